Source: an optimization exercise on an open RTL-to-GDS flow (aim: small area, a short achievable clock period and few clock cycles per item). Production flows keep margins and buffers that such runs may drop. At most, simulation tests tie the RTL to the original design; equivalence was not proved. Order is by start time. A run may have started before the one above it ended, and the first run may already hold edits. The series may have gaps, and a smaller design here may also do less where the tests do not look. For runs 3 to 6, only the layout was checked, not whether the RTL still works. Power is estimated from default activity; no workload was simulated.

**flow/run.sh**
```bash
#!/bin/bash
# synth_recipe.tcl (not shown) runs the flow's synth.tcl, then flattens the netlist and writes it again
# the make line also repeats each setting of config.mk as NAME=value (left out here)
make -C /OpenROAD-flow-scripts/flow DESIGN_CONFIG=/design/flow/config.mk WORK_HOME=/design/flow/orfs CLKGATE_MAP_FILE= SYNTH_SCRIPT=/design/flow/synth_recipe.tcl finish
```
**flow/config.mk**
```make
export PLATFORM = sky130hd
export DESIGN_NAME = block_cache_lru_directory_core
export DESIGN_NICKNAME = block_cache_lru_directory_core
export VERILOG_FILES = /design/flow/design.v
export SDC_FILE = /design/flow/constraint.sdc
export NUM_CORES = 4
export LEC_CHECK = 0
export CAP_MARGIN = 40
export CORE_MARGIN = 2
export CORE_UTILIZATION = 40
export SLEW_MARGIN = 40
```
**flow/constraint.sdc**
```tcl
create_clock -name core_clock -period 7.5 [get_ports {i_clk}]
set_input_delay 1.5000 -clock core_clock [delete_from_list [all_inputs] [get_ports {i_clk}]]
set_output_delay 1.5000 -clock core_clock [all_outputs]
set_load 0.01 [all_outputs]
```
**flow/design.v**
```verilog
package bcld_pkg;
    localparam int unsigned BLK_W    = 32;
    localparam int unsigned SLOT_O_W = 4;
    typedef enum logic [0:0] {
        CMD_ACCESS  = 1'b0,
        CMD_RECLAIM = 1'b1
    } t_cmd;
    typedef enum logic [2:0] {
        ST_HIT      = 3'd0,
        ST_INSERTED = 3'd1,
        ST_FULL     = 3'd2,
        ST_RANGE    = 3'd3,
        ST_EVICTED  = 3'd4,
        ST_EMPTY    = 3'd5
    } t_status;
    typedef struct packed {
        logic touch;
        logic insert;
        logic evict;
    } t_lru_op;
endpackage
module bcld_tags #(
    parameter int unsigned SLOTS = 16,
    parameter int unsigned TAG_W = 32
) (
    input  logic               i_clk,
    input  logic               i_we,
    input  logic [SLOTS-1:0]   i_sel,
    input  logic [TAG_W-1:0]   i_wdata,
    input  logic [TAG_W-1:0]   i_key,
    input  logic [SLOTS-1:0]   i_valid,
    output logic [SLOTS-1:0]   o_hit,
    output logic [TAG_W-1:0]   o_rdata
);
    logic [TAG_W-1:0] r_tag [SLOTS];
    logic [SLOTS-1:0] match;
    always_ff @(posedge i_clk) begin
        for (int i = 0; i < SLOTS; i++) begin
            if (i_we && i_sel[i]) begin
                r_tag[i] <= i_wdata;
            end
        end
    end
    always_comb begin
        for (int i = 0; i < SLOTS; i++) begin
            match[i] = i_valid[i] && (r_tag[i] == i_key);
        end
    end
    assign o_hit = match & (~match + SLOTS'(1));
    always_comb begin
        o_rdata = '0;
        for (int i = 0; i < SLOTS; i++) begin
            if (i_sel[i]) begin
                o_rdata = o_rdata | r_tag[i];
            end
        end
    end
endmodule
module bcld_lru #(
    parameter int unsigned SLOTS = 16
) (
    input  logic                          i_clk,
    input  logic                          i_rst_n,
    input  bcld_pkg::t_lru_op             i_op,
    input  logic [SLOTS-1:0]              i_sel,
    output logic [SLOTS-1:0]              o_valid,
    output logic [$clog2(SLOTS+1)-1:0]    o_count,
    output logic [SLOTS-1:0]              o_victim
);
    localparam int unsigned RANK_W = $clog2(SLOTS);
    localparam int unsigned CNT_W  = $clog2(SLOTS + 1);
    logic [SLOTS-1:0]  r_valid, n_valid;
    logic [RANK_W-1:0] r_rank [SLOTS];
    logic [RANK_W-1:0] n_rank [SLOTS];
    logic [CNT_W-1:0]  r_count, n_count;
    logic [RANK_W-1:0] sel_rank;
    logic [SLOTS-1:0]  cand;
    always_comb begin
        sel_rank = '0;
        for (int i = 0; i < SLOTS; i++) begin
            if (i_sel[i]) begin
                sel_rank = sel_rank | r_rank[i];
            end
        end
    end
    always_comb begin
        n_valid = r_valid;
        n_count = r_count;
        for (int i = 0; i < SLOTS; i++) begin
            n_rank[i] = r_rank[i];
            if (i_op.touch) begin
                if (i_sel[i]) begin
                    n_rank[i] = '0;
                end else if (r_valid[i] && (r_rank[i] < sel_rank)) begin
                    n_rank[i] = r_rank[i] + RANK_W'(1);
                end
            end else if (i_op.insert) begin
                if (i_sel[i]) begin
                    n_valid[i] = 1'b1;
                    n_rank[i]  = '0;
                end else if (r_valid[i]) begin
                    n_rank[i] = r_rank[i] + RANK_W'(1);
                end
            end else if (i_op.evict) begin
                if (i_sel[i]) begin
                    n_valid[i] = 1'b0;
                    n_rank[i]  = '0;
                end
            end
        end
        if (i_op.insert) begin
            n_count = r_count + CNT_W'(1);
        end else if (i_op.evict) begin
            n_count = r_count - CNT_W'(1);
        end
    end
    always_ff @(posedge i_clk) begin
        if (!i_rst_n) begin
            r_valid <= '0;
            r_count <= '0;
            for (int i = 0; i < SLOTS; i++) begin
                r_rank[i] <= '0;
            end
        end else begin
            r_valid <= n_valid;
            r_count <= n_count;
            for (int i = 0; i < SLOTS; i++) begin
                r_rank[i] <= n_rank[i];
            end
        end
    end
    always_comb begin
        for (int i = 0; i < SLOTS; i++) begin
            cand[i] = r_valid[i] && ((CNT_W'(r_rank[i]) + CNT_W'(1)) == r_count);
        end
    end
    assign o_victim = cand & (~cand + SLOTS'(1));
    assign o_valid  = r_valid;
    assign o_count  = r_count;
endmodule
module block_cache_lru_directory_core #(
    parameter int unsigned SLOTS      = 16,
    parameter int unsigned BLOCK_BITS = 32
) (
    input  logic                           i_clk,
    input  logic                           i_rst_n,
    input  logic                           i_in_valid,
    output logic                           o_in_stall,
    input  logic [0:0]                     i_cmd,
    input  logic [bcld_pkg::BLK_W-1:0]     i_block_number,
    output logic                           o_out_valid,
    input  logic                           i_out_stall,
    output logic [2:0]                     o_status,
    output logic [bcld_pkg::SLOT_O_W-1:0]  o_slot,
    output logic [bcld_pkg::BLK_W-1:0]     o_evicted_block,
    input  logic                           i_cfg_we,
    input  logic [bcld_pkg::BLK_W-1:0]     i_cfg_data
);
    localparam int unsigned SLOT_W = $clog2(SLOTS);
    localparam int unsigned CNT_W  = $clog2(SLOTS + 1);
    logic                            r_s1_valid;
    logic [0:0]                  r_s1_cmd;
    logic [bcld_pkg::BLK_W-1:0]      r_s1_blk;
    logic [bcld_pkg::BLK_W-1:0]      r_device_blocks;
    logic                            r_out_valid;
    logic [2:0]               r_status, n_status;
    logic [bcld_pkg::SLOT_O_W-1:0]   r_slot, n_slot;
    logic [bcld_pkg::BLK_W-1:0]      r_evict, n_evict;
    logic                            s1_adv;
    bcld_pkg::t_lru_op               lru_op;
    logic [SLOTS-1:0]                sel;
    logic [SLOTS-1:0]                valid_vec, hit_vec, victim_vec, free_vec;
    logic [CNT_W-1:0]                count;
    logic [BLOCK_BITS-1:0]           key, rdata;
    function automatic logic [SLOT_W-1:0] f_encode(input logic [SLOTS-1:0] oh);
        logic [SLOT_W-1:0] idx;
        idx = '0;
        for (int i = 0; i < SLOTS; i++) begin
            if (oh[i]) begin
                idx = idx | SLOT_W'(i);
            end
        end
        f_encode = idx;
    endfunction
    assign s1_adv     = r_s1_valid && (!r_out_valid || !i_out_stall);
    assign o_in_stall = r_s1_valid && !s1_adv;
    assign key        = BLOCK_BITS'(r_s1_blk);
    assign free_vec   = ~valid_vec & (valid_vec + SLOTS'(1));
    always_ff @(posedge i_clk) begin
        if (!i_rst_n) begin
            r_s1_valid      <= 1'b0;
            r_out_valid     <= 1'b0;
            r_device_blocks <= '1;
        end else begin
            if (i_cfg_we) begin
                r_device_blocks <= i_cfg_data;
            end
            if (!o_in_stall) begin
                r_s1_valid <= i_in_valid;
            end
            if (s1_adv) begin
                r_out_valid <= 1'b1;
            end else if (!i_out_stall) begin
                r_out_valid <= 1'b0;
            end
        end
    end
    always_ff @(posedge i_clk) begin
        if (!o_in_stall && i_in_valid) begin
            r_s1_cmd <= bcld_pkg::t_cmd'(i_cmd);
            r_s1_blk <= i_block_number;
        end
        if (s1_adv) begin
            r_status <= n_status;
            r_slot   <= n_slot;
            r_evict  <= n_evict;
        end
    end
    always_comb begin
        lru_op   = '0;
        sel      = '0;
        n_status = bcld_pkg::ST_EMPTY;
        n_slot   = '0;
        n_evict  = '0;
        if (r_s1_cmd == bcld_pkg::CMD_RECLAIM) begin
            if ((count != '0) && (|victim_vec)) begin
                sel          = victim_vec;
                lru_op.evict = s1_adv;
                n_status     = bcld_pkg::ST_EVICTED;
                n_slot       = bcld_pkg::SLOT_O_W'(f_encode(victim_vec));
                n_evict      = bcld_pkg::BLK_W'(rdata);
            end
        end else if (r_s1_blk >= r_device_blocks) begin
            n_status = bcld_pkg::ST_RANGE;
        end else if (|hit_vec) begin
            sel          = hit_vec;
            lru_op.touch = s1_adv;
            n_status     = bcld_pkg::ST_HIT;
            n_slot       = bcld_pkg::SLOT_O_W'(f_encode(hit_vec));
        end else if (|free_vec) begin
            sel           = free_vec;
            lru_op.insert = s1_adv;
            n_status      = bcld_pkg::ST_INSERTED;
            n_slot        = bcld_pkg::SLOT_O_W'(f_encode(free_vec));
        end else begin
            n_status = bcld_pkg::ST_FULL;
        end
    end
    bcld_tags #(
        .SLOTS (SLOTS),
        .TAG_W (BLOCK_BITS)
    ) u_tags (
        .i_clk   (i_clk),
        .i_we    (lru_op.insert),
        .i_sel   (sel),
        .i_wdata (key),
        .i_key   (key),
        .i_valid (valid_vec),
        .o_hit   (hit_vec),
        .o_rdata (rdata)
    );
    bcld_lru #(
        .SLOTS (SLOTS)
    ) u_lru (
        .i_clk    (i_clk),
        .i_rst_n  (i_rst_n),
        .i_op     (lru_op),
        .i_sel    (sel),
        .o_valid  (valid_vec),
        .o_count  (count),
        .o_victim (victim_vec)
    );
    assign o_out_valid     = r_out_valid;
    assign o_status        = r_status;
    assign o_slot          = r_slot;
    assign o_evicted_block = r_evict;
endmodule
```
==> results of run 1 <==
-- state kept, by name, summed over array words and instances (netlist names), 3 cells and up --
name / flops
r_device_blocks: 32
r_evict: 32
r_s1_blk: 32
r_slot: 4
r_status: 3
u_lru.r_count: 5
u_lru.r_rank: 64
u_lru.r_valid: 16
u_tags.r_tag: 512
-- area by class of cell --
type / instances / area, sq um
fillers: 8926 / 51300
flip-flops and latches: 703 / 19900
multi-input cells: 2475 / 17900
repair buffers: 293 / 2640
clock buffers: 95 / 2160
well taps: 1276 / 1600
clock inverters: 57 / 647
inverters: 79 / 297
-- routing by layer --
metal | track usage | vias up | part of all wire
met4 | 0.160 | 2 | 0.058
met5 | 0 | - | 0.000078
met2 | 0.498 | 2249 | 0.44
met3 | 0.0631 | 378 | 0.11
li1 | - | 13727 | -
met1 | 0.448 | 16013 | 0.40
-- power by group through the flow --
| stage | combinational [W] | clock (W) | sequential (W) |
|---|---|---|---|
| after floorplan | 0.000450 | 0 | 0.00439 |
| after global placement | 0.000847 | 0 | 0.00442 |
| after detailed placement | 0.000854 | 0 | 0.00442 |
| after CTS | 0.000858 | 0.00423 | 0.00433 |
| after global routing | 0.000915 | 0.00438 | 0.00433 |
| final | 0.000886 | 0.00420 | 0.00433 |
-- worst reg2reg max path, delay by kind of cell (launching register included) --
kind | cells | cell delay, ns
compound gates | 10 | 2.44
xor+xnor | 1 | 0.44
fa+ha+maj | 1 | 0.25
buf+inv | 2 | 0.64
flops | 1 | 0.70
simple gates | 8 | 2.53
-- synthesized netlist by cell type (all sizes together) (14+ instances only) --
cell type  number  area share
o22ai          25      0.0040
a22oi         103       0.020
a21oi         146       0.019
nor2          108       0.010
edfxtp        584        0.45
xnor2         267       0.060
a221o          27      0.0070
nand3         103       0.013
a31oi          19      0.0031
nand4         156       0.025
and2           22      0.0035
ha             99       0.032
a22o           28      0.0063
a222oi         41       0.011
nand4b         24      0.0054
a221oi         44       0.010
o31ai          14      0.0033
a211oi         14      0.0027
xor2          312       0.070
nor3           74      0.0095
or4            17      0.0035
inv            79      0.0076
buf            91       0.013
o21ai          83       0.011
or3            27      0.0043
dfxtp         119       0.061
nand2         220       0.021
clkbuf        125       0.012
a2111oi        16      0.0067
o211ai         46      0.0089
and3           19      0.0031
nor4          147       0.024
nand3b         22      0.0043
nor2b          23      0.0037
nand2b         49      0.0079
-- through the flow --
stage	cell area, sq um	power [W]
floorplan	38900	0.00484
global placement	42200	0.00527
detailed placement	42300	0.00527
CTS	45100	0.00942
global route	45100	0.00963
finish	45100	0.00942
-- layout by cell type, fill, tap and decap left out, drive strengths merged, types with 83 or more instances in the layout --
cell type / synthesis / routed
nand3: 103 / 103
ha: 99 / 99
a22oi: 103 / 103
a21oi: 146 / 146
xnor2: 267 / 267
nand2: 220 / 220
dfxtp: 119 / 119
nand4: 156 / 156
xor2: 312 / 312
edfxtp: 584 / 584
buf: 91 / 185
o21ai: 83 / 83
nor4: 147 / 147
inv: 79 / 83
nor2: 108 / 108
clkbuf: 125 / 95
clkdlybuf4s50: 0 / 108
-- cells by family after synthesis --
logic type	after synthesis	share of synthesized area
mux	12	0.00322
fa+ha+maj	100	0.0324
xor+xnor	579	0.131
flops	703	0.513
simple gates	1075	0.153
compound gates	709	0.136
buf+inv	295	0.0324
-- final timing paths --
kind	to	startpoint	cells past startpoint	slack [ns]
min	r_device_blocks[0]	r_device_blocks[0]	2	0.48
min reg2reg	r_device_blocks[0]	r_device_blocks[0]	2	0.48
max reg2reg	u_lru.r_rank[0][3]	r_s1_blk[9]	22	0.41
max	u_lru.r_rank[0][3]	r_s1_blk[9]	22	0.41
==> impl_metrics.tcl, run 1 <==
set metrics [dict create \
    comb_power_share 0.094 \
    vias_per_cell 6.50 \
    fin_crit_sh 0.945 \
    core_area_sq_um 96400 \
    areaGrowthSynthToFinish_pct 16.2 \
    synth_fp_nets 3643 \
    path_max_fanout 14 \
    track_usage 0.327 \
    cts_tree "done" \
    antenna_found_initial 3 \
    grt_remaining_overflow 0 \
    drc 0 \
    hold_viol 0 \
    ir_drop_uv 164 \
    wl_mm 166 \
    power_density_nw_per_um2 209 \
    relSlewSlack 0.317 \
    grt_pass1_vias 30276 \
    leakagePower_nw 15.0 \
    cp-start-kind "flop" \
    final_util 0.468 \
    cts_made_buffers 82 \
    synth-main-ff-cell "edfxtp_1" \
    synth_cell_types 94 \
    holdCritPathClass "flop to flop" \
    h-tree-depth 3 \
    finalSetupViolations 0 \
    slew_viol_final 0 \
    grt_max_degree 64 \
    cts_max_path_buffers 3 \
    place.detailed.hpwl_mm 125 \
    dp.cells 4826 \
    synth.avg_cell_area_sq_um 11.2 \
    ios 111 \
    switchingPower_w 0.00246 \
    fin_cells 4978 \
    grt_pass1_wl_mm 231 \
    clk_pin_slew_ns 0.06 \
    pre_cts_ws_ns 0.592 \
    switching_share 0.261 \
    crit_buf_inv 2 \
    io_buffer_count 110 \
    postSynth.asyncResetShare 0 \
    ys_ff_latch 703 \
    power.share.clock 0.446 \
    critPathRequiredTime_ns 8.10 \
    die_h_microns 316 \
    dieArea_sq_um 99700 \
    clock_skew_ns 0.0784 \
    insertion_delay_ns 0.71 \
    rsz0062_at_grt "false" \
    slowest_delay_ns 0.70 \
    rows 114 \
    drive_gt1_frac 0.108 \
    layout.nets 3804 \
    seq_area_frac_synth 0.513 \
    drt_iter0_drc 5298 \
    hold_slack_ns 0.484 \
    arrival_ns 7.69 \
    cts_hold_buf 0 \
    gp_congestion 1.03 \
    synth_edf_count 584 \
    layout_min_cycle_time_ns 7.09 \
    vias 32369 \
    power.internal_w 0.00696 \
    crit_family "simple AND/OR/NAND/NOR gates" \
    antenna_left 0 \
    tns_ns 0 \
    pwr-share-seq 0.460 \
    root_buffer "clkbuf_16" \
    cp-end-kind "flop" \
    max_freq_ghz 0.141 \
    syn_area_sq_um 38900 \
    crit_chain "buf_4 > xnor2_1 > nand2_1 > or4_1 > or3_1 > nand4_1 > nand3b_2 > nor2_1 > a21oi_1 > o22ai_4 > a22o_1 > a221oi_1 > nand4_1 > a21oi_2 > buf_4 > ha_1 > o21a_1 > o21a_1 > o21ai_0 > a21oi_1 > or3_1 > o32ai_1" \
    tightest_slew_ns 1.02 \
    syn_inst 3473 \
    status "finished clean" \
    cpMaxStageDelayCell "edfxtp_1" \
    clock-sinks 703 \
    fin_ws_ns 0.410 \
    start_util 0.403 \
    yosysWarnings 6 \
    maxCapViolCount 0 \
    die_w_microns 316 \
    cts_post_setup_buffers_inserted 0 \
    wl_per_cell_microns 33.4 \
    antennaDiodeCount 0 \
    first_pass_iters 8 \
    crit_type "flop to flop" \
    cts_resized 0 \
]
Testbench counts, summed over its fixed seeds: cycles 24,016, requests 24,000.
==> run 2: changes to the inputs <==
==> flow/design.v (replaced) <==
package bcld_pkg;
    localparam int unsigned BLK_W    = 32;
    localparam int unsigned SLOT_O_W = 4;
    typedef enum logic [0:0] {
        CMD_ACCESS  = 1'b0,
        CMD_RECLAIM = 1'b1
    } t_cmd;
    typedef enum logic [2:0] {
        ST_HIT      = 3'd0,
        ST_INSERTED = 3'd1,
        ST_FULL     = 3'd2,
        ST_RANGE    = 3'd3,
        ST_EVICTED  = 3'd4,
        ST_EMPTY    = 3'd5
    } t_status;
    typedef struct packed {
        logic touch;
        logic insert;
        logic evict;
    } t_lru_op;
endpackage
module block_cache_lru_directory_core (
    input  logic        i_clk,
    input  logic        i_rst_n,
    input  logic        i_in_valid,
    output logic        o_in_stall,
    input  logic [0:0]  i_cmd,
    input  logic [31:0] i_block_number,
    output logic        o_out_valid,
    input  logic        i_out_stall,
    output logic [2:0]  o_status,
    output logic [3:0]  o_slot,
    output logic [31:0] o_evicted_block,
    input  logic        i_cfg_we,
    input  logic [31:0] i_cfg_data
);
    localparam int N = 16;
    logic [31:0]  r_tag [N];
    logic [N-1:0] r_valid;
    logic [31:0]  r_size;
    logic         r_m [N][N];      
    logic         r2_v;
    logic         r2_cmd;
    logic         r2_rng;
    logic [31:0]  r2_key;
    logic [N-1:0] r2_eq;
    logic [N-1:0] r2_fix;
    logic         r2_fixeq;
    logic         r_ov;
    logic [2:0]   r_st;
    logic [3:0]   r_sl;
    logic [31:0]  r_ev;
    logic         adv, take, acc;
    logic [N-1:0] eq_in;
    logic [N-1:0] match, free_oh, victim, upd, ins_oh, evc_oh, sel_oh;
    logic         hit, full, empty, is_acc, go_acc, ins;
    logic [2:0]   n_st;
    logic [3:0]   n_sl;
    logic [31:0]  n_ev;
    logic         older [N][N];   
    assign adv        = r2_v & (~r_ov | ~i_out_stall);
    assign take       = ~r2_v | adv;
    assign acc        = i_in_valid & take;
    assign o_in_stall = ~take;
    always_comb begin
        for (int i = 0; i < N; i++) begin
            eq_in[i] = (r_tag[i] == i_block_number);
        end
    end
    always_comb begin
        for (int i = 0; i < N; i++) begin
            match[i] = r_valid[i] & (r2_fix[i] ? r2_fixeq : r2_eq[i]);
        end
        hit   = |match;
        full  = &r_valid;
        empty = ~|r_valid;
        for (int i = 0; i < N; i++) begin
            free_oh[i] = ~r_valid[i];
            for (int k = 0; k < i; k++) begin
                free_oh[i] = free_oh[i] & r_valid[k];
            end
        end
        for (int j = 0; j < N; j++) begin
            for (int k = 0; k < N; k++) begin
                if (k < j) older[k][j] = ~r_valid[k] | r_m[k][j];
                else if (k > j) older[k][j] = ~r_valid[k] | ~r_m[j][k];
                else older[k][j] = 1'b1;
            end
        end
        for (int j = 0; j < N; j++) begin
            victim[j] = r_valid[j];
            for (int k = 0; k < N; k++) begin
                victim[j] = victim[j] & older[k][j];
            end
        end
        is_acc = ~r2_cmd;
        go_acc = is_acc & ~r2_rng;
        ins    = go_acc & ~hit;
        ins_oh = free_oh & {N{ins}};
        upd    = (match & {N{go_acc}}) | ins_oh;
        evc_oh = victim & {N{r2_cmd}};
        sel_oh = go_acc ? (match | (hit ? '0 : free_oh)) : evc_oh;
        n_sl = '0;
        n_ev = '0;
        for (int i = 0; i < N; i++) begin
            if (sel_oh[i]) n_sl = n_sl | 4'(i);
            if (evc_oh[i]) n_ev = n_ev | r_tag[i];
        end
        if (r2_cmd) n_st = empty ? 3'd5 : 3'd4;
        else if (r2_rng) n_st = 3'd3;
        else if (hit) n_st = 3'd0;
        else if (full) n_st = 3'd2;
        else n_st = 3'd1;
    end
    always_ff @(posedge i_clk) begin
        if (!i_rst_n) begin
            r2_v    <= 1'b0;
            r_ov    <= 1'b0;
            r_valid <= '0;
            r_size  <= '1;
        end else begin
            if (i_cfg_we) r_size <= i_cfg_data;
            if (take) r2_v <= i_in_valid;
            if (adv) begin
                r_ov    <= 1'b1;
                r_valid <= (r_valid & ~evc_oh) | ins_oh;
            end else if (!i_out_stall) begin
                r_ov <= 1'b0;
            end
        end
    end
    always_ff @(posedge i_clk) begin
        if (acc) begin
            r2_cmd   <= i_cmd[0];
            r2_key   <= i_block_number;
            r2_eq    <= eq_in;
            r2_fixeq <= (i_block_number == r2_key);
            r2_rng   <= (i_block_number >= r_size);
            r2_fix   <= adv ? free_oh : '0;
        end
        if (adv) begin
            r_st <= n_st;
            r_sl <= n_sl;
            r_ev <= n_ev;
        end
    end
    for (genvar i = 0; i < N; i++) begin : g_tag
        always_ff @(posedge i_clk) begin
            if (adv && free_oh[i]) r_tag[i] <= r2_key;
        end
    end
    for (genvar i = 0; i < N; i++) begin : g_row
        for (genvar j = i + 1; j < N; j++) begin : g_col
            always_ff @(posedge i_clk) begin
                if (adv && upd[i]) r_m[i][j] <= 1'b1;
                else if (adv && upd[j]) r_m[i][j] <= 1'b0;
            end
        end
    end
    assign o_out_valid     = r_ov;
    assign o_status        = r_st;
    assign o_slot          = r_sl;
    assign o_evicted_block = r_ev;
endmodule
==> impl_metrics.tcl, run 2 <==
set metrics [dict create \
    critPathRequiredTime_ns 7.99 \
    die_w_microns 306 \
    syn_area_sq_um 36400 \
    holdCritPathClass "flop to flop" \
    vias 27696 \
    yosysWarnings 4 \
    root_buffer "clkbuf_16" \
    die_h_microns 306 \
    drive_gt1_frac 0.114 \
    cp-end-kind "flop" \
    cts_max_path_buffers 3 \
    drc 0 \
    synthTopCellsByCount "edfxtp_1, xor2_1, dfxtp_1, nor4_1, clkbuf_1" \
    first_pass_iters 8 \
    clock_skew_ns 0.0349 \
    vias_per_cell 6.65 \
    finalSetupViolations 0 \
    drt_iter0_drc 4805 \
    wl_mm 168 \
    cts_made_buffers 88 \
    slew_viol_final 0 \
    synth_top_area_frac 0.509 \
    grt_pass1_wl_mm 226 \
    clk_pin_slew_ns 0.06 \
    slowest_delay_ns 1.06 \
    rows 110 \
    rr_worst_depth 6 \
    relSlewSlack 0.334 \
    power.total_w 0.00996 \
    synth_area_leaders "edfxtp_1, xor2_1, dfxtp_1, a22o_1, a221oi_1" \
    status "finished clean" \
    max_freq_ghz 0.225 \
    rsz0062_at_grt "false" \
    start_util 0.404 \
    core_area_sq_um 90100 \
    areaGrowthSynthToFinish_pct 16.0 \
    wl_per_cell_microns 40.3 \
    ir_drop_uv 171 \
    grt_max_degree 64 \
    layout.nets 3021 \
    dieArea_sq_um 93500 \
    synth_top_area_cell "edfxtp_1" \
    cts_post_setup_buffers_inserted 0 \
    synth_fp_nets 2906 \
    crit_chain "mux2_2 > a222oi_1 > nand4_2 > o41ai_1 > and2_1 > o21ai_0" \
    postSynth.asyncResetShare 0 \
    holdPathStages 1 \
    final_common_cell "edfxtp_1" \
    synth_edf_count 618 \
    arrival_ns 4.93 \
    path_depth 6 \
    hold_viol 0 \
    cp-start-kind "flop" \
    cts_resized 0 \
    leakagePower_nw 15.4 \
    cts_hold_buf 0 \
    layout_min_cycle_time_ns 4.45 \
    crit_buf_inv 0 \
    antenna_left 0 \
    clock-sinks 788 \
    crit_type "flop to flop" \
    place.detailed.hpwl_mm 115 \
    synth-main-ff-cell "edfxtp_1" \
    grt_pass1_vias 26113 \
    top_register "r_tag" \
    grt_remaining_overflow 0 \
    track_usage 0.350 \
    power_density_nw_per_um2 236 \
    cts_tree "done" \
    synth_cell_types 68 \
    tightest_slew_ns 0.990 \
    fin_crit_sh 0.593 \
    ys_ff_latch 788 \
    nFillCells 7912 \
    synth.most_common_cell "edfxtp_1" \
    insertion_delay_ns 0.66 \
    ios 111 \
    largest_register_ff_count 512 \
    largestRegisters "r_tag (512), r_m (120)" \
    gp_congestion 1.12 \
    h-tree-depth 3 \
    io_buffer_count 110 \
    crit_family "compound AO/OA/AOI/OAI gates" \
    layout_common_cells "edfxtp_1, xor2_1, dfxtp_1, a22o_1, a221oi_1" \
    syn_inst 2804 \
    cpMaxStageDelayCell "o41ai_1" \
    tns_ns 0 \
    path_max_fanout 16 \
    antenna_found_initial 9 \
    synth.avg_cell_area_sq_um 13.0 \
    maxCapViolCount 0 \
    final_util 0.469 \
    seq_area_frac_synth 0.603 \
]
==> run 2: changes by cell type in the layout (fill, tap and decap cells not counted), sizes merged, moves of 54 or more <==
cell and change:
buf -73, ha -67, a22o +113, o21ai -71, nand4 -75, a21oi -122
a21o +100, nand3 -88, xor2 +232, a22oi -64, nand2 -82, xnor2 -267
nor3 -54, a221oi +89
==> run 2: final cells by class <==
class | instances | area (sq um) | share of cell area
Inverter | 46 | 173 | 0.00408
Sequential cell | 788 | 22000 | 0.519
Multi-Input combinational cell | 1777 | 13900 | 0.328
Antenna cell | 2 | 5.00 | 0.000118
Tap cell | 1176 | 1470 | 0.0348
Clock inverter | 31 | 400 | 0.00947
Timing Repair Buffer | 218 | 1930 | 0.0457
Clock buffer | 124 | 2480 | 0.0587
==> run 2: metrics by stage <==
step / std cells / area (sq um) / hold slack, ns / worst slack (ns)
finish: 4162 / 42300 / 0.475 / 3.05
global route: 4160 / 42300 / 0.490 / 3.11
detailed placement: 4003 / 39300 / 0.459 / 3.06
global placement: 4001 / 39200 / 0.454 / 2.69
CTS: 4158 / 42200 / 0.472 / 3.18
floorplan: 2804 / 36400 / 0.435 / 2.28
==> run 2: worst paths after layout <==
path	slack [ns]	startpoint	to
setup reg to reg	3.05	r2_fixeq	r_m[52]
setup / recovery	3.05	r2_fixeq	r_m[52]
hold reg to reg	0.47	r_m[43]	r_m[43]
hold / removal	0.47	r_m[43]	r_m[43]
==> run 2: layer usage <==
metal / GRT usage / share of wire / wire (microns)
met1: 0.453 / 0.37 / 61900
met2: 0.535 / 0.44 / 74100
met3: 0.102 / 0.13 / 21200
met4: 0.181 / 0.062 / 10300
met5: 0 / 0.00034 / 57
==> run 2: kinds of logic after synthesis <==
family                     count (synthesis)  share of synthesized area
AOI/OAI and AO/OA                        585                      0.132
xor gates and xnor gates                 544                      0.131
adders and majority gates                 32                     0.0110
buffers and inverters                    239                     0.0274
DFF                                      788                      0.603
muxes                                     17                    0.00532
and+or+nand+nor                          599                     0.0904
==> run 2: report_power, final <==
group          total, W  internal (W)  switching [W]
Combinational  0.000655      0.000197       0.000458
Sequential      0.00488       0.00479      0.0000905
Clock           0.00442       0.00260        0.00182
Total           0.00996       0.00759        0.00237
Testbench counts for the RTL of run 2, summed over its fixed seeds: cycles 24,016, requests 24,000.
==> run 3: changes to the inputs <==
--- a/flow/design.v
+++ b/flow/design.v
@@ -50,6 +50,11 @@
     logic [2:0]   r_st;
     logic [3:0]   r_sl;
     logic [31:0]  r_ev;
+    logic         q_v;
+    logic [2:0]   q_st;
+    logic [3:0]   q_sl;
+    logic [31:0]  q_ev;
+    logic         pop, r_ld;
     logic         adv, take, acc;
     logic [N-1:0] eq_in;
     logic [N-1:0] match, free_oh, victim, upd, ins_oh, evc_oh, sel_oh;
@@ -58,10 +63,12 @@
     logic [3:0]   n_sl;
     logic [31:0]  n_ev;
     logic         older [N][N];   
-    assign adv        = r2_v & (~r_ov | ~i_out_stall);
-    assign take       = ~r2_v | adv;
+    assign adv        = r2_v & ~q_v;
+    assign take       = ~r2_v | ~q_v;
     assign acc        = i_in_valid & take;
     assign o_in_stall = ~take;
+    assign pop        = r_ov & ~i_out_stall;
+    assign r_ld       = ~r_ov | pop;
     always_comb begin
         for (int i = 0; i < N; i++) begin
             eq_in[i] = (r_tag[i] == i_block_number);
@@ -116,17 +123,17 @@
         if (!i_rst_n) begin
             r2_v    <= 1'b0;
             r_ov    <= 1'b0;
+            q_v     <= 1'b0;
             r_valid <= '0;
             r_size  <= '1;
         end else begin
             if (i_cfg_we) r_size <= i_cfg_data;
             if (take) r2_v <= i_in_valid;
             if (adv) begin
-                r_ov    <= 1'b1;
                 r_valid <= (r_valid & ~evc_oh) | ins_oh;
-            end else if (!i_out_stall) begin
-                r_ov <= 1'b0;
             end
+            if (r_ld) r_ov <= q_v | adv;
+            q_v <= q_v ? ~pop : (adv & ~r_ld);
         end
     end
     always_ff @(posedge i_clk) begin
@@ -138,10 +145,15 @@
             r2_rng   <= (i_block_number >= r_size);
             r2_fix   <= adv ? free_oh : '0;
         end
-        if (adv) begin
-            r_st <= n_st;
-            r_sl <= n_sl;
-            r_ev <= n_ev;
+        if (!q_v) begin
+            q_st <= n_st;
+            q_sl <= n_sl;
+            q_ev <= n_ev;
+        end
+        if (r_ld) begin
+            r_st <= q_v ? q_st : n_st;
+            r_sl <= q_v ? q_sl : n_sl;
+            r_ev <= q_v ? q_ev : n_ev;
         end
     end
     for (genvar i = 0; i < N; i++) begin : g_tag
--- a/flow/config.mk
+++ b/flow/config.mk
@@ -8,4 +8,5 @@
 export CAP_MARGIN = 40
 export CORE_MARGIN = 2
 export CORE_UTILIZATION = 40
+export SETUP_SLACK_MARGIN = 3.5
 export SLEW_MARGIN = 40
==> impl_metrics.tcl, run 3 <==
set metrics [dict create \
    gp_congestion 1.05 \
    root_buffer "clkbuf_16" \
    r2r_end "r_ev[28]" \
    power_density_nw_per_um2 243 \
    crit_chain "buf_4 > inv_1 > buf_6 > o211ai_1 > nor4_4 > buf_4 > buf_4 > a22o_1 > a221oi_1 > nand4_1 > mux2_2" \
    clk_pin_slew_ns 0.06 \
    layout.nets 3123 \
    reg2reg_from "r_valid[0]" \
    synth.most_common_cell "edfxtp_1" \
    crit_type "flop to flop" \
    ys_ff_latch 828 \
    cts_hold_buf 0 \
    dp.cells 4180 \
    synth-main-ff-cell "edfxtp_1" \
    h-tree-depth 3 \
    met1_length_mm 65.5 \
    insertion_delay_ns 0.70 \
    synth.avg_cell_area_sq_um 13.0 \
    arrival_ns 4.48 \
    cpMaxStageDelayCell "a221oi_1" \
    antenna_left 0 \
    syn_inst 2902 \
    routed-wl-met2_mm 76.8 \
    crit_family "buffers and inverters" \
    drive_gt1_frac 0.128 \
    grt_pass1_vias 26947 \
    path_common_cell "buf_4" \
    track_usage 0.356 \
    cp-start-kind "flop" \
    routed.top_layer "met5" \
    cts_made_buffers 93 \
    grt_remaining_overflow 0 \
    holdPathStages 2 \
    max_freq_ghz 0.247 \
    synth_cell_types 72 \
    syn_area_sq_um 37600 \
    ir_drop_uv 171 \
    hold_path.startpoint "q_st[1]" \
    rsz0062_at_grt "false" \
    ios 111 \
    fin_crit_sh 0.539 \
    rr_worst_depth 11 \
    vias_per_cell 6.50 \
    final_common_cell "edfxtp_1" \
    finalSetupViolations 0 \
    clock_skew_ns 0.0384 \
    tns_ns 0 \
    layout_common_cells "edfxtp_1, xor2_1, dfxtp_1, nand2_1, a22o_1" \
    grt_max_degree 64 \
    wl_mm 176 \
    hold_viol 0 \
    relSlewSlack 0.341 \
    cp-end-kind "flop" \
    drc 0 \
    met3_length_mm 21.8 \
    holdPathEnd "q_st[1]" \
    yosysWarnings 4 \
    io_buffer_count 110 \
    seq_area_frac_synth 0.605 \
    vias 28355 \
    synth_top_area_frac 0.494 \
    slew_viol_final 0 \
    holdCritPathClass "flop to flop" \
    synthTopCellsByCount "edfxtp_1, xor2_1, dfxtp_1, clkbuf_1, nand2_1" \
    synth_edf_count 618 \
    fin_cells 4362 \
    postSynth.asyncResetShare 0 \
    critPathRequiredTime_ns 7.94 \
    fin_ws_ns 3.46 \
    synth_top_area_cell "edfxtp_1" \
    top_register "r_tag" \
    antenna_found_initial 12 \
    grt_pass1_wl_mm 236 \
    leakagePower_nw 16.1 \
    maxCapViolCount 0 \
    rows 112 \
    hold_slack_ns 0.447 \
    synth_fp_nets 3004 \
    place.detailed.hpwl_mm 122 \
    crit_buf_inv 5 \
    first_pass_iters 5 \
    synth_area_leaders "edfxtp_1, xor2_1, dfxtp_1, a22o_1, a221oi_1" \
    layout_min_cycle_time_ns 4.04 \
    drt_iter0_drc 4751 \
    slowest_delay_ns 0.42 \
    cts_tree "done" \
    wl_per_cell_microns 40.3 \
    dieArea_sq_um 96500 \
    areaGrowthSynthToFinish_pct 17.3 \
    die_w_microns 311 \
    rrSetupSlack_ns 3.46 \
    placed_area_sq_um 40800 \
    cts_max_path_buffers 3 \
    start_util 0.403 \
    tightest_slew_ns 0.980 \
    largestRegisters "r_tag (512), r_m (120)" \
    die_h_microns 311 \
    core_area_sq_um 93200 \
    path_max_fanout 19 \
    pre_cts_ws_ns 3.15 \
    final_design_area_no_fill_sq_um 44100 \
    status "finished clean" \
    largest_register_ff_count 512 \
    clock-sinks 828 \
]
==> run 3: cell types whose count changed in the layout (fill, tap and decap cells not counted), moves of 7 or more <==
cell      previous run  this run
a21o_1             109       118
nor4_4               4        13
dfxtp_1            170       209
nor4_1             124       116
nand3_1             15         6
clkbuf_1            24        16
clkinv_2             6        15
a21oi_1             24        31
mux2_2              15        48
nand2_1            131       156
==> run 3: per-stage QoR <==
step,util,total power (W)
finish,0.473,0.0107
global route,0.473,0.0109
CTS,0.473,0.0107
detailed placement,0.438,0.00586
global placement,0.434,0.00586
floorplan,-,0.00547
==> run 3: worst register-to-register path: stages (launching register included) <==
cell      delay [ns]
dfxtp_1         0.31
buf_4           0.32
inv_1           0.34
buf_6           0.26
o211ai_1        0.28
nor4_4          0.08
buf_4           0.27
buf_4           0.36
a22o_1          0.32
a221oi_1        0.43
nand4_1         0.42
mux2_2          0.40
==> run 3: worst max path at each step <==
stage / start / endpoint / slack, ns / cells after the start
6_report: r_valid[0] / r_ev[28] / 3.46 / 11
3_5_place_dp: i_block_number[0] / r2_rng / 3.15 / 11
3_3_place_gp: i_block_number[29] / r2_rng / 2.78 / 7
4_1_cts: r_valid[0] / r_ev[22] / 3.54 / 11
5_1_grt: r_valid[0] / r_ev[22] / 3.53 / 11
2_1_floorplan: r_valid[1] / r_tag[7][0] / 3.43 / 5
==> run 3: power by group <==
group          internal [W]  switching (W)
clock               0.00289        0.00202
sequential          0.00501       0.000105
combinational      0.000206       0.000474
total               0.00811        0.00260
==> run 3: timing repair <==
item                                    in CTS  in global routing
setup buffers                                0                  0
endpoints found under the setup margin       2                  0
gates resized for setup                      1                  0
==> run 3: cells by family after synthesis <==
group / Yosys count / synth area share
compound gates: 594 / 0.127
xor+xnor: 544 / 0.127
fa+ha+maj: 32 / 0.0107
buf+inv: 243 / 0.0256
flops: 828 / 0.605
mux: 50 / 0.0150
simple gates: 611 / 0.0893
==> run 3: layer usage <==
layer  global-route usage  vias to the layer above
li1                     -                    11289
met1                0.460                    14358
met2                0.533                     2251
met3                0.105                      445
met4                0.198                       12
met5                    0                        -
==> run 3: cell type report <==
| type | count | area (sq um) |
|---|---|---|
| fill | 8253 | 49100 |
| sequential | 828 | 22800 |
| multi-input combinational | 1831 | 14300 |
| clock buffer | 117 | 2490 |
| timing repair buffer | 218 | 1950 |
| tap | 1254 | 1570 |
| clock inverter | 58 | 761 |
| inverter | 49 | 184 |
| antenna | 7 | 17.5 |
==> run 4: changes to the inputs <==
--- a/flow/config.mk
+++ b/flow/config.mk
@@ -8,5 +8,5 @@
 export CAP_MARGIN = 40
 export CORE_MARGIN = 2
 export CORE_UTILIZATION = 40
-export SETUP_SLACK_MARGIN = 3.5
+export SETUP_SLACK_MARGIN = 4.5
 export SLEW_MARGIN = 40
==> impl_metrics.tcl, run 4 <==
set metrics [dict create \
    status "finished clean" \
    cpMaxStageDelayCell "nor4_1" \
    maxCapViolCount 0 \
    arrival_ns 3.71 \
    hold_path.startpoint "q_sl[3]" \
    wl_per_cell_microns 37.3 \
    largest_register_ff_count 512 \
    relSlewSlack 0.357 \
    antenna_left 0 \
    leakagePower_nw 17.0 \
    layout.nets 3201 \
    comb_power_share 0.070 \
    max_freq_ghz 0.315 \
    dp.cells 4151 \
    switchingPower_w 0.00258 \
    pwr-share-seq 0.490 \
    synth.avg_cell_area_sq_um 13.0 \
    synth.most_common_cell "edfxtp_1" \
    hold_viol 0 \
    holdPathEnd "q_sl[3]" \
    synth_fp_nets 3004 \
    cts_tree "done" \
    clock-sinks 828 \
    die_h_microns 311 \
    h-tree-depth 3 \
    syn_inst 2902 \
    clk_pin_slew_ns 0.07 \
    dieArea_sq_um 96500 \
    io_buffer_count 110 \
    synth_cell_types 72 \
    holdPathStages 2 \
    drt_iter0_drc 5569 \
    grt_pass1_vias 27110 \
    top_register "r_tag" \
    crit_type "primary input to flop" \
    cts_made_buffers 93 \
    track_usage 0.333 \
    synthTopCellsByCount "edfxtp_1, xor2_1, dfxtp_1, clkbuf_1, nand2_1" \
    grt_max_degree 64 \
    vias 29377 \
    holdCritPathClass "flop to flop" \
    vias_per_cell 6.62 \
    reg2reg_from "r_valid[2]" \
    syn_area_sq_um 37600 \
    use_met3 0.143 \
    slowest_delay_ns 0.68 \
    switching_share 0.248 \
    die_w_microns 311 \
    place.detailed.hpwl_mm 106 \
    cts_hold_buf 0 \
    cp-end-kind "flop" \
    tns_ns 0 \
    power.share.clock 0.440 \
    ys_ff_latch 828 \
    synth_top_area_cell "edfxtp_1" \
    use_met2 0.479 \
    grt_pass1_wl_mm 225 \
    rr_worst_depth 9 \
    first_pass_iters 8 \
    final_common_cell "edfxtp_1" \
    drive_gt1_frac 0.175 \
    tightest_slew_ns 0.961 \
    gp_congestion 1.21 \
    cts_max_path_buffers 3 \
    slew_viol_final 0 \
    path_max_fanout 19 \
    rrSetupSlack_ns 4.35 \
    antenna_found_initial 18 \
    synth_area_leaders "edfxtp_1, xor2_1, dfxtp_1, a22o_1, a221oi_1" \
    grt_use_met1 0.413 \
    fin_cells 4436 \
    root_buffer "clkbuf_16" \
    grt_remaining_overflow 0 \
    layout_min_cycle_time_ns 3.18 \
    yosysWarnings 4 \
    synth-main-ff-cell "edfxtp_1" \
    core_area_sq_um 93200 \
    r2r_end "r_ev[10]" \
    cp-start-kind "primary input" \
    layout_common_cells "edfxtp_1, xor2_1, dfxtp_1, nand2_1, a22o_1" \
    insertion_delay_ns 0.70 \
    power.internal_w 0.00784 \
    areaGrowthSynthToFinish_pct 21.0 \
    start_util 0.403 \
    rows 112 \
    busiest_layer "met2" \
    postSynth.asyncResetShare 0 \
    power_density_nw_per_um2 229 \
    ios 111 \
    drc 0 \
    synth_edf_count 618 \
    rsz0062_at_grt "true" \
    crit_chain "clkdlybuf4s50_1 > buf_4 > xor2_1 > nor4_1 > nand4_1 > nor2_1" \
    clock_skew_ns 0.0535 \
    critPathRequiredTime_ns 8.03 \
    finalSetupViolations 0 \
    ir_drop_uv 147 \
    largestRegisters "r_tag (512), r_m (120)" \
    seq_area_frac_synth 0.605 \
    fin_crit_sh 0.424 \
    wl_mm 166 \
    synth_top_area_frac 0.494 \
]
==> run 4: cell counts after synthesis <==
No cell type changed its count.
==> run 4: through the flow <==
stage               power, W  hold slack, ns  setup WS (ns)  area [sq um]  utilization
floorplan            0.00547           0.418           3.92         37700            -
global placement     0.00581           0.433           2.92         40300        0.433
detailed placement   0.00582           0.454           3.32         40400        0.433
CTS                   0.0103           0.469           4.50         44300        0.475
global route          0.0106           0.483           4.39         45500        0.488
finish                0.0104           0.468           4.32         45500        0.488
==> run 4: how the worst max path moves through the flow <==
stage                       end  depth (start not counted)                from
global placement         r2_rng                          7  i_block_number[14]
CTS                      r2_rng                          9  i_block_number[18]
floorplan           r_tag[2][0]                          4          r_valid[0]
detailed placement     r_ev[10]                          8          r_valid[4]
global route           r_ev[10]                          9          r_valid[1]
finish                 r2_eq[3]                          6  i_block_number[11]
==> run 4: power groups by stage <==
stage	logic [W]	clock network, W	registers, W
floorplan	0.000302	0	0.00517
global placement	0.000609	0	0.00520
detailed placement	0.000609	0	0.00521
CTS	0.000636	0.00459	0.00510
global route	0.000735	0.00477	0.00511
finish	0.000731	0.00458	0.00511
==> run 4: routing by layer <==
metal / wire length, microns / vias to the layer above
li1: - / 11461
met1: 57500 / 14484
met2: 68600 / 2751
met3: 26100 / 655
met4: 13200 / 26
met5: 258 / -
==> run 4: layout make-up <==
cell class                      instances  area (sq um)
Fill cell                            8023         47700
Sequential cell                       828         22800
Multi-Input combinational cell       1832         15000
Timing Repair Buffer                  295          2950
Clock buffer                          120          2550
Tap cell                             1254          1570
Clock inverter                         55           470
Inverter                               49           204
Antenna cell                            3          7.51
==> run 4: cells by family (layout without fill, tap and decap cells) <==
logic type / count (synthesis) / count (layout) / synth area share
fa+ha+maj: 32 / 32 / 0.0107
simple gates: 611 / 612 / 0.0893
buf+inv: 243 / 519 / 0.0256
mux: 50 / 50 / 0.0150
xor+xnor: 544 / 544 / 0.127
compound gates: 594 / 594 / 0.127
flops: 828 / 828 / 0.605
other cells: 0 / 3 / 0
==> run 4: timing repair <==
item                                    CTS  global route
pin swaps                                17            19
setup buffers                            48            58
endpoints found under the setup margin  578           230
resized for setup                       170           116
gates cloned                              0             1
==> run 4: worst max-delay path: cells and delay by family <==
kind / cells / cell delay [ns]
simple gates: 3 / 1.22
buf+inv: 2 / 0.82
xor+xnor: 1 / 0.14
==> run 5: changes to the inputs <==
--- a/flow/design.v
+++ b/flow/design.v
@@ -53,11 +53,11 @@
     logic         q_v;
     logic [2:0]   q_st;
     logic [3:0]   q_sl;
-    logic [31:0]  q_ev;
+    logic [N-1:0] q_rd;
     logic         pop, r_ld;
     logic         adv, take, acc;
     logic [N-1:0] eq_in;
-    logic [N-1:0] match, free_oh, victim, upd, ins_oh, evc_oh, sel_oh;
+    logic [N-1:0] match, free_oh, victim, upd, ins_oh, evc_oh, sel_oh, rd_oh;
     logic         hit, full, empty, is_acc, go_acc, ins;
     logic [2:0]   n_st;
     logic [3:0]   n_sl;
@@ -108,10 +108,16 @@
         evc_oh = victim & {N{r2_cmd}};
         sel_oh = go_acc ? (match | (hit ? '0 : free_oh)) : evc_oh;
         n_sl = '0;
+        for (int i = 0; i < N; i++) begin
+            if (sel_oh[i]) n_sl = n_sl | 4'(i);
+        end
+        for (int i = 0; i < N; i++) begin
+            q_rd[i] = (q_st == 3'd4) && (q_sl == 4'(i));
+        end
+        rd_oh = q_v ? q_rd : evc_oh;
         n_ev = '0;
         for (int i = 0; i < N; i++) begin
-            if (sel_oh[i]) n_sl = n_sl | 4'(i);
-            if (evc_oh[i]) n_ev = n_ev | r_tag[i];
+            if (rd_oh[i]) n_ev = n_ev | r_tag[i];
         end
         if (r2_cmd) n_st = empty ? 3'd5 : 3'd4;
         else if (r2_rng) n_st = 3'd3;
@@ -148,12 +154,11 @@
         if (!q_v) begin
             q_st <= n_st;
             q_sl <= n_sl;
-            q_ev <= n_ev;
         end
         if (r_ld) begin
             r_st <= q_v ? q_st : n_st;
             r_sl <= q_v ? q_sl : n_sl;
-            r_ev <= q_v ? q_ev : n_ev;
+            r_ev <= n_ev;
         end
     end
     for (genvar i = 0; i < N; i++) begin : g_tag
--- a/flow/config.mk
+++ b/flow/config.mk
@@ -8,5 +8,5 @@
 export CAP_MARGIN = 40
 export CORE_MARGIN = 2
 export CORE_UTILIZATION = 40
-export SETUP_SLACK_MARGIN = 4.5
+export SETUP_SLACK_MARGIN = 5.0
 export SLEW_MARGIN = 40
==> impl_metrics.tcl, run 5 <==
set metrics [dict create \
    status "finished clean" \
    synth_top_area_cell "edfxtp_1" \
    slew_viol_final 0 \
    synth-main-ff-cell "edfxtp_1" \
    finalSetupViolations 0 \
    layout_min_cycle_time_ns 3.01 \
    start_util 0.403 \
    final_common_cell "edfxtp_1" \
    synth.avg_cell_area_sq_um 12.9 \
    hold_viol 0 \
    largest_register_ff_count 512 \
    max_freq_ghz 0.332 \
    leakagePower_nw 19.6 \
    postSynth.asyncResetShare 0 \
    layout.nets 3510 \
    wl_mm 195 \
    clock_skew_ns 0.0539 \
    power_density_nw_per_um2 196 \
    root_buffer "clkbuf_16" \
    syn_area_sq_um 36800 \
    gp_congestion 1.15 \
    tightest_slew_ns 1.02 \
    holdCritPathClass "flop to flop" \
    rsz0062_at_grt "true" \
    drt_iter0_drc 6164 \
    synth.most_common_cell "edfxtp_1" \
    layout_common_cells "edfxtp_1, xor2_1, buf_4, dfxtp_1, a22o_1" \
    vias 32416 \
    cts_max_path_buffers 3 \
    crit_chain "buf_12 > buf_4 > buf_6 > and4_4 > buf_6 > nand4_1 > buf_4 > or3b_4 > o21a_4 > o211ai_1 > o32a_1" \
    h-tree-depth 3 \
    tns_ns 0 \
    wl_per_cell_microns 41.7 \
    nFillCells 6929 \
    grt_pass1_vias 29725 \
    synthTopCellsByCount "edfxtp_1, xor2_1, dfxtp_1, nor4_1, a22o_1" \
    final_util 0.571 \
    dieArea_sq_um 94500 \
    slowest_delay_ns 0.41 \
    antenna_left 0 \
    grt_remaining_overflow 0 \
    antenna_found_initial 17 \
    place.detailed.hpwl_mm 110 \
    core_area_sq_um 91400 \
    grt_pass1_wl_mm 252 \
    top_register "r_tag" \
    arrival_ns 3.49 \
    ios 111 \
    clk_pin_slew_ns 0.06 \
    die_w_microns 307 \
    cts_hold_buf 0 \
    ir_drop_uv 182 \
    fin_crit_sh 0.401 \
    ys_ff_latch 796 \
    drc 0 \
    synth_cell_types 79 \
    largestRegisters "r_tag (512), r_m (120)" \
    path_max_fanout 4 \
    io_buffer_count 110 \
    cpMaxStageDelayCell "or3b_4" \
    vias_per_cell 6.93 \
    synth_edf_count 618 \
    cp-end-kind "flop" \
    synth_fp_nets 2957 \
    die_h_microns 307 \
    critPathRequiredTime_ns 7.99 \
    cts_made_buffers 88 \
    track_usage 0.392 \
    areaGrowthSynthToFinish_pct 41.7 \
    syn_inst 2855 \
    insertion_delay_ns 0.71 \
    grt_max_degree 64 \
    first_pass_iters 10 \
    cts_tree "done" \
    relSlewSlack 0.317 \
    crit_type "flop to flop" \
    synth_area_leaders "edfxtp_1, xor2_1, dfxtp_1, a22o_1, a221oi_1" \
    yosysWarnings 4 \
    maxCapViolCount 0 \
    drive_gt1_frac 0.353 \
    synth_top_area_frac 0.504 \
    final_design_area_no_fill_sq_um 52200 \
    seq_area_frac_synth 0.601 \
    clock-sinks 796 \
    placed_area_sq_um 39900 \
    rows 111 \
    cp-start-kind "flop" \
]
==> run 5: final timing paths <==
check	start	cells after the start	end	slack, ns
max	r_valid[2]	11	r_sl[3]	4.49
min	r_m[138]	2	r_m[138]	0.46
max reg2reg	r_valid[2]	11	r_sl[3]	4.49
min reg2reg	r_m[138]	2	r_m[138]	0.46
==> run 5: critical path: cells and delay by family (launching register included) <==
kind | cells | cell delay, ns
buffers and inverters | 5 | 0.74
and+or+nand+nor | 3 | 0.97
AOI/OAI and AO/OA | 3 | 0.76
DFF | 1 | 0.34
==> run 5: cell type report <==
cell class	count	area [sq um]	share of cell area
inverters	55	228	0.00436
repair buffers	636	7680	0.147
multi-input cells	1831	17800	0.340
well taps	1186	1480	0.0284
flip-flops and latches	796	22200	0.425
clock inverters	46	402	0.00770
clock buffers	118	2450	0.0469
diodes	11	27.5	0.000527
==> run 5: cell families after synthesis <==
family	after synthesis	share of synthesized area
DFF	796	0.601
AOI/OAI and AO/OA	614	0.136
and+or+nand+nor	611	0.0909
xor gates and xnor gates	544	0.129
buffers and inverters	240	0.0267
adders and majority gates	32	0.0109
muxes	18	0.00547
==> run 5: per-layer routing <==
metal  wire length [microns]  up-vias  part of all wire  global-route usage
met5                     345        -            0.0018             0.00879
met2                   79100     3458              0.41               0.562
met4                   22500       22              0.12               0.326
met3                   31000     1139              0.16               0.169
met1                   62100    15709              0.32               0.452
li1                        -    12088                 -                   -
==> run 5: repair_timing <==
item                                    4_1_cts  5_1_grt
setup buffers                               284      104
cloned                                       41       13
endpoints found under the setup margin      802      595
pin swaps                                   181      227
gates resized for setup                     883      293
==> run 5: stage by stage <==
step           hold WS (ns)  total power, W  instances  setup WS, ns
2_1_floorplan         0.430         0.00534       2855          4.24
3_3_place_gp          0.445         0.00562       4056          2.72
3_5_place_dp          0.450         0.00563       4062          3.36
4_1_cts               0.461          0.0101       4551          4.57
5_1_grt               0.490          0.0104       4670          4.53
6_report              0.463          0.0102       4679          4.49
==> run 5: report_power, final <==
part / internal (W) / switching (W)
sequential: 0.00483 / 0.000109
clock: 0.00247 / 0.00190
combinational: 0.000345 / 0.000570
==> run 6: changes to the inputs <==
--- a/flow/config.mk
+++ b/flow/config.mk
@@ -8,5 +8,5 @@
 export CAP_MARGIN = 40
 export CORE_MARGIN = 2
 export CORE_UTILIZATION = 40
-export SETUP_SLACK_MARGIN = 5.0
+export SETUP_SLACK_MARGIN = 4.8
 export SLEW_MARGIN = 40
==> impl_metrics.tcl, run 6 <==
set metrics [dict create \
    status "finished clean" \
    finalSetupViolations 0 \
    dieArea_sq_um 94500 \
    antenna_found_initial 9 \
    antenna_left 0 \
    die_w_microns 307 \
    vias_per_cell 6.79 \
    switchingPower_w 0.00261 \
    clk_pin_slew_ns 0.06 \
    critPathRequiredTime_ns 8.02 \
    start_util 0.403 \
    synth-main-ff-cell "edfxtp_1" \
    core_area_sq_um 91400 \
    fin_crit_sh 0.391 \
    rrSetupSlack_ns 4.60 \
    tns_ns 0 \
    ys_ff_latch 796 \
    relSlewSlack 0.310 \
    clock_skew_ns 0.0646 \
    drt_iter0_drc 5319 \
    synth_top_area_cell "edfxtp_1" \
    rows 111 \
    final_common_cell "edfxtp_1" \
    drc 0 \
    grt_remaining_overflow 0 \
    cp-start-kind "primary input" \
    holdPathEnd "r_m[90]" \
    layout_common_cells "edfxtp_1, xor2_1, buf_4, dfxtp_1, a22o_1" \
    arrival_ns 3.45 \
    slew_viol_final 0 \
    synth.most_common_cell "edfxtp_1" \
    first_pass_iters 7 \
    synth.avg_cell_area_sq_um 12.9 \
    dp.cells 4070 \
    ios 111 \
    wl_mm 191 \
    top_register "r_tag" \
    postSynth.asyncResetShare 0 \
    holdPathStages 2 \
    wl_per_cell_microns 41.3 \
    hold_path.startpoint "r_m[90]" \
    nFillCells 7433 \
    largest_register_ff_count 512 \
    power_density_nw_per_um2 209 \
    pwr-share-seq 0.468 \
    syn_inst 2855 \
    grt_max_degree 64 \
    cts_hold_buf 0 \
    cp-end-kind "flop" \
    cts_max_path_buffers 3 \
    max_freq_ghz 0.341 \
    largestRegisters "r_tag (512), r_m (120)" \
    grt_pass1_wl_mm 251 \
    synthTopCellsByCount "edfxtp_1, xor2_1, dfxtp_1, nor4_1, a22o_1" \
    synth_area_leaders "edfxtp_1, xor2_1, dfxtp_1, a22o_1, a221oi_1" \
    path_max_fanout 9 \
    ir_drop_uv 192 \
    h-tree-depth 3 \
    fin_cells 4631 \
    holdCritPathClass "flop to flop" \
    maxCapViolCount 0 \
    clock-sinks 796 \
    rr_worst_depth 11 \
    yosysWarnings 4 \
    place.detailed.hpwl_mm 118 \
    io_buffer_count 110 \
    track_usage 0.390 \
    comb_power_share 0.082 \
    cts_made_buffers 92 \
    synth_fp_nets 2957 \
    grt_pass1_vias 29135 \
    tightest_slew_ns 1.03 \
    layout_min_cycle_time_ns 2.94 \
    syn_area_sq_um 36800 \
    crit_type "primary input to flop" \
    synth_cell_types 79 \
    layout.nets 3461 \
    areaGrowthSynthToFinish_pct 37.2 \
    drive_gt1_frac 0.320 \
    vias 31430 \
    hold_viol 0 \
    die_h_microns 307 \
    root_buffer "clkbuf_16" \
    final-seq-area_sq_um 22200 \
    synth_edf_count 618 \
    synth_top_area_frac 0.504 \
    insertion_delay_ns 0.69 \
    r2r_end "r_ev[20]" \
    gp_congestion 1.08 \
    switching_share 0.247 \
    power.share.clock 0.450 \
    power.internal_w 0.00794 \
    multi_input_area_sq_um 17000 \
    leakagePower_nw 19.2 \
    cts_tree "done" \
    reg2reg_from "r_valid[6]" \
    rsz0062_at_grt "true" \
    seq_area_frac_synth 0.601 \
]
==> run 6: cell counts after synthesis <==
Identical to the previous run, type by type.
==> run 6: layer usage <==
metal,global-route usage,wire length (microns)
met1,0.468,65400
met2,0.587,81700
met3,0.110,23800
met4,0.314,20000
met5,0.00258,137
==> run 6: worst max-delay path by stage <==
stage                            start          to  slack [ns]
floorplan            i_block_number[0]      r2_rng        4.24
global placement    i_block_number[29]   r2_eq[15]        3.11
detailed placement  i_block_number[30]   r2_eq[12]        3.22
CTS                               r2_v  o_in_stall        4.64
global route                r_valid[6]    r_ev[20]        4.60
finish              i_block_number[12]    r2_eq[5]        4.56
==> run 6: layout make-up <==
class                      count  share of cell area
clock inverter                49              0.0120
timing repair buffer         585               0.129
inverter                      55             0.00485
sequential                   796               0.439
clock buffer                 124              0.0507
tap                         1186              0.0294
multi-input combinational   1829               0.335
antenna                        7            0.000347
==> run 6: power groups by stage <==
| stage | logic, W | clock network, W | registers, W |
|---|---|---|---|
| finish | 0.000863 | 0.00475 | 0.00494 |
| CTS | 0.000768 | 0.00475 | 0.00493 |
| global placement | 0.000617 | 0 | 0.00503 |
| global route | 0.000866 | 0.00492 | 0.00494 |
| floorplan | 0.000303 | 0 | 0.00499 |
| detailed placement | 0.000615 | 0 | 0.00503 |
==> run 6: per-stage QoR <==
stage	hold WS (ns)	worst slack (ns)	area, sq um	total power (W)	util
floorplan	0.430	4.24	37100	0.00529	-
CTS	0.459	4.64	48300	0.0104	0.528
finish	0.463	4.56	50500	0.0106	0.553
global placement	0.445	3.11	39800	0.00565	0.435
global route	0.470	4.60	50500	0.0107	0.553
detailed placement	0.450	3.22	40000	0.00565	0.438
==> run 6: cells by family after synthesis <==
| kind of cell | Yosys count | synth area share |
|---|---|---|
| flip-flops | 796 | 0.601 |
| adder cells (fa/ha/maj) | 32 | 0.0109 |
| AND/OR/NAND/NOR | 611 | 0.0909 |
| XOR/XNOR | 544 | 0.129 |
| AO/OA/AOI/OAI | 614 | 0.136 |
| multiplexers | 18 | 0.00547 |
| buffers and inverters | 240 | 0.0267 |
==> run 6: timing repair <==
action / 4_1_cts / 5_1_grt
endpoints found under the setup margin: 802 / 248
resized for setup: 712 / 251
cloned: 28 / 9
pin swaps: 128 / 184
setup buffers: 258 / 86
==> run 6: critical path: stages <==
cell           delay [ns]
dlygate4sd2_1        0.26
buf_12               0.15
xor2_2               0.23
nor4_2               0.47
nand4_1              0.56
nor2_1               0.26
==> run 7: changes to the inputs <==
--- a/flow/design.v
+++ b/flow/design.v
@@ -39,13 +39,16 @@
     logic [N-1:0] r_valid;
     logic [31:0]  r_size;
     logic         r_m [N][N];      
+    logic         s1_v;
+    logic         s1_cmd;
+    logic [31:0]  s1_blk;
+    logic         s1_take, n1_v;
     logic         r2_v;
     logic         r2_cmd;
+    logic         r2_gt_hi, r2_eq_hi, r2_ge_lo;   
     logic         r2_rng;
     logic [31:0]  r2_key;
     logic [N-1:0] r2_eq;
-    logic [N-1:0] r2_fix;
-    logic         r2_fixeq;
     logic         r_ov;
     logic [2:0]   r_st;
     logic [3:0]   r_sl;
@@ -55,8 +58,10 @@
     logic [3:0]   q_sl;
     logic [N-1:0] q_rd;
     logic         pop, r_ld;
+    logic         n2_v, nq_v, r_stall;
     logic         adv, take, acc;
     logic [N-1:0] eq_in;
+    logic         eq_key;
     logic [N-1:0] match, free_oh, victim, upd, ins_oh, evc_oh, sel_oh, rd_oh;
     logic         hit, full, empty, is_acc, go_acc, ins;
     logic [2:0]   n_st;
@@ -65,18 +70,24 @@
     logic         older [N][N];   
     assign adv        = r2_v & ~q_v;
     assign take       = ~r2_v | ~q_v;
-    assign acc        = i_in_valid & take;
-    assign o_in_stall = ~take;
+    assign acc        = take;
+    assign s1_take    = ~s1_v | take;
+    assign n1_v       = s1_take ? i_in_valid : s1_v;
+    assign o_in_stall = r_stall;
     assign pop        = r_ov & ~i_out_stall;
     assign r_ld       = ~r_ov | pop;
+    assign n2_v       = take ? s1_v : r2_v;
+    assign nq_v       = q_v ? ~pop : (adv & ~r_ld);
+    assign eq_key = (r2_key == s1_blk);
     always_comb begin
         for (int i = 0; i < N; i++) begin
-            eq_in[i] = (r_tag[i] == i_block_number);
-        end
-    end
+            eq_in[i] = (adv && free_oh[i]) ? eq_key : (r_tag[i] == s1_blk);
+        end
+    end
+    assign r2_rng = r2_gt_hi | (r2_eq_hi & r2_ge_lo);
     always_comb begin
         for (int i = 0; i < N; i++) begin
-            match[i] = r_valid[i] & (r2_fix[i] ? r2_fixeq : r2_eq[i]);
+            match[i] = r_valid[i] & r2_eq[i];
         end
         hit   = |match;
         full  = &r_valid;
@@ -128,28 +139,36 @@
     always_ff @(posedge i_clk) begin
         if (!i_rst_n) begin
             r2_v    <= 1'b0;
+            s1_v    <= 1'b0;
+            r_stall <= 1'b0;
             r_ov    <= 1'b0;
             q_v     <= 1'b0;
             r_valid <= '0;
             r_size  <= '1;
         end else begin
             if (i_cfg_we) r_size <= i_cfg_data;
-            if (take) r2_v <= i_in_valid;
+            s1_v    <= n1_v;
+            r2_v    <= n2_v;
+            r_stall <= n1_v & n2_v & nq_v;
             if (adv) begin
                 r_valid <= (r_valid & ~evc_oh) | ins_oh;
             end
             if (r_ld) r_ov <= q_v | adv;
-            q_v <= q_v ? ~pop : (adv & ~r_ld);
+            q_v <= nq_v;
         end
     end
     always_ff @(posedge i_clk) begin
+        if (s1_take) begin
+            s1_cmd <= i_cmd[0];
+            s1_blk <= i_block_number;
+        end
         if (acc) begin
-            r2_cmd   <= i_cmd[0];
-            r2_key   <= i_block_number;
+            r2_cmd   <= s1_cmd;
+            r2_key   <= s1_blk;
             r2_eq    <= eq_in;
-            r2_fixeq <= (i_block_number == r2_key);
-            r2_rng   <= (i_block_number >= r_size);
-            r2_fix   <= adv ? free_oh : '0;
+            r2_gt_hi <= (s1_blk[31:16] >  r_size[31:16]);
+            r2_eq_hi <= (s1_blk[31:16] == r_size[31:16]);
+            r2_ge_lo <= (s1_blk[15:0]  >= r_size[15:0]);
         end
         if (!q_v) begin
             q_st <= n_st;
==> impl_metrics.tcl, run 7 <==
set metrics [dict create \
    status "finished clean" \
    grt_pass1_vias 27291 \
    clock-sinks 816 \
    syn_area_sq_um 37200 \
    synth.avg_cell_area_sq_um 12.7 \
    die_h_microns 309 \
    grt_remaining_overflow 0 \
    insertion_delay_ns 0.70 \
    hold_viol 0 \
    ios 111 \
    drt_iter0_drc 5006 \
    critPathRequiredTime_ns 6.00 \
    tns_ns 0 \
    drc 0 \
    core_area_sq_um 91900 \
    startpoint "r_ev[19]" \
    root_buffer "clkbuf_16" \
    max_freq_ghz 0.346 \
    synth.most_common_cell "edfxtp_1" \
    cts_made_buffers 90 \
    wl_mm 174 \
    rsz0062_at_grt "true" \
    synth_fp_nets 3024 \
    h-tree-depth 3 \
    clk_pin_slew_ns 0.06 \
    cts_max_path_buffers 3 \
    leakagePower_nw 15.7 \
    cts_tree "done" \
    maxCapViolCount 0 \
    layout_common_cells "edfxtp_1, xnor2_1, nand2_1, nand4_1, dfxtp_1" \
    crit_buf_inv 1 \
    dieArea_sq_um 95400 \
    power.total_w 0.0103 \
    layout_min_cycle_time_ns 2.89 \
    synth_top_area_frac 0.514 \
    cts_hold_buf 0 \
    reg2reg_from "s1_blk[11]" \
    synth-main-ff-cell "edfxtp_1" \
    crit_type "flop to primary output" \
    top_register "r_tag" \
    place.detailed.hpwl_mm 114 \
    relSlewSlack 0.359 \
    largestRegisters "r_tag (512), r_m (120)" \
    seq_area_frac_synth 0.610 \
    vias_per_cell 6.57 \
    slew_viol_final 0 \
    final_common_cell "edfxtp_1" \
    track_usage 0.349 \
    power_density_nw_per_um2 226 \
    io_buffer_count 110 \
    antenna_found_initial 6 \
    vias 29282 \
    yosysWarnings 4 \
    cp-start-kind "flop" \
    die_w_microns 309 \
    crit_family "flip-flops" \
    layout.nets 3242 \
    synth_edf_count 636 \
    areaGrowthSynthToFinish_pct 22.5 \
    synthTopCellsByCount "edfxtp_1, xnor2_1, nand2_1, nand4_1, dfxtp_1" \
    first_pass_iters 7 \
    synth_cell_types 71 \
    finalSetupViolations 0 \
    tightest_slew_ns 0.955 \
    path_max_fanout 1 \
    syn_inst 2922 \
    hold_path.startpoint "s1_cmd" \
    drive_gt1_frac 0.176 \
    slowest_delay_ns 0.51 \
    fin_ws_ns 4.61 \
    postSynth.asyncResetShare 0 \
    rows 111 \
    largest_register_ff_count 512 \
    synth_top_area_cell "edfxtp_1" \
    crit_chain "buf_2" \
    wl_per_cell_microns 39.0 \
    gp_congestion 1.08 \
    cpMaxStageDelayCell "edfxtp_1" \
    grt_pass1_wl_mm 229 \
    grt_max_degree 63 \
    rrSetupSlack_ns 4.66 \
    fin_crit_sh 0.386 \
    clock_skew_ns 0.0344 \
    cp-end-kind "primary output" \
    ys_ff_latch 816 \
    arrival_ns 1.39 \
    pre_cts_ws_ns 4.03 \
    synth_area_leaders "edfxtp_1, xnor2_1, dfxtp_1, a22o_1, a221oi_1" \
    ir_drop_uv 163 \
    antenna_left 0 \
    start_util 0.404 \
    holdCritPathClass "flop to flop" \
]
[run 7: final timing paths]
| kind | to | cells after the start |
|---|---|---|
| max | o_evicted_block[19] | 1 |
| min | r2_cmd | 0 |
| max reg2reg | r2_eq[7] | 6 |
| min reg2reg | r2_cmd | 0 |
[run 7: power by group]
part	leakage [nW]	internal (W)	switching, W
combinational	6.71	0.000229	0.000419
sequential	7.48	0.00494	0.000101
clock	1.47	0.00270	0.00191
[run 7: what timing repair did]
action	4_1_cts	5_1_grt
endpoints found under the setup margin	566	263
pin swaps	20	26
gates resized for setup	325	102
setup buffers	53	43
cloned	2	12
[run 7: kinds of logic after synthesis]
logic type,Yosys count,share of synthesized area
AO/OA/AOI/OAI,535,0.118
adder cells (fa/ha/maj),32,0.0108
flip-flops,816,0.610
AND/OR/NAND/NOR,732,0.101
multiplexers,17,0.00461
buffers and inverters,246,0.0273
XOR/XNOR,544,0.128
[run 7: per-layer routing]
layer / vias to the layer above / routed length (microns) / global-route usage
met5: - / 44 / 0
met4: 6 / 14200 / 0.209
met1: 14589 / 62600 / 0.443
met2: 2525 / 74300 / 0.531
met3: 660 / 22400 / 0.100
li1: 11502 / - / -
[run 7: metrics by stage]
step / instances / instance area [sq um] / util / hold slack (ns)
after floorplan: 2922 / 37400 / - / 0.400
after global placement: 4170 / 40100 / 0.436 / 0.426
after detailed placement: 4181 / 40200 / 0.438 / 0.426
after CTS: 4399 / 44300 / 0.482 / 0.439
after global routing: 4454 / 45500 / 0.495 / 0.441
final: 4456 / 45500 / 0.495 / 0.446
[run 7: final cells by class]
class                   instances  area (sq um)
fillers                      8046         46400
inverters                      56           239
clock buffers                 120          2520
flip-flops and latches        816         22700
diodes                          2          5.00
repair buffers                316          3370
multi-input cells            1860         14600
well taps                    1243          1560
clock inverters                43           487
Testbench counts for the RTL of run 7, summed over its fixed seeds: cycles 24,024, requests 24,000.
==> run 8: changes to the inputs <==
--- a/flow/config.mk
+++ b/flow/config.mk
@@ -7,6 +7,8 @@
 export LEC_CHECK = 0
 export CAP_MARGIN = 40
 export CORE_MARGIN = 2
-export CORE_UTILIZATION = 40
+export CORE_UTILIZATION = 60
+export CTS_CLUSTER_DIAMETER = 80
+export CTS_CLUSTER_SIZE = 18
 export SETUP_SLACK_MARGIN = 4.8
 export SLEW_MARGIN = 40
==> impl_metrics.tcl, run 8 <==
set metrics [dict create \
    status "finished clean" \
    tightest_slew_ns 1.03 \
    power.total_w 0.00847 \
    grt_max_degree 63 \
    synth_cell_types 71 \
    root_buffer "clkbuf_16" \
    cp-end-kind "flop" \
    io_buffer_count 110 \
    switchingPower_w 0.00203 \
    synth.most_common_cell "edfxtp_1" \
    pwr-share-seq 0.593 \
    maxCapViolCount 0 \
    ys_ff_latch 816 \
    die_w_microns 253 \
    synth_top_area_cell "edfxtp_1" \
    wl_mm 158 \
    crit_family "simple AND/OR/NAND/NOR gates" \
    tns_ns 0 \
    ir_drop_uv 227 \
    grt_remaining_overflow 0 \
    rsz0062_at_grt "true" \
    synthTopCellsByCount "edfxtp_1, xnor2_1, nand2_1, nand4_1, dfxtp_1" \
    first_pass_iters 11 \
    layout_min_cycle_time_ns 2.99 \
    synth_edf_count 636 \
    crit_chain "buf_4 > xor2_1 > nor4_2 > nand4_1 > nor4_2 > nand4_1 > o31ai_1" \
    syn_area_sq_um 37200 \
    hold_viol 0 \
    largest_register_ff_count 512 \
    dp.cells 3717 \
    largestRegisters "r_tag (512), r_m (120)" \
    arrival_ns 3.47 \
    synth.avg_cell_area_sq_um 12.7 \
    rrSetupSlack_ns 4.51 \
    vias 29394 \
    dieArea_sq_um 64000 \
    grt_pass1_vias 26776 \
    vias_per_cell 7.59 \
    h-tree-depth 2 \
    seq_area_frac_synth 0.610 \
    core_area_sq_um 61500 \
    final_util 0.692 \
    critPathRequiredTime_ns 7.98 \
    cts_made_buffers 51 \
    leakagePower_nw 14.4 \
    synth-main-ff-cell "edfxtp_1" \
    max_freq_ghz 0.335 \
    startpoint "s1_blk[22]" \
    grt_pass1_wl_mm 210 \
    path_max_fanout 19 \
    synth_top_area_frac 0.514 \
    power_density_nw_per_um2 199 \
    layout_common_cells "edfxtp_1, xnor2_1, nand2_1, nand4_1, dfxtp_1" \
    antenna_found_initial 8 \
    crit_type "flop to flop" \
    rows 91 \
    layout.nets 3163 \
    drc 0 \
    gp_congestion 1.14 \
    clock_skew_ns 0.0229 \
    track_usage 0.479 \
    place.detailed.hpwl_mm 103 \
    slowest_delay_ns 0.57 \
    drive_gt1_frac 0.137 \
    slew_viol_final 0 \
    ios 111 \
    yosysWarnings 4 \
    reg2reg_from "s1_blk[22]" \
    holdCritPathClass "flop to flop" \
    cpMaxStageDelayCell "nor4_2" \
    areaGrowthSynthToFinish_pct 14.3 \
    synth_area_leaders "edfxtp_1, xnor2_1, dfxtp_1, a22o_1, a221oi_1" \
    comb_power_share 0.074 \
    synth_fp_nets 3024 \
    final_common_cell "edfxtp_1" \
    switching_share 0.240 \
    cp-start-kind "flop" \
    syn_inst 2922 \
    top_register "r_tag" \
    start_util 0.605 \
    nFillCells 4393 \
    clock-sinks 816 \
    wl_per_cell_microns 40.9 \
    clk_pin_slew_ns 0.09 \
    drt_iter0_drc 6139 \
    cts_tree "done" \
    power.internal_w 0.00644 \
    antenna_left 0 \
    relSlewSlack 0.311 \
    postSynth.asyncResetShare 0 \
    crit_buf_inv 1 \
    cts_max_path_buffers 3 \
    fin_cells 3875 \
    power.share.clock 0.333 \
    fin_crit_sh 0.399 \
    hold_path.startpoint "s1_cmd" \
    insertion_delay_ns 0.66 \
    finalSetupViolations 0 \
    die_h_microns 253 \
]
[run 8: through the flow]
| step | hold WS, ns | instance area, sq um | worst slack (ns) |
|---|---|---|---|
| after floorplan | 0.400 | 37400 | 4.72 |
| after global placement | 0.419 | 39500 | 3.68 |
| after detailed placement | 0.405 | 39600 | 3.84 |
| after CTS | 0.423 | 41700 | 4.65 |
| after global routing | 0.430 | 42500 | 4.65 |
| final | 0.430 | 42500 | 4.51 |
[run 8: kinds of logic after synthesis]
group                    synth area share
flip-flops                          0.610
adder cells (fa/ha/maj)            0.0108
AO/OA/AOI/OAI                       0.118
AND/OR/NAND/NOR                     0.101
multiplexers                      0.00461
buffers and inverters              0.0273
XOR/XNOR                            0.128
[run 8: worst paths after layout]
check | cells past startpoint | to
max | 7 | r2_eq[0]
min | 0 | r2_cmd
max reg2reg | 7 | r2_eq[0]
min reg2reg | 0 | r2_cmd
[run 8: area by class of cell]
| type | count | area (sq um) | area share |
|---|---|---|---|
| antenna | 5 | 12.5 | 0.000294 |
| clock buffer | 69 | 1400 | 0.0328 |
| clock inverter | 3 | 32.5 | 0.000765 |
| inverter | 56 | 229 | 0.00539 |
| multi-input combinational | 1861 | 14400 | 0.338 |
| sequential | 816 | 22700 | 0.535 |
| tap | 790 | 988 | 0.0232 |
| timing repair buffer | 275 | 2770 | 0.0650 |
[run 8: power groups by stage]
stage	sequential, W	combinational [W]	clock [W]
floorplan	0.00509	0.000304	0
global placement	0.00512	0.000562	0
detailed placement	0.00513	0.000570	0
CTS	0.00501	0.000581	0.00279
global route	0.00503	0.000630	0.00295
finish	0.00502	0.000630	0.00282
[run 8: metal layers]
layer / part of all wire / GRT usage / up-vias
met4: 0.073 / 0.231 / 20
li1: - / - / 11299
met1: 0.34 / 0.625 / 14360
met3: 0.19 / 0.228 / 708
met5: 0.0034 / 0.0402 / -
met2: 0.40 / 0.665 / 3007
[run 8: what timing repair did]
item,4_1_cts,5_1_grt
pin swaps,14,27
setup buffers,39,32
resized for setup,269,85
endpoints found under the setup margin,449,282
gates cloned,3,7
hold buffers,0,0
[run 8: worst register-to-register path, stage by stage, from the launching register on]
cell and delay [ns]:
edfxtp_1 0.34, buf_4 0.37, xor2_1 0.34, nor4_2 0.57, nand4_1 0.42, nor4_2 0.38
nand4_1 0.26, o31ai_1 0.14
==> run 9: changes to the inputs <==
--- a/flow/config.mk
+++ b/flow/config.mk
@@ -7,7 +7,7 @@
 export LEC_CHECK = 0
 export CAP_MARGIN = 40
 export CORE_MARGIN = 2
-export CORE_UTILIZATION = 60
+export CORE_UTILIZATION = 40
 export CTS_CLUSTER_DIAMETER = 80
 export CTS_CLUSTER_SIZE = 18
 export SETUP_SLACK_MARGIN = 4.8
==> impl_metrics.tcl, run 9 <==
set metrics [dict create \
    status "finished clean" \
    die_w_microns 309 \
    postSynth.asyncResetShare 0 \
    grt_remaining_overflow 0 \
    final_common_cell "edfxtp_1" \
    slowest_delay_ns 0.79 \
    ios 111 \
    path_depth 6 \
    clock_skew_ns 0.0390 \
    clk_pin_slew_ns 0.08 \
    cts_tree "done" \
    layout_min_cycle_time_ns 2.91 \
    areaGrowthSynthToFinish_pct 18.9 \
    drt_iter0_drc 5081 \
    synth_top_area_frac 0.514 \
    tightest_slew_ns 0.951 \
    start_util 0.404 \
    wl_per_cell_microns 39.4 \
    switchingPower_w 0.00216 \
    crit_type "flop to flop" \
    insertion_delay_ns 0.69 \
    tns_ns 0 \
    fin_crit_sh 0.388 \
    h-tree-depth 2 \
    rows 111 \
    pwr-share-seq 0.577 \
    crit_chain "buf_4 > xnor2_1 > nand4_1 > nor4_1 > nand2_1 > mux2i_1" \
    cts_made_buffers 54 \
    power.internal_w 0.00655 \
    synth.avg_cell_area_sq_um 12.7 \
    slew_viol_final 0 \
    die_h_microns 309 \
    fin_cells 4386 \
    gp_congestion 1.08 \
    synth_cell_types 71 \
    ys_ff_latch 816 \
    clock-sinks 816 \
    multi_input_area_sq_um 14700 \
    nFillCells 8202 \
    relSlewSlack 0.361 \
    synth_fp_nets 3024 \
    arrival_ns 3.44 \
    dieArea_sq_um 95400 \
    synth_top_area_cell "edfxtp_1" \
    grt_pass1_wl_mm 228 \
    track_usage 0.348 \
    cts_hold_buf 0 \
    drive_gt1_frac 0.161 \
    ir_drop_uv 172 \
    cp-end-kind "flop" \
    synth_area_leaders "edfxtp_1, xnor2_1, dfxtp_1, a22o_1, a221oi_1" \
    rsz0062_at_grt "true" \
    antenna_left 0 \
    rr_worst_depth 6 \
    power_density_nw_per_um2 197 \
    top_register "r_tag" \
    largest_register_ff_count 512 \
    power.share.clock 0.348 \
    largestRegisters "r_tag (512), r_m (120)" \
    crit_buf_inv 1 \
    vias 29084 \
    leakagePower_nw 15.0 \
    layout.nets 3204 \
    syn_area_sq_um 37200 \
    crit_family "simple AND/OR/NAND/NOR gates" \
    switching_share 0.248 \
    root_buffer "clkbuf_16" \
    seq_area_frac_synth 0.610 \
    first_pass_iters 6 \
    drc 0 \
    comb_power_share 0.075 \
    dp.cells 4181 \
    place.detailed.hpwl_mm 114 \
    cpMaxStageDelayCell "xnor2_1" \
    hold_viol 0 \
    synth-main-ff-cell "edfxtp_1" \
    cts_max_path_buffers 3 \
    maxCapViolCount 0 \
    finalSetupViolations 0 \
    path_max_fanout 19 \
    holdPathStages 0 \
    synth_edf_count 636 \
    wl_mm 173 \
    layout_common_cells "edfxtp_1, xnor2_1, nand2_1, nand4_1, dfxtp_1" \
    max_freq_ghz 0.343 \
    core_area_sq_um 91900 \
    io_buffer_count 110 \
    synthTopCellsByCount "edfxtp_1, xnor2_1, nand2_1, nand4_1, dfxtp_1" \
    synth.most_common_cell "edfxtp_1" \
    grt_max_degree 63 \
    syn_inst 2922 \
    holdCritPathClass "flop to flop" \
    critPathRequiredTime_ns 8.03 \
    cp-start-kind "flop" \
    final-seq-area_sq_um 22700 \
    antenna_found_initial 9 \
    yosysWarnings 4 \
    vias_per_cell 6.63 \
    grt_pass1_vias 26855 \
]
==> run 9: per-layer routing <==
metal	vias up	wire length [microns]	track usage
met5	-	12	0
met4	2	14200	0.213
met3	611	21900	0.0878
met2	2485	74400	0.529
met1	14588	62300	0.448
li1	11398	-	-
==> run 9: cell type report <==
type | instances | share of cell area
clock inverters | 12 | 0.00286
inverters | 56 | 0.00532
well taps | 1243 | 0.0352
multi-input cells | 1860 | 0.333
clock buffers | 78 | 0.0328
flip-flops and latches | 816 | 0.514
repair buffers | 314 | 0.0760
diodes | 7 | 0.000396
==> run 9: kinds of logic after synthesis <==
group	count (synthesis)	share of synthesized area
AO/OA/AOI/OAI	535	0.118
XOR/XNOR	544	0.128
adder cells (fa/ha/maj)	32	0.0108
buffers and inverters	246	0.0273
flip-flops	816	0.610
multiplexers	17	0.00461
AND/OR/NAND/NOR	732	0.101
==> run 9: worst paths after layout <==
kind | from | endpoint | slack, ns
max | s1_blk[23] | r2_eq[11] | 4.59
min | s1_cmd | r2_cmd | 0.45
max reg2reg | s1_blk[23] | r2_eq[11] | 4.59
min reg2reg | s1_cmd | r2_cmd | 0.45
==> run 9: timing repair <==
item,in CTS,in global routing
endpoints found under the setup margin,566,278
setup buffers,52,41
pin swaps,23,26
resized for setup,328,131
gates cloned,4,11
==> run 9: power by group through the flow <==
| stage | Clock [W] | Sequential, W | Combinational (W) |
|---|---|---|---|
| 3_5_place_dp | 0 | 0.00513 | 0.000594 |
| 2_1_floorplan | 0 | 0.00509 | 0.000304 |
| 4_1_cts | 0.00304 | 0.00503 | 0.000605 |
| 3_3_place_gp | 0 | 0.00513 | 0.000585 |
| 6_report | 0.00303 | 0.00503 | 0.000651 |
| 5_1_grt | 0.00320 | 0.00503 | 0.000657 |
==> run 9: worst register-to-register path, cell delays in order, from the launching register on <==
cell and delay (ns):
edfxtp_1 0.37, buf_4 0.25, xnor2_1 0.81, nand4_1 0.18
nor4_1 0.73, nand2_1 0.25, mux2i_1 0.18
==> run 9: through the flow <==
stage          cell area, sq um  power, W  setup WS, ns  hold WS (ns)  utilization
2_1_floorplan             37400   0.00539          4.72         0.400            -
3_5_place_dp              40200   0.00572          4.03         0.426        0.438
3_3_place_gp              40100   0.00572          4.03         0.426        0.436
4_1_cts                   42900   0.00867          4.59         0.446        0.467
5_1_grt                   44200   0.00889          4.59         0.449        0.481
6_report                  44200   0.00871          4.59         0.451        0.481
==> run 10: changes to the inputs <==
--- a/flow/config.mk
+++ b/flow/config.mk
@@ -10,5 +10,5 @@
 export CORE_UTILIZATION = 40
 export CTS_CLUSTER_DIAMETER = 80
 export CTS_CLUSTER_SIZE = 18
-export SETUP_SLACK_MARGIN = 4.8
+export SETUP_SLACK_MARGIN = 4.5
 export SLEW_MARGIN = 40
==> impl_metrics.tcl, run 10 <==
set metrics [dict create \
    areaGrowthSynthToFinish_pct 14.6 \
    arrival_ns 3.61 \
    grt_pass1_vias 26899 \
    cp-start-kind "flop" \
    ir_drop_uv 168 \
    first_pass_iters 6 \
    antenna_left 0 \
    hold_slack_ns 0.424 \
    nFillCells 8411 \
    final_util 0.463 \
    synth_top_area_frac 0.514 \
    wl_per_cell_microns 37.9 \
    leakagePower_nw 14.2 \
    grt_remaining_overflow 0 \
    cts_hold_buf 0 \
    critPathRequiredTime_ns 8.01 \
    syn_area_sq_um 37200 \
    synth_edf_count 636 \
    path_max_fanout 11 \
    die_w_microns 309 \
    synth_cell_types 71 \
    final_common_cell "edfxtp_1" \
    cts_max_path_buffers 3 \
    top_register "r_tag" \
    track_usage 0.340 \
    synth_top_area_cell "edfxtp_1" \
    ios 111 \
    maxCapViolCount 0 \
    crit_family "simple AND/OR/NAND/NOR gates" \
    crit_buf_inv 1 \
    synthTopCellsByCount "edfxtp_1, xnor2_1, nand2_1, nand4_1, dfxtp_1" \
    hold_viol 0 \
    largestRegisters "r_tag (512), r_m (120)" \
    layout_common_cells "edfxtp_1, xnor2_1, nand2_1, nand4_1, dfxtp_1" \
    postSynth.asyncResetShare 0 \
    drt_iter0_drc 4668 \
    relSlewSlack 0.323 \
    finalSetupViolations 0 \
    cp-end-kind "flop" \
    rsz0062_at_grt "true" \
    switchingPower_w 0.00218 \
    synth_fp_nets 3024 \
    dieArea_sq_um 95400 \
    synth-main-ff-cell "edfxtp_1" \
    ys_ff_latch 816 \
    clk_pin_slew_ns 0.09 \
    start_util 0.404 \
    synth_area_leaders "edfxtp_1, xnor2_1, dfxtp_1, a22o_1, a221oi_1" \
    antenna_found_initial 12 \
    switching_share 0.247 \
    wl_mm 163 \
    clock_skew_ns 0.0420 \
    max_freq_ghz 0.323 \
    die_h_microns 309 \
    drive_gt1_frac 0.101 \
    tns_ns 0 \
    yosysWarnings 4 \
    largest_register_ff_count 512 \
    cts_made_buffers 56 \
    fin_crit_sh 0.413 \
    tightest_slew_ns 1.01 \
    power.share.clock 0.361 \
    core_area_sq_um 91900 \
    seq_area_frac_synth 0.610 \
    root_buffer "clkbuf_16" \
    crit_chain "buf_6 > xnor2_1 > nand4_1 > nor4_1 > nand2_1 > mux2i_1" \
    synth.most_common_cell "edfxtp_1" \
    status "finished clean" \
    gp_congestion 1.05 \
    vias 28042 \
    pwr-share-seq 0.569 \
    slew_viol_final 0 \
    power.internal_w 0.00665 \
    grt_max_degree 63 \
    place.detailed.hpwl_mm 112 \
    layout.nets 3129 \
    grt_pass1_wl_mm 224 \
    comb_power_share 0.070 \
    cpMaxStageDelayCell "nor4_1" \
    power_density_nw_per_um2 207 \
    io_buffer_count 110 \
    holdCritPathClass "flop to flop" \
    slowest_delay_ns 0.85 \
    cts_tree "done" \
    crit_type "flop to flop" \
    clock-sinks 816 \
    drc 0 \
    h-tree-depth 2 \
    vias_per_cell 6.51 \
    synth.avg_cell_area_sq_um 12.7 \
    syn_inst 2922 \
    rows 111 \
    insertion_delay_ns 0.68 \
    layout_min_cycle_time_ns 3.10 \
]
==> run 10: cell counts after synthesis <==
No cell type changed its count.
==> run 10: kinds of logic after synthesis <==
logic type	count (synthesis)	share of synthesized area
AOI/OAI and AO/OA	535	0.118
adders and majority gates	32	0.0108
xor gates and xnor gates	544	0.128
buffers and inverters	246	0.0273
DFF	816	0.610
muxes	17	0.00461
and+or+nand+nor	732	0.101
==> run 10: what timing repair did <==
| item | 4_1_cts | 5_1_grt |
|---|---|---|
| gates resized for setup | 103 | 34 |
| setup buffers | 21 | 10 |
| pin swaps | 11 | 2 |
| endpoints found under the setup margin | 456 | 170 |
==> run 10: metrics by stage <==
| stage | std cells | setup slack, ns | area [sq um] | power (W) |
|---|---|---|---|---|
| after floorplan | 2922 | 3.57 | 37300 | 0.00539 |
| after detailed placement | 4180 | 3.93 | 40200 | 0.00572 |
| after global routing | 4309 | 4.45 | 42600 | 0.00903 |
| after CTS | 4298 | 4.46 | 42300 | 0.00882 |
| final | 4310 | 4.40 | 42600 | 0.00883 |
| after global placement | 4173 | 3.74 | 40100 | 0.00571 |
==> run 10: power groups by stage <==
stage	registers (W)	clock network, W	logic (W)
after global placement	0.00513	0	0.000589
after floorplan	0.00509	0	0.000303
after global routing	0.00503	0.00337	0.000634
after CTS	0.00502	0.00320	0.000594
after detailed placement	0.00513	0	0.000594
final	0.00502	0.00319	0.000621
==> run 10: area by class of cell <==
cell class | count | area (sq um) | share of cell area
Multi-Input combinational cell | 1860 | 14100 | 0.331
Clock inverter | 16 | 221 | 0.00520
Antenna cell | 1 | 2.50 | 0.0000587
Inverter | 56 | 225 | 0.00529
Sequential cell | 816 | 22700 | 0.533
Tap cell | 1243 | 1560 | 0.0365
Timing Repair Buffer | 237 | 2260 | 0.0530
Clock buffer | 81 | 1520 | 0.0356
==> run 10: per-layer routing <==
layer	share of wire	GRT usage	routed length (microns)	up-vias
met2	0.44	0.516	71300	2239
met4	0.068	0.190	11200	20
met1	0.37	0.445	60700	14064
li1	-	-	-	11244
met5	0.00077	0	126	-
met3	0.12	0.0845	20100	475
==> run 10: worst paths after layout <==
| kind | start | endpoint | slack, ns | cells past startpoint |
|---|---|---|---|---|
| setup / recovery | s1_blk[13] | r2_eq[15] | 4.40 | 6 |
| hold / removal | s1_cmd | r2_cmd | 0.42 | 0 |
| setup reg to reg | s1_blk[13] | r2_eq[15] | 4.40 | 6 |
| hold reg to reg | s1_cmd | r2_cmd | 0.42 | 0 |
==> run 11: changes to the inputs <==
--- a/flow/config.mk
+++ b/flow/config.mk
@@ -10,5 +10,5 @@
 export CORE_UTILIZATION = 40
 export CTS_CLUSTER_DIAMETER = 80
 export CTS_CLUSTER_SIZE = 18
-export SETUP_SLACK_MARGIN = 4.5
+export SETUP_SLACK_MARGIN = 5.0
 export SLEW_MARGIN = 40
==> impl_metrics.tcl, run 11 <==
set metrics [dict create \
    syn_area_sq_um 37200 \
    vias 31466 \
    rsz0062_at_grt "true" \
    cts_tree "done" \
    areaGrowthSynthToFinish_pct 33.2 \
    die_h_microns 309 \
    tns_ns 0 \
    slowest_delay_ns 0.52 \
    hold_viol 0 \
    start_util 0.404 \
    vias_per_cell 6.78 \
    cp-end-kind "primary output" \
    crit_chain "buf_2" \
    arrival_ns 1.43 \
    relSlewSlack 0.353 \
    antenna_found_initial 16 \
    synth.avg_cell_area_sq_um 12.7 \
    track_usage 0.399 \
    seq_area_frac_synth 0.610 \
    finalSetupViolations 0 \
    layout_min_cycle_time_ns 2.93 \
    synth-main-ff-cell "edfxtp_1" \
    nFillCells 7680 \
    clock_skew_ns 0.0363 \
    cts_hold_buf 0 \
    slew_viol_final 0 \
    synth_top_area_cell "edfxtp_1" \
    dieArea_sq_um 95400 \
    layout.nets 3458 \
    die_w_microns 309 \
    drt_iter0_drc 5972 \
    leakagePower_nw 17.5 \
    critPathRequiredTime_ns 6.00 \
    max_freq_ghz 0.341 \
    ys_ff_latch 816 \
    synthTopCellsByCount "edfxtp_1, xnor2_1, nand2_1, nand4_1, dfxtp_1" \
    grt_pass1_wl_mm 257 \
    ir_drop_uv 223 \
    crit_family "flip-flops" \
    largest_register_ff_count 512 \
    cts_made_buffers 55 \
    synth.most_common_cell "edfxtp_1" \
    crit_type "flop to primary output" \
    path_max_fanout 1 \
    first_pass_iters 6 \
    wl_per_cell_microns 42.2 \
    cp-start-kind "flop" \
    insertion_delay_ns 0.71 \
    cts_max_path_buffers 3 \
    maxCapViolCount 0 \
    layout_common_cells "edfxtp_1, xnor2_1, nand2_1, buf_4, nand4_1" \
    root_buffer "clkbuf_16" \
    clock-sinks 816 \
    synth_fp_nets 3024 \
    postSynth.asyncResetShare 0 \
    clk_pin_slew_ns 0.09 \
    h-tree-depth 2 \
    gp_congestion 1.07 \
    drive_gt1_frac 0.281 \
    io_buffer_count 110 \
    wl_mm 196 \
    holdCritPathClass "flop to flop" \
    synth_top_area_frac 0.514 \
    drc 0 \
    power_density_nw_per_um2 180 \
    cpMaxStageDelayCell "edfxtp_1" \
    power.total_w 0.00893 \
    grt_remaining_overflow 0 \
    fin_crit_sh 0.391 \
    rows 111 \
    top_register "r_tag" \
    final_common_cell "edfxtp_1" \
    core_area_sq_um 91900 \
    yosysWarnings 4 \
    crit_buf_inv 1 \
    status "finished clean" \
    tightest_slew_ns 0.964 \
    antenna_left 0 \
    syn_inst 2922 \
    largestRegisters "r_tag (512), r_m (120)" \
    place.detailed.hpwl_mm 114 \
    ios 111 \
    synth_cell_types 71 \
    synth_area_leaders "edfxtp_1, xnor2_1, dfxtp_1, a22o_1, a221oi_1" \
    synth_edf_count 636 \
    grt_pass1_vias 29188 \
    grt_max_degree 63 \
]
==> run 11: cell counts after synthesis <==
Identical to the previous run, type by type.
==> run 11: area by class of cell <==
cell class	instances	area [sq um]	share of cell area
Timing Repair Buffer	562	6990	0.141
Tap cell	1243	1560	0.0314
Multi-Input combinational cell	1865	16300	0.330
Clock inverter	16	179	0.00361
Clock buffer	72	1460	0.0295
Inverter	56	240	0.00485
Antenna cell	12	30.0	0.000606
Sequential cell	816	22700	0.459
==> run 11: cell families (layout without fill, tap and decap cells) <==
family | count (synthesis) | in the layout | share of synthesized area
compound gates | 535 | 535 | 0.118
xor+xnor | 544 | 544 | 0.128
fa+ha+maj | 32 | 32 | 0.0108
buf+inv | 246 | 706 | 0.0273
flops | 816 | 816 | 0.610
mux | 17 | 17 | 0.00461
other cells | 0 | 12 | 0
simple gates | 732 | 737 | 0.101
==> run 11: worst paths after layout <==
kind                   start                 end  slack [ns]  cells past startpoint
setup / recovery     r_ev[5]  o_evicted_block[5]        4.57                      1
hold / removal        s1_cmd              r2_cmd        0.42                      0
hold reg to reg       s1_cmd              r2_cmd        0.42                      0
setup reg to reg  r_valid[3]             r_ev[6]        4.70                     12
==> run 11: worst reg2reg max path, delay by kind of cell (launching register included) <==
kind | cells | cell delay, ns
buf+inv | 5 | 0.72
flops | 1 | 0.36
simple gates | 3 | 0.93
compound gates | 4 | 0.61
==> run 11: where the power goes <==
group	leakage, nW	switching (W)	internal [W]	total [W]
sequential	7.48	0.0000820	0.00493	0.00501
combinational	9.20	0.000485	0.000277	0.000762
clock	0.798	0.00170	0.00146	0.00315
total	17.5	0.00226	0.00666	0.00893
==> run 11: stage by stage <==
step	cells	hold WS (ns)	setup WS (ns)	util	cell area [sq um]
final	4642	0.423	4.57	0.539	49500
after detailed placement	4178	0.405	3.59	0.438	40200
after floorplan	2922	0.400	4.63	-	37400
after CTS	4516	0.425	4.59	0.513	47200
after global placement	4173	0.404	3.30	0.436	40100
after global routing	4630	0.440	4.57	0.538	49500
==> run 11: metal layers <==
metal | up-vias | share of wire | GRT usage
li1 | 11973 | - | -
met5 | - | 0.00051 | 0
met3 | 881 | 0.15 | 0.169
met2 | 3076 | 0.41 | 0.559
met4 | 16 | 0.093 | 0.278
met1 | 15520 | 0.35 | 0.496
==> run 11: repair_timing <==
item | in CTS | in global routing
resized for setup | 638 | 215
pin swaps | 139 | 119
setup buffers | 204 | 102
gates cloned | 46 | 9
endpoints found under the setup margin | 624 | 482
==> run 12: changes to the inputs <==
--- a/flow/config.mk
+++ b/flow/config.mk
@@ -7,8 +7,8 @@
 export LEC_CHECK = 0
 export CAP_MARGIN = 40
 export CORE_MARGIN = 2
-export CORE_UTILIZATION = 40
+export CORE_UTILIZATION = 50
 export CTS_CLUSTER_DIAMETER = 80
 export CTS_CLUSTER_SIZE = 18
-export SETUP_SLACK_MARGIN = 5.0
+export SETUP_SLACK_MARGIN = 4.8
 export SLEW_MARGIN = 40
==> impl_metrics.tcl, run 12 <==
set metrics [dict create \
    ir_drop_uv 186 \
    syn_area_sq_um 37200 \
    maxCapViolCount 0 \
    synth_fp_nets 3024 \
    synth_cell_types 71 \
    crit_family "flip-flops" \
    h-tree-depth 2 \
    slowest_delay_ns 0.55 \
    drc 0 \
    cpMaxStageDelayCell "edfxtp_1" \
    grt_pass1_vias 26707 \
    areaGrowthSynthToFinish_pct 17.0 \
    synth.most_common_cell "edfxtp_1" \
    relSlewSlack 0.362 \
    root_buffer "clkbuf_16" \
    synth.avg_cell_area_sq_um 12.7 \
    drt_iter0_drc 5961 \
    arrival_ns 1.43 \
    leakagePower_nw 14.9 \
    finalSetupViolations 0 \
    path_max_fanout 2 \
    dp.cells 3906 \
    synthTopCellsByCount "edfxtp_1, xnor2_1, nand2_1, nand4_1, dfxtp_1" \
    yosysWarnings 4 \
    vias_per_cell 7.21 \
    final_common_cell "edfxtp_1" \
    antenna_found_initial 15 \
    grt_pass1_wl_mm 228 \
    clock_skew_ns 0.0499 \
    final-seq-area_sq_um 22700 \
    fin_crit_sh 0.390 \
    cts_hold_buf 0 \
    nFillCells 6052 \
    insertion_delay_ns 0.68 \
    critPathRequiredTime_ns 6.00 \
    postSynth.asyncResetShare 0 \
    cts_made_buffers 55 \
    grt_max_degree 63 \
    crit_type "flop to primary output" \
    layout_common_cells "edfxtp_1, xnor2_1, nand2_1, nand4_1, dfxtp_1" \
    start_util 0.502 \
    synth_top_area_cell "edfxtp_1" \
    cp-start-kind "flop" \
    gp_congestion 1.05 \
    rows 100 \
    crit_buf_inv 1 \
    synth-main-ff-cell "edfxtp_1" \
    cp-end-kind "primary output" \
    synth_edf_count 636 \
    syn_inst 2922 \
    largest_register_ff_count 512 \
    core_area_sq_um 74100 \
    die_h_microns 277 \
    vias 29543 \
    track_usage 0.431 \
    clk_pin_slew_ns 0.09 \
    max_freq_ghz 0.342 \
    place.detailed.hpwl_mm 114 \
    status "finished clean" \
    wl_mm 172 \
    crit_chain "buf_2" \
    io_buffer_count 110 \
    ios 111 \
    fin_cells 4100 \
    die_w_microns 277 \
    rsz0062_at_grt "true" \
    layout_min_cycle_time_ns 2.93 \
    grt_remaining_overflow 0 \
    seq_area_frac_synth 0.610 \
    multi_input_area_sq_um 14600 \
    largestRegisters "r_tag (512), r_m (120)" \
    holdCritPathClass "flop to flop" \
    synth_area_leaders "edfxtp_1, xnor2_1, dfxtp_1, a22o_1, a221oi_1" \
    cts_max_path_buffers 3 \
    layout.nets 3198 \
    wl_per_cell_microns 41.9 \
    clock-sinks 816 \
    ys_ff_latch 816 \
    tns_ns 0 \
    hold_viol 0 \
    slew_viol_final 0 \
    antenna_left 0 \
    synth_top_area_frac 0.514 \
    power_density_nw_per_um2 201 \
    tightest_slew_ns 0.950 \
    power.total_w 0.00873 \
    cts_tree "done" \
    dieArea_sq_um 76600 \
    drive_gt1_frac 0.155 \
    top_register "r_tag" \
    first_pass_iters 6 \
]
[run 12: layer usage]
layer | GRT usage | wire [microns] | vias up
li1 | - | - | 11381
met1 | 0.585 | 63200 | 14742
met2 | 0.612 | 70000 | 2828
met3 | 0.170 | 27700 | 574
met4 | 0.186 | 10500 | 18
met5 | 0 | 154 | -
[run 12: power breakdown]
part / internal [W] / switching [W]
registers: 0.00493 / 0.0000906
clock network: 0.00139 / 0.00165
logic: 0.000229 / 0.000441
total: 0.00655 / 0.00218
[run 12: repair_timing]
action                                  4_1_cts  5_1_grt
setup buffers                                51       39
endpoints found under the setup margin      541      204
pin swaps                                    22       22
gates cloned                                  4        8
resized for setup                           313       97
[run 12: kinds of logic after synthesis]
logic type	Yosys count	synth area share
multiplexers	17	0.00461
adder cells (fa/ha/maj)	32	0.0108
AND/OR/NAND/NOR	732	0.101
buffers and inverters	246	0.0273
AO/OA/AOI/OAI	535	0.118
XOR/XNOR	544	0.128
flip-flops	816	0.610
[run 12: path summary, 6_finish.rpt]
kind             start                  end  slack [ns]  cells after the start
max           r_ev[31]  o_evicted_block[31]        4.57                      1
min             s1_cmd               r2_cmd        0.45                      0
max reg2reg  s1_blk[8]             r2_eq[8]        4.68                      6
min reg2reg     s1_cmd               r2_cmd        0.45                      0
[run 12: area by class of cell]
type                       instances  area share
inverter                          56     0.00543
multi-input combinational       1861       0.335
clock inverter                    15     0.00293
timing repair buffer             306      0.0721
tap                              969      0.0279
sequential                       816       0.523
antenna                            5    0.000288
clock buffer                      72      0.0338
[run 12: per-stage QoR]
step	hold WS [ns]	setup slack, ns	area [sq um]	utilization
2_1_floorplan	0.400	4.72	37400	-
3_3_place_gp	0.416	3.73	39800	0.537
3_5_place_dp	0.431	3.91	39800	0.538
4_1_cts	0.450	4.59	42400	0.573
5_1_grt	0.466	4.58	43500	0.587
6_report	0.450	4.57	43500	0.588
==> run 13: changes to the inputs <==
--- a/flow/config.mk
+++ b/flow/config.mk
@@ -10,5 +10,6 @@
 export CORE_UTILIZATION = 50
 export CTS_CLUSTER_DIAMETER = 80
 export CTS_CLUSTER_SIZE = 18
+export PLACE_DENSITY = 0.75
 export SETUP_SLACK_MARGIN = 4.8
 export SLEW_MARGIN = 40
==> impl_metrics.tcl, run 13 <==
set metrics [dict create \
    grt_pass1_vias 27378 \
    grt_pass1_wl_mm 231 \
    synth_compound_area_frac 0.118 \
    synth_simple_gate_area_frac 0.101 \
    hold_slack_ns 0.444 \
    h-tree-depth 2 \
    tightest_slew_ns 0.951 \
    antenna_found_initial 11 \
    cp-end-kind "primary output" \
    cts_max_path_buffers 3 \
    syn_inst 2922 \
    synth-xor-area-share 0.128 \
    nFillCells 5908 \
    ir_drop_uv 183 \
    synth.most_common_cell "edfxtp_1" \
    hold_viol 0 \
    final-seq-area_sq_um 22700 \
    synth-main-ff-cell "edfxtp_1" \
    grt_remaining_overflow 0 \
    io_buffer_count 110 \
    tns_ns 0 \
    die_h_microns 277 \
    synth_top_area_cell "edfxtp_1" \
    wl_per_cell_microns 41.9 \
    relSlewSlack 0.362 \
    cp-start-kind "flop" \
    grt_max_degree 63 \
    power_density_nw_per_um2 194 \
    multi_input_area_sq_um 14800 \
    critPathRequiredTime_ns 6.00 \
    wl_mm 175 \
    final_common_cell "edfxtp_1" \
    drive_gt1_frac 0.179 \
    fin_crit_sh 0.383 \
    cts_tree "done" \
    clock-sinks 816 \
    vias 29749 \
    crit_type "flop to primary output" \
    drc 0 \
    synth_fa_ha_area_frac 0.0108 \
    arrival_ns 1.38 \
    maxCapViolCount 0 \
    ys_ff_latch 816 \
    synth_top_area_frac 0.514 \
    synth_edf_count 636 \
    place.detailed.hpwl_mm 116 \
    drt_iter0_drc 5815 \
    cts_made_buffers 52 \
    crit_chain "buf_2" \
    seq_area_frac_synth 0.610 \
    placed_area_sq_um 39900 \
    antenna_left 0 \
    holdCritPathClass "flop to flop" \
    power.total_w 0.00860 \
    layout_common_cells "edfxtp_1, xnor2_1, nand2_1, nand4_1, buf_4" \
    synth_area_leaders "edfxtp_1, xnor2_1, dfxtp_1, a22o_1, a221oi_1" \
    ios 111 \
    vias_per_cell 7.14 \
    syn_area_sq_um 37200 \
    dieArea_sq_um 76600 \
    status "finished clean" \
    synth_cell_types 71 \
    layout_min_cycle_time_ns 2.88 \
    path_max_fanout 1 \
    die_w_microns 277 \
    max_freq_ghz 0.348 \
    final_util 0.598 \
    largest_register_ff_count 512 \
    synth.avg_cell_area_sq_um 12.7 \
    slew_viol_final 0 \
    synth_fp_nets 3024 \
    gp_congestion 1.07 \
    top_register "r_tag" \
    final_design_area_no_fill_sq_um 44300 \
    crit_buf_inv 1 \
    leakagePower_nw 15.2 \
    clock_skew_ns 0.0302 \
    crit_family "flip-flops" \
    synth_comb_area_leader "XOR/XNOR gates" \
    yosysWarnings 4 \
    cpMaxStageDelayCell "edfxtp_1" \
    track_usage 0.438 \
    insertion_delay_ns 0.65 \
    rows 100 \
    areaGrowthSynthToFinish_pct 19.1 \
    rsz0062_at_grt "true" \
    core_area_sq_um 74100 \
    slowest_delay_ns 0.53 \
    first_pass_iters 8 \
    start_util 0.502 \
    synthTopCellsByCount "edfxtp_1, xnor2_1, nand2_1, nand4_1, dfxtp_1" \
    postSynth.asyncResetShare 0 \
    root_buffer "clkbuf_16" \
    layout.nets 3265 \
    largestRegisters "r_tag (512), r_m (120)" \
    synth_mux_area_frac 0.00461 \
    finalSetupViolations 0 \
    clk_pin_slew_ns 0.08 \
]
-- run 13: cell count changes in the layout (fill, tap and decap cells not counted), sizes merged --
cell      delta
clkbuf       +6
inv          -3
bufbuf       +1
clkinv       -3
or3          +1
clkinvlp     -2
buf         +69
-- run 13: worst paths after layout --
check	slack [ns]	start	to	depth (start not counted)
hold / removal	0.44	s1_cmd	r2_cmd	0
setup reg to reg	4.66	s1_blk[4]	r2_eq[15]	7
setup / recovery	4.62	r_ev[15]	o_evicted_block[15]	1
hold reg to reg	0.44	s1_cmd	r2_cmd	0
-- run 13: metal layers --
| layer | wire (microns) | vias up | GRT usage |
|---|---|---|---|
| met3 | 26700 | 614 | 0.148 |
| met4 | 13600 | 12 | 0.250 |
| met1 | 61700 | 14803 | 0.576 |
| met5 | 83 | - | 0.00438 |
| li1 | - | 11536 | - |
| met2 | 72500 | 2784 | 0.633 |
-- run 13: timing repair --
action | CTS | global route
hold buffers | 0 | 0
cloned | 5 | 8
setup endpoints to repair | 525 | 209
hold endpoints to repair | 0 | 0
setup buffers | 83 | 74
resized for setup | 315 | 124
pin swaps | 29 | 33
-- run 13: kinds of logic after synthesis --
logic type	count (synthesis)
adder cells (fa/ha/maj)	32
AND/OR/NAND/NOR	732
multiplexers	17
XOR/XNOR	544
flip-flops	816
buffers and inverters	246
AO/OA/AOI/OAI	535
-- run 13: through the flow --
step / cells / setup WS (ns)
CTS: 4082 / 4.61
floorplan: 2922 / 4.72
global placement: 3899 / 3.20
detailed placement: 3908 / 3.52
finish: 4169 / 4.62
global route: 4164 / 4.60
-- run 13: area by class of cell --
| type | count | share of cell area |
|---|---|---|
| Timing Repair Buffer | 375 | 0.0858 |
| Tap cell | 969 | 0.0274 |
| Sequential cell | 816 | 0.514 |
| Multi-Input combinational cell | 1862 | 0.334 |
| Clock inverter | 7 | 0.00127 |
| Inverter | 56 | 0.00523 |
| Clock buffer | 79 | 0.0324 |
| Antenna cell | 5 | 0.000282 |
-- run 13: power by group --
group | total [W] | internal (W) | switching (W) | leakage [nW]
clock network | 0.00290 | 0.00133 | 0.00157 | 0.716
registers | 0.00502 | 0.00493 | 0.0000873 | 7.48
logic | 0.000686 | 0.000241 | 0.000445 | 7.03
total | 0.00860 | 0.00649 | 0.00211 | 15.2
==> run 14: changes to the inputs <==
--- a/flow/config.mk
+++ b/flow/config.mk
@@ -10,6 +10,5 @@
 export CORE_UTILIZATION = 50
 export CTS_CLUSTER_DIAMETER = 80
 export CTS_CLUSTER_SIZE = 18
-export PLACE_DENSITY = 0.75
-export SETUP_SLACK_MARGIN = 4.8
+export SETUP_SLACK_MARGIN = 4.7
 export SLEW_MARGIN = 40
==> impl_metrics.tcl, run 14 <==
set metrics [dict create \
    status "finished clean" \
    synth_fp_nets 3024 \
    drt_iter0_drc 5381 \
    synth_area_leaders "edfxtp_1, xnor2_1, dfxtp_1, a22o_1, a221oi_1" \
    final_common_cell "edfxtp_1" \
    start_util 0.502 \
    ios 111 \
    power.total_w 0.00860 \
    slowest_delay_ns 0.65 \
    drc 0 \
    leakagePower_nw 14.3 \
    root_buffer "clkbuf_16" \
    slew_viol_final 0 \
    vias_per_cell 7.15 \
    arrival_ns 3.52 \
    crit_type "flop to flop" \
    cts_max_path_buffers 3 \
    hold_viol 0 \
    clock-sinks 816 \
    grt_remaining_overflow 0 \
    top_register "r_tag" \
    holdCritPathClass "flop to flop" \
    synth_top_area_cell "edfxtp_1" \
    cts_made_buffers 52 \
    h-tree-depth 2 \
    layout.nets 3152 \
    fin_cells 4045 \
    relSlewSlack 0.348 \
    final_util 0.574 \
    die_h_microns 277 \
    grt_pass1_wl_mm 223 \
    drive_gt1_frac 0.124 \
    power_density_nw_per_um2 202 \
    clock_skew_ns 0.0328 \
    tightest_slew_ns 0.971 \
    layout_min_cycle_time_ns 3.03 \
    path_max_fanout 19 \
    tns_ns 0 \
    grt_pass1_vias 26340 \
    synth_top_area_frac 0.514 \
    synthTopCellsByCount "edfxtp_1, xnor2_1, nand2_1, nand4_1, dfxtp_1" \
    core_area_sq_um 74100 \
    dieArea_sq_um 76600 \
    antenna_left 0 \
    synth.avg_cell_area_sq_um 12.7 \
    areaGrowthSynthToFinish_pct 14.3 \
    grt_max_degree 63 \
    vias 28941 \
    place.detailed.hpwl_mm 113 \
    syn_inst 2922 \
    fin_crit_sh 0.404 \
    gp_congestion 1.07 \
    cp-start-kind "flop" \
    first_pass_iters 8 \
    ys_ff_latch 816 \
    cp-end-kind "flop" \
    rrSetupSlack_ns 4.47 \
    cpMaxStageDelayCell "nor4_2" \
    critPathRequiredTime_ns 7.99 \
    rows 100 \
    io_buffer_count 110 \
    track_usage 0.421 \
    largestRegisters "r_tag (512), r_m (120)" \
    synth_edf_count 636 \
    dp.cells 3908 \
    layout_common_cells "edfxtp_1, xnor2_1, nand2_1, nand4_1, dfxtp_1" \
    maxCapViolCount 0 \
    largest_register_ff_count 512 \
    insertion_delay_ns 0.66 \
    cts_tree "done" \
    finalSetupViolations 0 \
    seq_area_frac_synth 0.610 \
    die_w_microns 277 \
    wl_mm 166 \
    wl_per_cell_microns 41.0 \
    synth-main-ff-cell "edfxtp_1" \
    synth.most_common_cell "edfxtp_1" \
    postSynth.asyncResetShare 0 \
    syn_area_sq_um 37200 \
    antenna_found_initial 10 \
    max_freq_ghz 0.330 \
    clk_pin_slew_ns 0.08 \
    ir_drop_uv 209 \
    crit_chain "buf_12 > xnor2_1 > nand4_1 > nor4_2 > nand2_1 > mux2i_1" \
    yosysWarnings 4 \
    synth_cell_types 71 \
    rsz0062_at_grt "true" \
]
run 14: cell counts after synthesis:
No cell type changed its count.
run 14: logic make-up after synthesis:
group,count (synthesis),share of synthesized area
simple gates,732,0.101
buf+inv,246,0.0273
flops,816,0.610
mux,17,0.00461
fa+ha+maj,32,0.0108
xor+xnor,544,0.128
compound gates,535,0.118
run 14: worst paths after layout:
check | from | to | cells after the start
max | s1_blk[0] | r2_eq[14] | 6
min | s1_cmd | r2_cmd | 0
max reg2reg | s1_blk[0] | r2_eq[14] | 6
min reg2reg | s1_cmd | r2_cmd | 0
run 14: critical path: cells and delay by family (launching register included):
family,cells,cell delay (ns)
xor gates and xnor gates,1,0.64
buffers and inverters,1,0.19
DFF,1,0.42
muxes,1,0.18
and+or+nand+nor,3,1.42
run 14: final cells by class:
type,instances,area [sq um]
fillers,6122,31600
clock buffers,72,1460
diodes,3,7.51
multi-input cells,1860,14300
flip-flops and latches,816,22700
repair buffers,264,2520
inverters,56,221
well taps,969,1210
clock inverters,5,43.8
run 14: through the flow:
step | setup WS [ns] | hold WS, ns | cell area (sq um)
6_report | 4.47 | 0.428 | 42500
2_1_floorplan | 4.68 | 0.400 | 37300
3_3_place_gp | 3.91 | 0.413 | 39800
4_1_cts | 4.61 | 0.431 | 41900
5_1_grt | 4.61 | 0.440 | 42500
3_5_place_dp | 3.92 | 0.412 | 39900
run 14: power by group:
group | internal, W | total (W) | switching (W)
Combinational | 0.000219 | 0.000650 | 0.000431
Sequential | 0.00493 | 0.00501 | 0.0000829
Clock | 0.00135 | 0.00293 | 0.00158
Total | 0.00650 | 0.00860 | 0.00210
run 14: what timing repair did:
action                                  in CTS  in global routing
cloned                                       0                  2
setup buffers                               23                 32
pin swaps                                   12                 13
endpoints found under the setup margin     454                285
resized for setup                          226                 65
hold buffers                                 0                  0
run 14: per-layer routing:
| metal | vias to the layer above | wire (microns) | global-route usage |
|---|---|---|---|
| met2 | 2635 | 67700 | 0.599 |
| met3 | 509 | 27300 | 0.167 |
| met5 | - | 230 | 0 |
| met1 | 14503 | 61300 | 0.574 |
| li1 | 11274 | - | - |
| met4 | 20 | 9290 | 0.173 |
==> run 15: changes to the inputs <==
--- a/flow/config.mk
+++ b/flow/config.mk
@@ -10,5 +10,6 @@
 export CORE_UTILIZATION = 50
 export CTS_CLUSTER_DIAMETER = 80
 export CTS_CLUSTER_SIZE = 18
-export SETUP_SLACK_MARGIN = 4.7
+export SETUP_SLACK_MARGIN = 4.8
 export SLEW_MARGIN = 40
+export TNS_END_PERCENT = 50
==> impl_metrics.tcl, run 15 <==
set metrics [dict create \
    pwr-share-seq 0.582 \
    tightest_slew_ns 0.989 \
    cts_hold_buf 0 \
    wl_mm 164 \
    clk_pin_slew_ns 0.09 \
    start_util 0.502 \
    antenna_left 0 \
    slowest_delay_ns 0.56 \
    max_freq_ghz 0.338 \
    pre_cts_ws_ns 4.00 \
    syn_inst 2922 \
    path_max_fanout 1 \
    clock-sinks 816 \
    final_design_area_no_fill_sq_um 43200 \
    crit_family "flip-flops" \
    synth_fp_nets 3024 \
    seq_area_frac_synth 0.610 \
    largestRegisters "r_tag (512), r_m (120)" \
    critPathRequiredTime_ns 6.00 \
    rrSetupSlack_ns 4.58 \
    layout_common_cells "edfxtp_1, xnor2_1, nand2_1, nand4_1, dfxtp_1" \
    cts_tree "done" \
    yosysWarnings 4 \
    cp-end-kind "primary output" \
    drt_iter0_drc 5567 \
    drive_gt1_frac 0.148 \
    cp-start-kind "flop" \
    placed_area_sq_um 39800 \
    power.internal_w 0.00651 \
    final_util 0.583 \
    grt_pass1_vias 26838 \
    finalSetupViolations 0 \
    hold_viol 0 \
    ys_ff_latch 816 \
    ir_drop_uv 182 \
    synth_cell_types 71 \
    antenna_found_initial 9 \
    fin_crit_sh 0.395 \
    met3_length_mm 26.6 \
    relSlewSlack 0.336 \
    drc 0 \
    core_area_sq_um 74100 \
    grt_pass1_wl_mm 221 \
    synth_top_area_frac 0.514 \
    h-tree-depth 2 \
    dieArea_sq_um 76600 \
    cts_max_path_buffers 3 \
    synth_area_leaders "edfxtp_1, xnor2_1, dfxtp_1, a22o_1, a221oi_1" \
    tns_ns 0 \
    crit_buf_inv 1 \
    syn_area_sq_um 37200 \
    layout.nets 3189 \
    areaGrowthSynthToFinish_pct 16.1 \
    rsz0062_at_grt "true" \
    synth_edf_count 636 \
    synth-main-ff-cell "edfxtp_1" \
    status "finished clean" \
    clock_skew_ns 0.0371 \
    crit_chain "buf_2" \
    first_pass_iters 8 \
    postSynth.asyncResetShare 0 \
    grt_remaining_overflow 0 \
    crit_type "flop to primary output" \
    cpMaxStageDelayCell "edfxtp_1" \
    insertion_delay_ns 0.68 \
    io_buffer_count 110 \
    maxCapViolCount 0 \
    synth.avg_cell_area_sq_um 12.7 \
    gp_congestion 1.08 \
    rows 100 \
    power.share.clock 0.342 \
    fin_ws_ns 4.54 \
    synth_top_area_cell "edfxtp_1" \
    die_h_microns 277 \
    track_usage 0.414 \
    holdCritPathClass "flop to flop" \
    switchingPower_w 0.00210 \
    wl_per_cell_microns 40.2 \
    cts_made_buffers 53 \
    root_buffer "clkbuf_16" \
    vias_per_cell 7.07 \
    die_w_microns 277 \
    comb_power_share 0.076 \
    power_density_nw_per_um2 199 \
    routed.top_layer "met5" \
    met1_length_mm 59.2 \
    routed-wl-met2_mm 67.2 \
    final_common_cell "edfxtp_1" \
    top_register "r_tag" \
    synthTopCellsByCount "edfxtp_1, xnor2_1, nand2_1, nand4_1, dfxtp_1" \
    place.detailed.hpwl_mm 109 \
    arrival_ns 1.46 \
    switching_share 0.244 \
    slew_viol_final 0 \
    synth.most_common_cell "edfxtp_1" \
    ios 111 \
    leakagePower_nw 14.7 \
    vias 28881 \
    largest_register_ff_count 512 \
    layout_min_cycle_time_ns 2.96 \
    grt_max_degree 63 \
]
[run 15: routing by layer]
metal / up-vias / GRT usage
li1: 11370 / -
met1: 14379 / 0.543
met2: 2496 / 0.590
met3: 616 / 0.180
met4: 20 / 0.190
met5: - / 0.0156
[run 15: cell families (layout without fill, tap and decap cells)]
family                     after synthesis  after routing  share of synthesized area
AOI/OAI and AO/OA                      535            535                      0.118
adders and majority gates               32             32                     0.0108
other                                    0              1                          0
DFF                                    816            816                      0.610
buffers and inverters                  246            438                     0.0273
and+or+nand+nor                        732            733                      0.101
muxes                                   17             17                    0.00461
xor gates and xnor gates               544            544                      0.128
[run 15: power by group through the flow]
stage	Sequential (W)	Clock, W	Combinational (W)
after detailed placement	0.00512	0	0.000593
after CTS	0.00501	0.00295	0.000598
after global placement	0.00512	0	0.000591
after floorplan	0.00509	0	0.000304
final	0.00501	0.00294	0.000652
after global routing	0.00502	0.00310	0.000661
[run 15: stage by stage]
stage          std cells  hold WS [ns]  power [W]
6_report            4085         0.449    0.00861
5_1_grt             4085         0.459    0.00879
4_1_cts             4030         0.459    0.00856
3_5_place_dp        3900         0.440    0.00571
3_3_place_gp        3897         0.436    0.00571
2_1_floorplan       2922         0.400    0.00539
[run 15: final cells by class]
cell class                 instances  area, sq um
fill                            6110        30900
sequential                       816        22700
multi-input combinational       1861        14500
timing repair buffer             299         2950
clock buffer                      75         1460
tap                              969         1210
inverter                          56          233
clock inverter                     8         65.1
antenna                            1         2.50
[run 15: path summary, 6_finish.rpt]
kind,end,cells after the start,start
worst min register to register,r2_cmd,0,s1_cmd
worst max register to register,r2_eq[14],6,s1_blk[0]
worst min-delay path,r2_cmd,0,s1_cmd
worst max-delay path,o_evicted_block[31],1,r_ev[31]
[run 15: what timing repair did]
action	4_1_cts	5_1_grt
gates resized for setup	274	97
cloned	0	9
setup buffers	47	44
pin swaps	15	12
endpoints found under the setup margin	526	277
==> run 16: changes to the inputs <==
--- a/flow/config.mk
+++ b/flow/config.mk
@@ -10,6 +10,6 @@
 export CORE_UTILIZATION = 50
 export CTS_CLUSTER_DIAMETER = 80
 export CTS_CLUSTER_SIZE = 18
+export GPL_TIMING_DRIVEN = 0
 export SETUP_SLACK_MARGIN = 4.8
 export SLEW_MARGIN = 40
-export TNS_END_PERCENT = 50
==> impl_metrics.tcl, run 16 <==
set metrics [dict create \
    synth_top_area_frac 0.514 \
    power_density_nw_per_um2 180 \
    rsz0062_at_grt "true" \
    synth.avg_cell_area_sq_um 12.7 \
    root_buffer "clkbuf_16" \
    grt_use_met1 0.617 \
    path_max_fanout 10 \
    synth_area_leaders "edfxtp_1, xnor2_1, dfxtp_1, a22o_1, a221oi_1" \
    ir_drop_uv 198 \
    areaGrowthSynthToFinish_pct 31.6 \
    max_freq_ghz 0.320 \
    die_h_microns 277 \
    finalSetupViolations 0 \
    antenna_left 0 \
    core_area_sq_um 74100 \
    cts_max_path_buffers 3 \
    synth_top_area_cell "edfxtp_1" \
    multi_input_area_sq_um 16300 \
    vias 32565 \
    busiest_layer "met2" \
    track_usage 0.502 \
    syn_area_sq_um 37200 \
    arrival_ns 3.30 \
    vias_per_cell 7.34 \
    grt_max_degree 30 \
    insertion_delay_ns 0.67 \
    ios 111 \
    clk_pin_slew_ns 0.09 \
    drt_iter0_drc 6736 \
    first_pass_iters 10 \
    rows 100 \
    ys_ff_latch 816 \
    fin_ws_ns 4.38 \
    grt_remaining_overflow 0 \
    top_register "r_tag" \
    tightest_slew_ns 0.989 \
    synth_fp_nets 3024 \
    tns_ns 0 \
    synth_cell_types 71 \
    cp-end-kind "flop" \
    postSynth.asyncResetShare 0 \
    cts_tree "done" \
    cp-start-kind "flop" \
    nFillCells 5439 \
    layout.nets 3535 \
    largestRegisters "r_tag (512), r_m (120)" \
    use_met2 0.659 \
    grt_pass1_vias 29553 \
    fin_crit_sh 0.416 \
    drive_gt1_frac 0.283 \
    slew_viol_final 0 \
    final-seq-area_sq_um 22800 \
    start_util 0.502 \
    wl_mm 198 \
    holdCritPathClass "flop to flop" \
    synth_edf_count 636 \
    synth-main-ff-cell "edfxtp_1" \
    wl_per_cell_microns 44.7 \
    crit_type "flop to flop" \
    largest_register_ff_count 512 \
    syn_inst 2922 \
    h-tree-depth 2 \
    place.detailed.hpwl_mm 143 \
    gp_congestion 1.12 \
    final_util 0.661 \
    antenna_found_initial 20 \
    grt_pass1_wl_mm 258 \
    yosysWarnings 4 \
    hold_viol 0 \
    io_buffer_count 108 \
    final_common_cell "edfxtp_1" \
    clock_skew_ns 0.0281 \
    die_w_microns 277 \
    cts_made_buffers 53 \
    maxCapViolCount 0 \
    layout_min_cycle_time_ns 3.12 \
    pre_cts_ws_ns 2.89 \
    layout_common_cells "edfxtp_1, xnor2_1, nand2_1, buf_4, nand4_1" \
    status "finished clean" \
    relSlewSlack 0.336 \
    synthTopCellsByCount "edfxtp_1, xnor2_1, nand2_1, nand4_1, dfxtp_1" \
    drc 0 \
    clock-sinks 816 \
    dieArea_sq_um 76600 \
    critPathRequiredTime_ns 7.68 \
    seq_area_frac_synth 0.610 \
    leakagePower_nw 17.7 \
    use_met3 0.274 \
    synth.most_common_cell "edfxtp_1" \
    power.total_w 0.00880 \
]
run 16: cell type report:
cell class              count  area share
diodes                      8    0.000409
plain buffers             190      0.0467
clock buffers              68      0.0282
clock inverters            14     0.00261
inverters                  56     0.00504
multi-input cells        1860       0.332
flip-flops and latches    816       0.465
well taps                 969      0.0248
repair buffers            456      0.0955
run 16: power breakdown:
group,internal [W],switching (W)
sequential,0.00493,0.000106
combinational,0.000291,0.000496
clock,0.00134,0.00163
total,0.00656,0.00223
run 16: layer usage:
metal,wire (microns),vias to the layer above,share of wire
li1,-,12105,-
met1,67200,15975,0.34
met2,75200,3507,0.38
met3,35900,954,0.18
met4,19500,24,0.098
met5,340,-,0.0017
run 16: worst max-delay path: stages, from the launching register on:
cell      delay (ns)
dfxtp_1         0.32
buf_4           0.19
buf_12          0.17
buf_8           0.17
a221oi_1        0.11
nand4_1         0.12
buf_4           0.17
o22ai_4         0.11
buf_12          0.21
buf_8           0.21
a221oi_2        0.25
nand4_1         0.58
run 16: cells by family (layout without fill, tap and decap cells):
| group | after synthesis | in the layout | share of synthesized area |
|---|---|---|---|
| flip-flops | 816 | 816 | 0.610 |
| other | 0 | 8 | 0 |
| buffers and inverters | 246 | 784 | 0.0273 |
| AND/OR/NAND/NOR | 732 | 732 | 0.101 |
| XOR/XNOR | 544 | 544 | 0.128 |
| multiplexers | 17 | 17 | 0.00461 |
| adder cells (fa/ha/maj) | 32 | 32 | 0.0108 |
| AO/OA/AOI/OAI | 535 | 535 | 0.118 |
run 16: final timing paths:
path / from / endpoint / slack, ns / cells after the start
setup reg to reg: r_valid[13] / r_ev[15] / 4.38 / 11
hold reg to reg: s1_cmd / r2_cmd / 0.44 / 0
setup / recovery: r_valid[13] / r_ev[15] / 4.38 / 11
hold / removal: s1_cmd / r2_cmd / 0.44 / 0
run 16: timing repair:
item / CTS / global route
endpoints found under the setup margin: 515 / 258
gates resized for setup: 832 / 297
pin swaps: 88 / 115
hold buffers: 0 / 0
setup buffers: 178 / 83
cloned: 0 / 2
run 16: metrics by stage:
stage	hold slack, ns	cell area [sq um]	std cells
final	0.438	49000	4437
after floorplan	0.400	37400	2922
after detailed placement	0.426	41000	4084
after global routing	0.445	48900	4431
after CTS	0.445	46900	4344
after global placement	0.409	39700	3999

port drivers added, routing unchanged:
How much do the figures lean on ideal ports? The routed layouts below were timed once more, with nothing changed but the port constraints. Step 1 sets driving cells, clkbuf_16 on the clock port and buf_2 on the other inputs (assumed; they add their load-dependent delay and slew). Step 2 adds t to the input delays and takes it off the output delays; t is the mean of the earliest and latest rising clock arrival at the registers after step 1. Input paths then give back, and output paths get back, about the clock's delay inside the block. Slacks: no drivers / after step 1 / after step 2; pairs: no drivers / after step 1.
run	t (ns)	setup WS [ns]	worst setup path at the end	latest minus earliest clock arrival (ns)	worst register clock-pin slew, ns
run 1	0.741	0.410 / 0.410 / 0.410	register to register	0.078 / 0.078	0.07 / 0.07
run 2	0.708	3.052 / 3.052 / 3.052	register to register	0.035 / 0.035	0.07 / 0.07
run 3	0.755	3.459 / 3.459 / 3.080	input to register	0.042 / 0.042	0.07 / 0.07
run 4	0.744	4.322 / 4.348 / 3.618	input to register	0.053 / 0.053	0.07 / 0.07
run 5	0.768	4.492 / 4.492 / 3.884	input to register	0.056 / 0.055	0.07 / 0.07
run 6	0.734	4.565 / 4.580 / 3.881	input to register	0.065 / 0.065	0.07 / 0.07
run 7	0.750	4.608 / 4.538 / 4.465	input to register	0.034 / 0.035	0.07 / 0.07
run 8	0.719	4.511 / 4.511 / 4.266	input to register	0.031 / 0.030	0.09 / 0.09
run 9	0.744	4.588 / 4.524 / 4.478	input to register	0.039 / 0.039	0.09 / 0.09
run 10	0.740	4.402 / 4.402 / 4.402	register to register	0.042 / 0.042	0.09 / 0.09
run 11	0.757	4.570 / 4.499 / 4.501	input to register	0.042 / 0.042	0.09 / 0.09
run 12	0.735	4.573 / 4.495 / 4.199	input to register	0.049 / 0.050	0.09 / 0.09
run 13	0.711	4.624 / 4.552 / 4.317	input to register	0.030 / 0.030	0.09 / 0.09
run 14	0.718	4.473 / 4.473 / 4.102	input to register	0.033 / 0.033	0.09 / 0.09
run 15	0.728	4.541 / 4.468 / 4.377	input to register	0.041 / 0.041	0.09 / 0.09
run 16	0.728	4.379 / 4.379 / 4.350	input to register	0.030 / 0.031	0.09 / 0.09
After both steps every run listed still meets setup and hold. For run 4, which loses most, drivers alone change the setup slack by +0.026 ns; drivers and shift together by -0.704 ns.
